Context: an optimization exercise on an open-source flow, tuned for small area, a short achievable clock period and few clock cycles per item. The choices shown serve that exercise and are no tape-out recipe.
RTL that was checked went through simulation tests only; none was proved equivalent to the original.
Runs are listed by start time; runs that overlapped did not see each other's results, and the first one shown may already differ from the original design.
Some runs may be left out. An edit can pass the tests and still lose a function that they never use.
No functional check of the RTL was part of run 3.

<file path="flow/config.mk">
export PLATFORM = sky130hd
export DESIGN_NAME = cosine_similarity_stream_core
export DESIGN_NICKNAME = cosine_similarity_stream_core
export VERILOG_FILES = /design/flow/design.v
export SDC_FILE = /design/flow/constraint.sdc
export NUM_CORES = 4
export LEC_CHECK = 0
export CAP_MARGIN = 20
export CORE_MARGIN = 2
export CORE_UTILIZATION = 40
export SLEW_MARGIN = 20
</file>
<file path="flow/constraint.sdc">
create_clock -name core_clock -period 16.0 [get_ports {clk}]
set_input_delay 3.2000 -clock core_clock [delete_from_list [all_inputs] [get_ports {clk}]]
set_output_delay 3.2000 -clock core_clock [all_outputs]
set_load 0.01 [all_outputs]
</file>
<file path="flow/design.v">
`timescale 1ns / 1ps
package csim_pkg;
  localparam int ELEM_W  = 16;
  localparam int DOT_W   = 44;
  localparam int NORM_W  = 43;
  localparam int SIM_W   = 16;
endpackage
`timescale 1ns / 1ps
module csim_front (
  input  logic               clk,
  input  logic               rst_n,
  input  logic               in_push,
  input  logic signed [15:0] in_a_value,
  input  logic signed [15:0] in_b_value,
  input  logic               in_is_last,
  output logic               in_full,
  input  logic               s_full,
  input  logic               s_take,
  input  logic               b_ready_soon,
  output logic               s_we,
  output logic [43:0]        s_dot,
  output logic [42:0]        s_na,
  output logic [42:0]        s_nb
);
  logic               accept, acc_last;
  logic               v0_r, l0_r, v1_r, l1_r, full_r;
  logic signed [15:0] a0_r, b0_r;
  logic signed [31:0] pab_r;
  logic [30:0]        paa_r, pbb_r;
  logic signed [31:0] pab, paa, pbb;
  logic signed [43:0] dot_r, dot_nxt;
  logic [42:0]        na_r, na_nxt, nb_r, nb_nxt;
  logic signed [44:0] dot_sum;
  logic [43:0]        na_sum, nb_sum;
  logic [2:0]         pend;
  assign in_full  = full_r;
  assign accept   = in_push & ~full_r;
  assign acc_last = accept & in_is_last;
  assign pend = 3'(s_full & ~s_take) + 3'(v1_r & l1_r) + 3'(v0_r & l0_r) + 3'(acc_last);
  always_ff @(posedge clk) begin
    if (!rst_n) begin
      v0_r   <= 1'b0;
      v1_r   <= 1'b0;
      full_r <= 1'b0;
    end else begin
      v0_r   <= accept;
      v1_r   <= v0_r;
      full_r <= ~((pend == 3'd0) | ((pend == 3'd1) & b_ready_soon));
    end
    l0_r <= in_is_last;
    a0_r <= in_a_value;
    b0_r <= in_b_value;
    l1_r <= l0_r;
    pab_r <= pab;
    paa_r <= paa[30:0];
    pbb_r <= pbb[30:0];
  end
  assign pab = a0_r * b0_r;
  assign paa = a0_r * a0_r;
  assign pbb = b0_r * b0_r;
  always_comb begin
    dot_sum = {dot_r[43], dot_r} + 45'(pab_r);
    na_sum  = {1'b0, na_r} + 44'(paa_r);
    nb_sum  = {1'b0, nb_r} + 44'(pbb_r);
    if (dot_sum[44] != dot_sum[43])
      dot_nxt = dot_sum[44] ? {1'b1, 43'd0} : {1'b0, {43{1'b1}}};
    else
      dot_nxt = dot_sum[43:0];
    na_nxt = na_sum[43] ? {43{1'b1}} : na_sum[42:0];
    nb_nxt = nb_sum[43] ? {43{1'b1}} : nb_sum[42:0];
  end
  assign s_we  = v1_r & l1_r;
  assign s_dot = dot_nxt;
  assign s_na  = na_nxt;
  assign s_nb  = nb_nxt;
  always_ff @(posedge clk) begin
    if (!rst_n || (v1_r && l1_r)) begin
      dot_r <= '0;
      na_r  <= '0;
      nb_r  <= '0;
    end else if (v1_r) begin
      dot_r <= dot_nxt;
      na_r  <= na_nxt;
      nb_r  <= nb_nxt;
    end
  end
endmodule
`timescale 1ns / 1ps
module csim_queue (
  input  logic        clk,
  input  logic        rst_n,
  input  logic        we,
  input  logic [43:0] w_dot,
  input  logic [42:0] w_na,
  input  logic [42:0] w_nb,
  input  logic        take,
  output logic        full,
  output logic [43:0] r_dot,
  output logic [42:0] r_na,
  output logic [42:0] r_nb
);
  always_ff @(posedge clk) begin
    if (!rst_n) full <= 1'b0;
    else        full <= we | (full & ~take);
    if (we) begin
      r_dot <= w_dot;
      r_na  <= w_na;
      r_nb  <= w_nb;
    end
  end
endmodule
`timescale 1ns / 1ps
module csim_back (
  input  logic                                clk,
  input  logic                                rst_n,
  input  logic                                s_full,
  input  logic [43:0]                         s_dot,
  input  logic [42:0]                         s_na,
  input  logic [42:0]                         s_nb,
  output logic                                s_take,
  output logic                                ready_soon,
  input  logic                                out_pop,
  output logic                                out_empty,
  output logic signed [csim_pkg::SIM_W-1:0]   out_similarity,
  output logic                                out_status
);
  localparam logic [1:0] ST_IDLE = 2'd0;
  localparam logic [1:0] ST_MUL  = 2'd1;
  localparam logic [1:0] ST_SQRT = 2'd2;
  localparam logic [1:0] ST_FIN  = 2'd3;
  logic [1:0]   st_r;
  logic [4:0]   cnt_r;
  logic [103:0] r_r;
  logic [101:0] pa_r;
  logic [86:0]  p_r;
  logic [15:0]  m_r;
  logic         neg_r, stat_r, ovf_r;
  logic         oval_r, ostat_r;
  logic [15:0]  osim_r;
  logic         is_mul, ready, wr_out, bit_y, ovf;
  logic [43:0]  mag, mul_mag;
  logic [42:0]  mul_na;
  logic [1:0]   dr, dp;
  logic [105:0] ra, rb, rc, rsum;
  logic [103:0] pa_a, pa_b, pa_c, psum;
  logic [15:0]  q;
  logic [15:0]  sim_val;
  assign is_mul  = (st_r == ST_MUL);
  assign mul_mag = pa_r[86:43];
  assign mul_na  = pa_r[42:0];
  assign dr      = r_r[103:102];
  assign dp      = p_r[86:85];
  assign ra   = {r_r, 2'b00};
  assign rb   = is_mul ? (dr[1] ? {61'd0, mul_mag, 1'b0} : 106'd0) : ~{2'b00, pa_r, 2'b00};
  assign rc   = is_mul ? (dr[0] ? {62'd0, mul_mag} : 106'd0) : ~{19'd0, p_r};
  assign rsum = ra + rb + rc + (is_mul ? 106'd0 : 106'd2);
  assign pa_a = is_mul ? {15'd0, p_r, 2'b00} : {1'b0, pa_r, 1'b0};
  assign pa_b = is_mul ? (dp[1] ? {60'd0, mul_na, 1'b0} : 104'd0) : {17'd0, p_r};
  assign pa_c = is_mul ? (dp[0] ? {61'd0, mul_na} : 104'd0) : 104'd0;
  assign psum = pa_a + pa_b + pa_c;
  assign ovf   = ovf_r | (r_r[103:102] != 2'b00);
  assign bit_y = ovf | ~rsum[105];
  assign mag = s_dot[43] ? (44'd0 - s_dot) : s_dot;
  assign wr_out = (st_r == ST_FIN) & (~oval_r | out_pop);
  assign ready  = (st_r == ST_IDLE) | wr_out;
  assign s_take = ready & s_full;
  assign ready_soon = ~s_take & ((st_r == ST_IDLE) |
                      (((st_r == ST_FIN) | ((st_r == ST_SQRT) & (cnt_r <= 5'd1))) & (~oval_r | out_pop)));
  assign q = {1'b0, m_r[15:1]} + {15'd0, m_r[0]};
  always_comb begin
    if (stat_r)     sim_val = 16'd0;
    else if (neg_r) sim_val = 16'd0 - q;
    else            sim_val = q[15] ? 16'h7FFF : q;
  end
  always_ff @(posedge clk) begin
    if (!rst_n) begin
      st_r   <= ST_IDLE;
      oval_r <= 1'b0;
    end else begin
      if (wr_out)       oval_r <= 1'b1;
      else if (out_pop) oval_r <= 1'b0;
      case (st_r)
        ST_IDLE: if (s_full) st_r <= ST_MUL;
        ST_MUL:  if (cnt_r == 5'd0) st_r <= ST_SQRT;
        ST_SQRT: if (cnt_r == 5'd0) st_r <= ST_FIN;
        default: if (wr_out) st_r <= s_full ? ST_MUL : ST_IDLE;
      endcase
    end
  end
  always_ff @(posedge clk) begin
    if (s_take) begin
      r_r    <= {mag, 60'd0};
      pa_r   <= {15'd0, mag, s_na};
      p_r    <= {1'b0, s_nb, 43'd0};
      neg_r  <= s_dot[43];
      stat_r <= (s_na == 43'd0) | (s_nb == 43'd0);
      cnt_r  <= 5'd21;
    end else if (is_mul) begin
      r_r   <= rsum[103:0];
      p_r   <= psum[86:0];
      cnt_r <= cnt_r - 5'd1;
      if (cnt_r == 5'd0) begin
        pa_r  <= '0;
        ovf_r <= 1'b0;
        cnt_r <= 5'd15;
      end
    end else if (st_r == ST_SQRT) begin
      r_r   <= bit_y ? rsum[103:0] : {r_r[101:0], 2'b00};
      pa_r  <= bit_y ? psum[101:0] : {pa_r[100:0], 1'b0};
      m_r   <= {m_r[14:0], bit_y};
      ovf_r <= ovf;
      cnt_r <= cnt_r - 5'd1;
    end
    if (wr_out) begin
      osim_r  <= sim_val;
      ostat_r <= stat_r;
    end
  end
  assign out_empty      = ~oval_r;
  assign out_similarity = osim_r;
  assign out_status     = ostat_r;
endmodule
`timescale 1ns / 1ps
module cosine_similarity_stream_core (
  input  logic                                clk,
  input  logic                                rst_n,
  input  logic                                in_push,
  output logic                                in_full,
  input  logic signed [csim_pkg::ELEM_W-1:0]  in_a_value,
  input  logic signed [csim_pkg::ELEM_W-1:0]  in_b_value,
  input  logic                                in_is_last,
  input  logic                                out_pop,
  output logic                                out_empty,
  output logic signed [csim_pkg::SIM_W-1:0]   out_similarity,
  output logic                                out_status
);
  logic        s_we, s_full, s_take, b_ready_soon;
  logic [43:0] s_dot_w, s_dot;
  logic [42:0] s_na_w, s_na, s_nb_w, s_nb;
  csim_front u_front (
    .clk          (clk),
    .rst_n        (rst_n),
    .in_push      (in_push),
    .in_a_value   (in_a_value),
    .in_b_value   (in_b_value),
    .in_is_last   (in_is_last),
    .in_full      (in_full),
    .s_full       (s_full),
    .s_take       (s_take),
    .b_ready_soon (b_ready_soon),
    .s_we         (s_we),
    .s_dot        (s_dot_w),
    .s_na         (s_na_w),
    .s_nb         (s_nb_w)
  );
  csim_queue u_queue (
    .clk    (clk),
    .rst_n  (rst_n),
    .we     (s_we),
    .w_dot  (s_dot_w),
    .w_na   (s_na_w),
    .w_nb   (s_nb_w),
    .take   (s_take),
    .full   (s_full),
    .r_dot  (s_dot),
    .r_na   (s_na),
    .r_nb   (s_nb)
  );
  csim_back u_back (
    .clk            (clk),
    .rst_n          (rst_n),
    .s_full         (s_full),
    .s_dot          (s_dot),
    .s_na           (s_na),
    .s_nb           (s_nb),
    .s_take         (s_take),
    .ready_soon     (b_ready_soon),
    .out_pop        (out_pop),
    .out_empty      (out_empty),
    .out_similarity (out_similarity),
    .out_status     (out_status)
  );
endmodule
</file>
<file path="flow/run.sh">
#!/bin/bash
# synth_recipe.tcl (not shown) runs the flow's synth.tcl, then flattens the netlist and writes it again
# the make line also repeats each setting of config.mk as NAME=value (left out here)
make -C /OpenROAD-flow-scripts/flow DESIGN_CONFIG=/design/flow/config.mk WORK_HOME=/design/flow/orfs CLKGATE_MAP_FILE= SYNTH_SCRIPT=/design/flow/synth_recipe.tcl finish
</file>
==> results of run 1 <==
==> sequential cells by signal, summed over array words and instances, names as in the netlist, 32 cells and up <==
signal	cells
u_front.nb_r	43
u_queue.r_dot	44
u_back.pa_r	102
u_front.dot_r	44
u_front.na_r	43
u_back.r_r	104
u_queue.r_nb	43
u_queue.r_na	43
u_back.p_r	87
u_front.pab_r	32
==> layer usage <==
| metal | part of all wire [%] | vias to the layer above | global-route usage (%) |
|---|---|---|---|
| met5 | 0 | - | 0 |
| met2 | 45 | 2218 | 37.87 |
| met1 | 44 | 32113 | 33.28 |
| met4 | 3.6 | 0 | 7.604 |
| met3 | 7.0 | 363 | 3.722 |
| li1 | - | 30286 | - |
==> worst max-delay path: stages (launching register included) <==
cell	delay [ns]
dfxtp_1	0.34
inv_1	0.15
ha_4	0.69
buf_4	0.70
buf_4	0.77
nor2_1	0.11
a31oi_1	0.22
fa_1	0.49
fa_1	0.45
nand2b_1	0.19
a21oi_1	0.19
o21ai_1	0.19
o31ai_2	0.48
a41oi_2	0.38
nor4_1	0.61
nor4_1	0.17
a211oi_4	0.23
buf_4	0.67
buf_4	0.85
mux2i_1	0.30
o21ai_0	0.10
==> placed cells by master (no fill, tap or decap), types with 90 or more instances in the layout <==
master	Yosys	routed
a21o_1	202	202
a21oi_1	503	503
a31oi_1	152	151
and2_1	174	174
and3_1	90	90
clkbuf_16	0	93
dfxtp_1	387	386
edfxtp_1	340	340
fa_1	849	849
ha_1	621	619
inv_1	1332	1329
mux2i_1	124	123
nand2_1	865	862
nand3_1	110	110
nand4_1	122	122
nor2_1	721	719
nor2b_1	103	102
nor3_1	90	90
o21ai_0	332	331
o21bai_1	102	102
or2_2	105	105
xnor2_1	277	277
xor2_1	203	203
==> how the worst max path moves through the flow <==
stage | startpoint | end | slack (ns) | cells after the start
CTS | u_back.st_r[1] | u_back.pa_r[19] | 7.34 | 20
global placement | u_back.st_r[1] | u_back.pa_r[34] | 7.43 | 20
global route | u_back.st_r[1] | u_back.pa_r[34] | 6.83 | 20
floorplan | out_pop | u_back.pa_r[0] | 8.72 | 7
finish | u_back.st_r[1] | u_back.pa_r[19] | 7.22 | 20
detailed placement | u_back.st_r[1] | u_back.pa_r[19] | 7.35 | 20
==> kinds of logic (layout without fill, tap and decap cells) <==
kind of cell	count (synthesis)	in the layout
xor gates and xnor gates	481	481
buffers and inverters	1816	1640
other	1	2
DFF	727	727
and+or+nand+nor	2566	2566
AOI/OAI and AO/OA	1900	1900
adders and majority gates	1484	1484
muxes	210	210
==> layout make-up <==
cell class	count	area share, %
Antenna cell	1	0.002896
Clock buffer	118	2.906
Clock inverter	51	0.6819
Inverter	1341	5.837
Multi-Input combinational cell	6642	64.63
Sequential cell	727	20.78
Tap cell	2656	3.845
Timing Repair Buffer	130	1.317
==> metrics by stage <==
stage                     setup WS, ns  cell area [um2]  hold WS [ns]  util (%)  std cells
after floorplan                  8.725            80660        0.3230         -       9185
after global placement           7.430            83300        0.3673     41.64      11496
after detailed placement         7.347            83310        0.3594     41.64      11496
after CTS                        7.339            86410        0.3726     43.19      11665
after global routing             6.828            86420        0.3842     43.20      11665
final                            7.224            86420        0.3652     43.20      11666
==> impl_results.md, run 1 <==
- Status: no timing/DRC/antenna violations
- CTS clock-pin slew for the worst setup and hold paths: 0.06 ns
- Avg WL per Cell: about 21 um
- Distinct cells, synth: approximately 110
- Detailed-route DRC error count: 0
- Crit path DAT: between 9 and 10 ns
- Number of synthesized flops with an enable pin: 340
- Cell count after synthesis: 9185
- CTS resizes: 0
- GRT Total Usage: 23.88%
- Synth warn: 3
- Hold path startpoint: u_front.l0_r
- Post-synthesis simple-gate area fraction: 14.90%
- Syn avg cell area: 8.781 um2
- Worst setup SP type: flop
- Die footprint: 0.2053 mm2
- R2r endpoint: u_back.pa_r[19]
- Fraction of layout cells with a size suffix above 1: around 5.5%
- Synth-to-layout area growth: 7.147%
- Drt first pass iters: 7
- Slew Limit Headroom: approximately 20%
- TritonCTS clock tree: built
- Storage element area: ~0.018 mm2
- Area of the multi-input gates: 0.05585 mm2
- # rows: around 160
- Overall die width: 453.0 um
- Root Buffer: clkbuf_16
- Cell count of the worst reg-to-reg path: 20
- Global-route wire length before repair: 383.9 mm
- Reg2reg start: u_back.st_r[1]
- Postcts setup bufs: 0
- Clock Skews: 0.03975 ns
- Multiplexer share of the synthesized area: 2.740%
- Synthesized flop and latch total: 727
- Actual slew at the worst max-slew pin: 1.192 ns
- Reg-to-reg setup timing slack: 7.22 ns
- Fill count: 19.67k
- Xor/xnor share of the synthesized area: 5.232%
- Hold Crit Depth: 0
- WS Path Type: reg2reg
- Chip height: about 450 um
- Netlist Area Pre-Place: around 0.081 mm2
- Starting density of the core: 40.32%
- Inserted Clock Buffers: 92
- Post-Route WL: ~250 mm
- Vias/cell: ~5.6
- Max Transition Viols Final: 0
- RSZ-0062 raised after global routing: false
- Worst Path Required: about 16 ns
- CTS max path bufs: 3
- Synth area leader: fa_1
- Vias: between 60k and 70k
- PortBufs: 55
- I/O pins: 56
- Final period util: between 50% and 60%
- Core Footprint: 0.2001 mm2
- Crit end category: flop
- Area share of the largest cell type after synthesis: 21.07%
- Post-synthesis compound-gate area fraction: approximately 15%
- Hold Path Class: reg2reg
- Synth cell count leaders: 1332 x inv_1, 865 x nand2_1, 849 x fa_1
- Final #Nets: 10.44k
- Antenna violations before repair: 4
- Fmax: 0.1139 GHz
- Cts hold-fix bufs: 0
- Total negative slack: 0 ns
- GP Congestion: 0.9503
- H-tree Lvls: 3
- Ranking of synthesized cells by area: fa_1 21%, edfxtp_1 13%, ha_1 9.6%, dfxtp_1 9.6%, inv_1 6.2%
- Cell with the most instances after synthesis: inv_1
- Largest family of logic cells by synthesized area: adder cells
- Pin count of the biggest net entering global routing: 180
- Hold Path End: u_front.l1_r
- Global route overflow: 0
- Hold Vio Cnt, Final: 0
- Adder-cell share of the synthesized area: between 30% and 40%
- Clock network latency to the later pin of the worst-skew pair: between 0.7 and 0.8 ns
- Clk sinks: around 730
- Max_cap viols: 0
- First DRT Iteration DRCs: 5530
- Post-synthesis sequential area ratio: 22.26%
- Routed Antenna Nets: 0
- Final setup violation count: 0
- Worst-path maximum fanout: 85
- Ys flop type: dfxtp_1
- Post-layout min period: 8.776 ns
- HPWL Detailed: 191.6 mm
- Number of global-route vias before repair: 64.86k
- Syn_nets: 10.69k
- Fraction of registers with async set/reset: 0%
Testbench counts, summed over its fixed seeds: cycles 23,695, vectors 384.
Power of run 1 is not shown: default switching activity piles up to over one toggle a cycle in this logic, so the estimate is an artifact.
==> inputs of run 2 (changes only) <==
--- a/flow/design.v
+++ b/flow/design.v
@@ -15,7 +15,7 @@
   input  logic               in_is_last,
   output logic               in_full,
-  input  logic               s_full,
-  input  logic               s_take,
-  input  logic               b_ready_soon,
+  input  logic               s_full_nxt,
+  input  logic               slot_avail,
+  input  logic               eng_free_nxt,
   output logic               s_we,
   output logic [43:0]        s_dot,
@@ -23,19 +23,31 @@
   output logic [42:0]        s_nb
 );
-  logic               accept, acc_last;
+  function automatic logic [30:0] sq16(input logic [15:0] a);
+    logic [14:0] u;
+    logic [30:0] acc;
+    u   = a[14:0] ^ {15{a[15]}};
+    acc = a[15] ? {15'd0, u, 1'b1} : 31'd0;
+    for (int i = 0; i < 15; i++)
+      acc = acc + (u[i] ? (31'({u >> (i + 1), 2'b01}) << (2 * i)) : 31'd0);
+    sq16 = acc;
+  endfunction
+  logic               accept, stall, en0;
   logic               v0_r, l0_r, v1_r, l1_r, full_r;
+  logic               v0_nxt, v1_nxt, l1_nxt;
   logic signed [15:0] a0_r, b0_r;
   logic signed [31:0] pab_r;
   logic [30:0]        paa_r, pbb_r;
-  logic signed [31:0] pab, paa, pbb;
+  logic signed [31:0] pab;
   logic signed [43:0] dot_r, dot_nxt;
   logic [42:0]        na_r, na_nxt, nb_r, nb_nxt;
   logic signed [44:0] dot_sum;
   logic [43:0]        na_sum, nb_sum;
-  logic [2:0]         pend;
-  assign in_full  = full_r;
-  assign accept   = in_push & ~full_r;
-  assign acc_last = accept & in_is_last;
-  assign pend = 3'(s_full & ~s_take) + 3'(v1_r & l1_r) + 3'(v0_r & l0_r) + 3'(acc_last);
+  assign in_full = full_r;
+  assign accept  = in_push & ~full_r;
+  assign stall   = v1_r & l1_r & ~slot_avail;
+  assign en0     = ~stall | ~v0_r;
+  assign v0_nxt  = en0 ? accept : v0_r;
+  assign v1_nxt  = stall ? v1_r : v0_r;
+  assign l1_nxt  = stall ? l1_r : l0_r;
   always_ff @(posedge clk) begin
     if (!rst_n) begin
@@ -44,19 +56,21 @@
       full_r <= 1'b0;
     end else begin
-      v0_r   <= accept;
-      v1_r   <= v0_r;
-      full_r <= ~((pend == 3'd0) | ((pend == 3'd1) & b_ready_soon));
-    end
-    l0_r <= in_is_last;
-    a0_r <= in_a_value;
-    b0_r <= in_b_value;
-    l1_r <= l0_r;
-    pab_r <= pab;
-    paa_r <= paa[30:0];
-    pbb_r <= pbb[30:0];
+      v0_r   <= v0_nxt;
+      v1_r   <= v1_nxt;
+      full_r <= v0_nxt & v1_nxt & l1_nxt & s_full_nxt & ~eng_free_nxt;
+    end
+    if (en0) begin
+      l0_r <= in_is_last;
+      a0_r <= in_a_value;
+      b0_r <= in_b_value;
+    end
+    if (!stall) begin
+      l1_r  <= l0_r;
+      pab_r <= pab;
+      paa_r <= sq16(a0_r);
+      pbb_r <= sq16(b0_r);
+    end
   end
   assign pab = a0_r * b0_r;
-  assign paa = a0_r * a0_r;
-  assign pbb = b0_r * b0_r;
   always_comb begin
     dot_sum = {dot_r[43], dot_r} + 45'(pab_r);
@@ -70,14 +84,14 @@
     nb_nxt = nb_sum[43] ? {43{1'b1}} : nb_sum[42:0];
   end
-  assign s_we  = v1_r & l1_r;
+  assign s_we  = v1_r & l1_r & slot_avail;
   assign s_dot = dot_nxt;
   assign s_na  = na_nxt;
   assign s_nb  = nb_nxt;
   always_ff @(posedge clk) begin
-    if (!rst_n || (v1_r && l1_r)) begin
+    if (!rst_n || s_we) begin
       dot_r <= '0;
       na_r  <= '0;
       nb_r  <= '0;
-    end else if (v1_r) begin
+    end else if (v1_r && !l1_r) begin
       dot_r <= dot_nxt;
       na_r  <= na_nxt;
@@ -119,5 +133,5 @@
   input  logic [42:0]                         s_nb,
   output logic                                s_take,
-  output logic                                ready_soon,
+  output logic                                eng_free_nxt,
   input  logic                                out_pop,
   output logic                                out_empty,
@@ -162,9 +176,9 @@
   assign bit_y = ovf | ~rsum[105];
   assign mag = s_dot[43] ? (44'd0 - s_dot) : s_dot;
-  assign wr_out = (st_r == ST_FIN) & (~oval_r | out_pop);
+  assign wr_out = (st_r == ST_FIN) & ~oval_r;
   assign ready  = (st_r == ST_IDLE) | wr_out;
   assign s_take = ready & s_full;
-  assign ready_soon = ~s_take & ((st_r == ST_IDLE) |
-                      (((st_r == ST_FIN) | ((st_r == ST_SQRT) & (cnt_r <= 5'd1))) & (~oval_r | out_pop)));
+  assign eng_free_nxt = ~s_take & ((st_r == ST_IDLE) |
+                        ((st_r == ST_SQRT) & (cnt_r == 5'd0) & (~oval_r | out_pop)));
   assign q = {1'b0, m_r[15:1]} + {15'd0, m_r[0]};
   always_comb begin
@@ -190,22 +204,25 @@
   always_ff @(posedge clk) begin
     if (s_take) begin
-      r_r    <= {mag, 60'd0};
-      pa_r   <= {15'd0, mag, s_na};
-      p_r    <= {1'b0, s_nb, 43'd0};
+      r_r  <= {mag, 60'd0};
+      pa_r <= {15'd0, mag, s_na};
+      p_r  <= {1'b0, s_nb, 43'd0};
+    end else if (is_mul) begin
+      r_r  <= rsum[103:0];
+      p_r  <= psum[86:0];
+      pa_r <= (cnt_r == 5'd0) ? 102'd0 : pa_r;
+    end else begin
+      r_r  <= bit_y ? rsum[103:0] : {r_r[101:0], 2'b00};
+      pa_r <= bit_y ? psum[101:0] : {pa_r[100:0], 1'b0};
+    end
+  end
+  always_ff @(posedge clk) begin
+    if (s_take) begin
       neg_r  <= s_dot[43];
       stat_r <= (s_na == 43'd0) | (s_nb == 43'd0);
       cnt_r  <= 5'd21;
     end else if (is_mul) begin
-      r_r   <= rsum[103:0];
-      p_r   <= psum[86:0];
-      cnt_r <= cnt_r - 5'd1;
-      if (cnt_r == 5'd0) begin
-        pa_r  <= '0;
-        ovf_r <= 1'b0;
-        cnt_r <= 5'd15;
-      end
+      cnt_r <= (cnt_r == 5'd0) ? 5'd15 : cnt_r - 5'd1;
+      ovf_r <= 1'b0;
     end else if (st_r == ST_SQRT) begin
-      r_r   <= bit_y ? rsum[103:0] : {r_r[101:0], 2'b00};
-      pa_r  <= bit_y ? psum[101:0] : {pa_r[100:0], 1'b0};
       m_r   <= {m_r[14:0], bit_y};
       ovf_r <= ovf;
@@ -235,5 +252,5 @@
   output logic                                out_status
 );
-  logic        s_we, s_full, s_take, b_ready_soon;
+  logic        s_we, s_full, s_take, s_full_nxt, slot_avail, eng_free_nxt;
   logic [43:0] s_dot_w, s_dot;
   logic [42:0] s_na_w, s_na, s_nb_w, s_nb;
@@ -246,7 +263,7 @@
     .in_is_last   (in_is_last),
     .in_full      (in_full),
-    .s_full       (s_full),
-    .s_take       (s_take),
-    .b_ready_soon (b_ready_soon),
+    .s_full_nxt   (s_full_nxt),
+    .slot_avail   (slot_avail),
+    .eng_free_nxt (eng_free_nxt),
     .s_we         (s_we),
     .s_dot        (s_dot_w),
@@ -254,4 +271,6 @@
     .s_nb         (s_nb_w)
   );
+  assign slot_avail = ~s_full | s_take;
+  assign s_full_nxt = s_we | (s_full & ~s_take);
   csim_queue u_queue (
     .clk    (clk),
@@ -275,5 +294,5 @@
     .s_nb           (s_nb),
     .s_take         (s_take),
-    .ready_soon     (b_ready_soon),
+    .eng_free_nxt   (eng_free_nxt),
     .out_pop        (out_pop),
     .out_empty      (out_empty),
==> run 2 against run 1 <==
Non-clock buffer count decreased by 23; via count decreased by 11%; cell count decreased by 11%; worst setup slack got worse by 0.52 ns; global-route usage decreased by 0.74 points; design area decreased by 10%; maximum frequency decreased by 5.6%; largest cell class unchanged; critical path depth increased by 5.
==> impl_results.md, run 2 <==
- Max_cap viols: 0
- Hold Path Class: reg2reg
- Final period util: 58.11%
- Reg2reg start: u_back.st_r[0]
- First DRT Iteration DRCs: between 5k and 6k
- PortBufs: 55
- Crit path launch: u_back.st_r[0]
- Global route overflow: 0
- Cts hold-fix bufs: 0
- Worst-path maximum fanout: 95
- Avg WL per Cell: 20.89 um
- # rows: 155
- Worst setup SP type: flop
- R2r endpoint: u_back.pa_r[62]
- Vias/cell: 5.595
- Hold path startpoint: u_back.r_r[15]
- Clk sinks: around 730
- Starting density of the core: roughly 40%
- Actual slew at the worst max-slew pin: approximately 1.1 ns
- Number of synthesized flops with an enable pin: 421
- Global-route wire length before repair: 336.7 mm
- Reg-to-reg setup timing slack: 6.70 ns
- Synth area leader: edfxtp_1
- Ranking of synthesized cells by area: edfxtp_1 18%, fa_1 15%, ha_1 11%, dfxtp_1 8.5%, inv_1 4.4%
- Met2 wire len: about 94 mm
- Fill count: 17.46k
- Antenna violations before repair: 2
- Post-synthesis sequential area ratio: a little over a quarter
- Clock network latency to the later pin of the worst-skew pair: 0.74 ns
- Chip height: 428.1 um
- Netlist Area Pre-Place: 0.07195 mm2
- Slew Limit Headroom: 24.51%
- Overall die width: 428.1 um
- CTS resizes: 0
- TritonCTS clock tree: built
- Drt first pass iters: 6
- Worst Setup EP: u_back.pa_r[62]
- Area of the multi-input gates: around 0.048 mm2
- Biggest register: u_back.r_r
- Max Transition Viols Final: 0
- Worst Path Required: between 15 and 20 ns
- Root Buffer: clkbuf_16
- Hold Vio Cnt, Final: 0
- Fmax: ~0.11 GHz
- Commonest non-fill, non-tap cell in the layout: inv_1
- Vias: approximately 58k
- Crit path DAT: just under 10 ns
- Top Metal Used: met4
- Inserted Clock Buffers: 90
- Post-layout min period: 9.298 ns
- Detailed-route DRC error count: 0
- Area share of the largest cell type after synthesis: between 15 and 20%
- Number of global-route vias before repair: ~57k
- RSZ-0062 raised after global routing: false
- Status: no timing/DRC/antenna violations
- Most frequent cells in the layout: 838 x inv_1, 763 x nor2_1, 721 x nand2_1, 652 x ha_1, 534 x a21oi_1
- Distinct cells, synth: 93
- Fraction of layout cells with a size suffix above 1: between 6 and 7%
- Cell with the most instances after synthesis: inv_1
- HPWL Detailed: 168.9 mm
- Post-Route WL: 216.5 mm
- CTS clock-pin slew for the worst setup and hold paths: 0.06 ns
- Largest regs: u_back.r_r (104), u_back.pa_r (102), u_back.p_r (87)
- Postcts setup bufs: 0
- CTS max path bufs: 3
- Syn avg cell area: 8.851 um2
- Core Footprint: about 0.18 mm2
- Synth cell count leaders: 841 x inv_1, 766 x nor2_1, 723 x nand2_1
- GRT Total Usage: 23.14%
- Clock Skews: between 0.05 and 0.06 ns
- Routed Antenna Nets: 0
- Final #Nets: a little over 9k
- H-tree Lvls: 3
- Met3 wire len: 12.95 mm
- Die footprint: 0.1833 mm2
- Pin count of the biggest net entering global routing: 152
- Total negative slack: 0 ns
- Cell count of the worst reg-to-reg path: 25
- Synth warn: 3
- Fraction of registers with async set/reset: 0%
- Final setup violation count: 0
- WS Path Type: reg2reg
- Cell count after synthesis: between 8k and 9k
- Storage element area: around 0.019 mm2
- Synthesized flop and latch total: between 700 and 800
- Syn_nets: 9345
- Ys flop type: edfxtp_1
- Largest register FFs: 104
- GP Congestion: 0.9728
- M1 WL: slightly above 100 mm
- Crit end category: flop
- Synth-to-layout area growth: 7.712%
- I/O pins: 56
run 2: cell types whose count changed after synthesis, moves of 36 or more:
cell      delta
a311oi_1    -49
dfxtp_1     -81
and2_1     -136
or2_2       +87
nand2_1    -142
edfxtp_1    +81
inv_1      -491
clkbuf_1    -36
o21ai_1     -50
nor2_1      +45
fa_1       -323
run 2: kinds of logic after synthesis:
kind of cell / Yosys count / synth area share (%)
AO/OA/AOI/OAI: 1920 / 17.29
adder cells (fa/ha/maj): 1200 / 26.28
multiplexers: 204 / 2.988
buffers and inverters: 1264 / 6.671
AND/OR/NAND/NOR: 2361 / 15.18
other: 1 / 0.005212
flip-flops: 727 / 26.08
XOR/XNOR: 452 / 5.502
run 2: area by class of cell:
class,instances,share of cell area (%)
Sequential cell,727,24.22
Tap cell,2355,3.802
Timing Repair Buffer,107,1.230
Clock buffer,125,3.326
Multi-Input combinational cell,6138,62.51
Inverter,855,4.164
Antenna cell,13,0.04198
Clock inverter,43,0.7055
run 2: stage by stage:
step	instances	hold slack, ns	worst slack (ns)	area, um2	util (%)
6_report	10363	0.4507	6.702	77500	43.39
5_1_grt	10360	0.4579	6.217	77490	43.38
4_1_cts	10350	0.4518	6.795	77470	43.37
3_5_place_dp	10182	0.4398	6.829	74340	41.62
3_3_place_gp	10182	0.4417	6.896	74340	41.62
2_1_floorplan	8129	0.4244	9.306	71950	-
run 2: worst min-delay path by stage:
stage          slack (ns)  cells after the start                 to
6_report             0.45                      2     u_back.r_r[17]
5_1_grt              0.46                      0      u_back.m_r[2]
4_1_cts              0.45                      0      u_back.m_r[2]
3_5_place_dp         0.44                      0      u_back.m_r[2]
3_3_place_gp         0.44                      1  u_front.dot_r[31]
2_1_floorplan        0.42                      0       u_back.neg_r
run 2: per-layer routing:
metal,track usage [%],up-vias
met5,0,-
met4,7.720,0
met3,2.930,308
met2,35.56,1868
met1,33.50,28125
li1,-,27678
run 2: worst max-delay path, cell delays in order (launching register included):
cell	delay (ns)
dfxtp_1	0.45
ha_4	0.65
buf_4	0.77
buf_4	0.73
nor2b_1	0.18
a21o_1	0.20
ha_1	0.27
ha_1	0.21
inv_1	0.07
fa_1	0.41
nor2b_1	0.19
o31a_1	0.19
o31ai_1	0.12
a31oi_1	0.33
nand4_1	0.20
a31oi_1	0.70
a211oi_1	0.26
buf_4	0.25
and4_4	0.28
a21o_1	0.18
buf_4	0.27
inv_4	0.39
buf_4	0.64
buf_4	0.45
mux2i_1	0.23
o22ai_1	0.11
Testbench counts for the RTL of run 2, summed over its fixed seeds: cycles 21,049, vectors 384.
Power of run 2 is left out for the same reason.
## Run 3: large edit since run 2, in outline
flow/design.v: 302 -> 1452 lines; modules unchanged: 0
  csim_front: edited, 93 -> 107 lines
  csim_mul: new, 1127 lines, shown in part
  csim_queue: edited, 23 -> 23 lines
  csim_back: edited, 113 -> 117 lines
  cosine_similarity_stream_core: edited, 62 -> 66 lines
  code outside the modules changed too, not shown
==> module csim_front as of run 3 <==
module csim_front (
  input  logic               clk,
  input  logic               rst_n,
  input  logic               rst_d,
  input  logic               in_push,
  input  logic signed [15:0] in_a_value,
  input  logic signed [15:0] in_b_value,
  input  logic               in_is_last,
  output logic               in_full,
  input  logic               s_full_nxt,
  input  logic               slot_avail,
  input  logic               eng_free_nxt,
  output logic               s_we,
  output logic [43:0]        s_dot,
  output logic [42:0]        s_na,
  output logic [42:0]        s_nb
);
  logic               accept, stall, en0;
  logic               v0_r, l0_r, v1_r, l1_r, full_r;
  logic               v0_nxt, v1_nxt, l1_nxt;
  logic signed [15:0] a0_r, b0_r;
  logic [44:0]        ab_s, ab_c, ab_s_r, ab_c_r;
  logic [44:0]        dx, ds, dc;
  logic [43:0]        ax, as_, ac, bx, bs, bc;
  logic [30:0]        aa_s, aa_c, bb_s, bb_c, aa_s_r, aa_c_r, bb_s_r, bb_c_r;
  logic signed [43:0] dot_r, dot_nxt;
  logic [42:0]        na_r, na_nxt, nb_r, nb_nxt;
  logic signed [44:0] dot_sum;
  logic [43:0]        na_sum, nb_sum;
  assign in_full = full_r;
  assign accept  = in_push & ~full_r;
  assign stall   = v1_r & l1_r & ~slot_avail;
  assign en0     = ~stall | ~v0_r;
  assign v0_nxt  = en0 ? accept : v0_r;
  assign v1_nxt  = stall ? v1_r : v0_r;
  assign l1_nxt  = stall ? l1_r : l0_r;
  always_ff @(posedge clk) begin
    if (!rst_d) begin
      v0_r <= 1'b0;
      v1_r <= 1'b0;
    end else begin
      v0_r <= v0_nxt;
      v1_r <= v1_nxt;
    end
    if (!rst_n) full_r <= 1'b1;
    else        full_r <= v0_nxt & v1_nxt & l1_nxt & s_full_nxt & ~eng_free_nxt;
    if (en0) begin
      l0_r <= in_is_last;
      a0_r <= in_a_value;
      b0_r <= in_b_value;
    end
    if (!stall) begin
      l1_r  <= l0_r;
      ab_s_r <= ab_s;
      ab_c_r <= ab_c;
      aa_s_r <= aa_s;
      aa_c_r <= aa_c;
      bb_s_r <= bb_s;
      bb_c_r <= bb_c;
    end
  end
  csim_mul u_mul (
    .a    (a0_r),
    .b    (b0_r),
    .aa_s (aa_s),
    .aa_c (aa_c),
    .bb_s (bb_s),
    .bb_c (bb_c),
    .ab_s (ab_s),
    .ab_c (ab_c)
  );
  always_comb begin
    dx = {dot_r[43], dot_r};
    ds = dx ^ ab_s_r ^ ab_c_r;
    dc = {(dx[43:0] & ab_s_r[43:0]) | (ab_c_r[43:0] & (dx[43:0] ^ ab_s_r[43:0])), 1'b0};
    dot_sum = ds + dc;
    ax  = {1'b0, na_r};
    as_ = ax ^ 44'(aa_s_r) ^ 44'(aa_c_r);
    ac  = {(ax[42:0] & 43'(aa_s_r)) | (43'(aa_c_r) & (ax[42:0] ^ 43'(aa_s_r))), 1'b0};
    na_sum = as_ + ac;
    bx = {1'b0, nb_r};
    bs = bx ^ 44'(bb_s_r) ^ 44'(bb_c_r);
    bc = {(bx[42:0] & 43'(bb_s_r)) | (43'(bb_c_r) & (bx[42:0] ^ 43'(bb_s_r))), 1'b0};
    nb_sum = bs + bc;
    if (dot_sum[44] != dot_sum[43])
      dot_nxt = dot_sum[44] ? {1'b1, 43'd0} : {1'b0, {43{1'b1}}};
    else
      dot_nxt = dot_sum[43:0];
    na_nxt = na_sum[43] ? {43{1'b1}} : na_sum[42:0];
    nb_nxt = nb_sum[43] ? {43{1'b1}} : nb_sum[42:0];
  end
  assign s_we  = v1_r & l1_r & slot_avail;
  assign s_dot = dot_nxt;
  assign s_na  = na_nxt;
  assign s_nb  = nb_nxt;
  always_ff @(posedge clk) begin
    if (!rst_d || s_we) begin
      dot_r <= '0;
      na_r  <= '0;
      nb_r  <= '0;
    end else if (v1_r && !l1_r) begin
      dot_r <= dot_nxt;
      na_r  <= na_nxt;
      nb_r  <= nb_nxt;
    end
  end
endmodule
==> module csim_mul as of run 3, first 7 of 1127 lines <==
module csim_mul (
  input  logic [15:0] a,
  input  logic [15:0] b,
  output logic [30:0] aa_s, aa_c, bb_s, bb_c,
  output logic [44:0] ab_s, ab_c
);
  logic [14:0] aa_u;
==> module csim_queue, changes in run 3 <==
@@ -1,5 +1,5 @@
 module csim_queue (
   input  logic        clk,
-  input  logic        rst_n,
+  input  logic        rst_d,
   input  logic        we,
   input  logic [43:0] w_dot,
@@ -13,5 +13,5 @@
 );
   always_ff @(posedge clk) begin
-    if (!rst_n) full <= 1'b0;
+    if (!rst_d) full <= 1'b0;
     else        full <= we | (full & ~take);
     if (we) begin
==> module csim_back as of run 3 <==
module csim_back (
  input  logic                                clk,
  input  logic                                rst_n,
  input  logic                                rst_d,
  input  logic                                s_full,
  input  logic [43:0]                         s_dot,
  input  logic [42:0]                         s_na,
  input  logic [42:0]                         s_nb,
  output logic                                s_take,
  output logic                                eng_free_nxt,
  input  logic                                out_pop,
  output logic                                out_empty,
  output logic signed [csim_pkg::SIM_W-1:0]   out_similarity,
  output logic                                out_status
);
  logic         mul_r, sqrt_r, fin_r;
  logic         mul_ra, mul_pa;           
  logic [4:0]   cnt_r;
  logic [103:0] r_r;
  logic [101:0] pa_r;
  logic [86:0]  p_r;
  logic [15:0]  m_r;
  logic         neg_r, stat_r, ovf_r;
  logic         oval_r, ostat_r;
  logic [15:0]  osim_r;
  logic         idle, cnt_z, wr_out, bit_y, ovf;
  logic [43:0]  mag, mul_mag;
  logic [42:0]  mul_na;
  logic [1:0]   dr, dp;
  logic [105:0] rx, ry, rz, rs, rc, rsum;
  logic [103:0] px, py, pz, ps, pc, psum;
  logic [15:0]  q;
  logic [15:0]  sim_val;
  assign idle    = ~mul_r & ~sqrt_r & ~fin_r;
  assign cnt_z   = (cnt_r == 5'd0);
  assign mul_mag = pa_r[86:43];
  assign mul_na  = pa_r[42:0];
  assign dr      = r_r[103:102];
  assign dp      = p_r[86:85];
  assign rx   = mul_ra ? {2'b00, r_r[101:0], 2'b00} : {r_r, 2'b01};
  assign ry   = mul_ra ? (dr[1] ? {61'd0, mul_mag, 1'b0} : 106'd0) : ~{2'b00, pa_r, 2'b00};
  assign rz   = mul_ra ? (dr[0] ? {62'd0, mul_mag} : 106'd0) : ~{19'd0, p_r};
  assign rs   = rx ^ ry ^ rz;
  assign rc   = {(rx[104:0] & ry[104:0]) | (rz[104:0] & (rx[104:0] ^ ry[104:0])), ~mul_ra};
  assign rsum = rs + rc;
  assign px   = mul_pa ? {17'd0, p_r[84:0], 2'b00} : {1'b0, pa_r, 1'b0};
  assign py   = mul_pa ? (dp[1] ? {60'd0, mul_na, 1'b0} : 104'd0) : {17'd0, p_r};
  assign pz   = mul_pa ? (dp[0] ? {61'd0, mul_na} : 104'd0) : 104'd0;
  assign ps   = px ^ py ^ pz;
  assign pc   = {(px[102:0] & py[102:0]) | (pz[102:0] & (px[102:0] ^ py[102:0])), 1'b0};
  assign psum = ps + pc;
  assign ovf   = ovf_r | (r_r[103:102] != 2'b00);
  assign bit_y = ovf | ~rsum[105];
  assign mag = s_dot[43] ? (44'd0 - s_dot) : s_dot;
  assign wr_out = fin_r & ~oval_r;
  assign s_take = s_full & (idle | wr_out);
  assign eng_free_nxt = ~s_take & (idle | (sqrt_r & cnt_z & (~oval_r | out_pop)));
  assign q = {1'b0, m_r[15:1]} + {15'd0, m_r[0]};
  always_comb begin
    if (stat_r)     sim_val = 16'd0;
    else if (neg_r) sim_val = 16'd0 - q;
    else            sim_val = q[15] ? 16'h7FFF : q;
  end
  always_ff @(posedge clk) begin
    if (!rst_n)       oval_r <= 1'b0;
    else if (wr_out)  oval_r <= 1'b1;
    else if (out_pop) oval_r <= 1'b0;
    if (!rst_d) begin
      mul_r  <= 1'b0;
      mul_ra <= 1'b0;
      mul_pa <= 1'b0;
      sqrt_r <= 1'b0;
      fin_r  <= 1'b0;
    end else begin
      mul_r  <= s_take | (mul_r & ~cnt_z);
      mul_ra <= s_take | (mul_ra & ~cnt_z);
      mul_pa <= s_take | (mul_pa & ~cnt_z);
      sqrt_r <= (mul_r & cnt_z) | (sqrt_r & ~cnt_z);
      fin_r  <= (sqrt_r & cnt_z) | (fin_r & ~wr_out);
    end
  end
  always_ff @(posedge clk) begin
    if (s_take) begin
      r_r  <= {mag, 60'd0};
      pa_r <= {15'd0, mag, s_na};
      p_r  <= {1'b0, s_nb, 43'd0};
    end else if (mul_r) begin
      r_r  <= rsum[103:0];
      p_r  <= psum[86:0];
      pa_r <= cnt_z ? 102'd0 : pa_r;
    end else begin
      r_r  <= bit_y ? rsum[103:0] : {r_r[101:0], 2'b00};
      pa_r <= bit_y ? psum[101:0] : {pa_r[100:0], 1'b0};
    end
  end
  always_ff @(posedge clk) begin
    if (s_take) begin
      neg_r  <= s_dot[43];
      stat_r <= (s_na == 43'd0) | (s_nb == 43'd0);
      cnt_r  <= 5'd21;
    end else if (mul_r) begin
      cnt_r <= cnt_z ? 5'd15 : cnt_r - 5'd1;
      ovf_r <= 1'b0;
    end else if (sqrt_r) begin
      m_r   <= {m_r[14:0], bit_y};
      ovf_r <= ovf;
      cnt_r <= cnt_r - 5'd1;
    end
    if (wr_out) begin
      osim_r  <= sim_val;
      ostat_r <= stat_r;
    end
  end
  assign out_empty      = ~oval_r;
  assign out_similarity = osim_r;
  assign out_status     = ostat_r;
endmodule
==> module cosine_similarity_stream_core, changes in run 3 <==
@@ -13,4 +13,6 @@
 );
   logic        s_we, s_full, s_take, s_full_nxt, slot_avail, eng_free_nxt;
+  logic        rst_d;
+  always_ff @(posedge clk) rst_d <= rst_n;
   logic [43:0] s_dot_w, s_dot;
   logic [42:0] s_na_w, s_na, s_nb_w, s_nb;
@@ -18,4 +20,5 @@
     .clk          (clk),
     .rst_n        (rst_n),
+    .rst_d        (rst_d),
     .in_push      (in_push),
     .in_a_value   (in_a_value),
@@ -35,5 +38,5 @@
   csim_queue u_queue (
     .clk    (clk),
-    .rst_n  (rst_n),
+    .rst_d  (rst_d),
     .we     (s_we),
     .w_dot  (s_dot_w),
@@ -49,4 +52,5 @@
     .clk            (clk),
     .rst_n          (rst_n),
+    .rst_d          (rst_d),
     .s_full         (s_full),
     .s_dot          (s_dot),
removed: flow/run.sh
==> flow/flow/run.sh (new file) <==
#!/bin/bash
# Own flow: the standard layout (standard.sh, unchanged synthesis, same SDC and
# clock period), with repair_timing asked to keep a larger setup margin so that the
# layout is optimised for a shorter achieved period. make's full output goes to
# flow_make.log here; ORFS also keeps each step's log under orfs/logs/.
set -euo pipefail
bash standard.sh SETUP_SLACK_MARGIN=11 finish > flow_make.log 2>&1
==> flow/standard.sh (new file) <==
#!/bin/bash
# synth_recipe.tcl (not shown) runs the flow's synth.tcl, then flattens the netlist and writes it again
# the make line also repeats each setting of config.mk as NAME=value (left out here)
make -C /OpenROAD-flow-scripts/flow DESIGN_CONFIG=/design/flow/config.mk WORK_HOME=/design/flow/orfs CLKGATE_MAP_FILE= SYNTH_SCRIPT=/design/flow/synth_recipe.tcl "${@:-finish}"
==> run 3 against run 2 <==
Still clean on timing, DRC and antenna; clock skew down 0.012 ns; critical path depth is 1 lower; design area increased by 3.1%; count of clock-buffer cells in the layout grew 8; utilization is 3.8 points higher; maximum frequency is 80% higher; die area down 5.5%; non-clock buffer count increased by 214; first-iteration DRC count up 13%; via count decreased by 1.1%; synthesized cell count shrank 9.6%; critical endpoint is now u_back.r_r[70].
==> impl_results.md, run 3 <==
- Fraction of layout cells with a size suffix above 1: between 10% and 20%
- Routed Antenna Nets: 0
- H-tree Lvls: 3
- Cell with the most instances after synthesis: nor2_1
- Total negative slack: 0 ns
- Number of global-route vias before repair: 55.93k
- Area of the multi-input gates: 0.04607 mm2
- Clock Skews: 0.04066 ns
- Slowest cell on crit path: fa_1
- Syn avg cell area: ~9.3 um2
- Final setup violation count: 0
- Core Footprint: 0.1691 mm2
- CTS clock-pin slew for the worst setup and hold paths: 0.06 ns
- Worst-path maximum fanout: 7
- Overall die width: 416.1 um
- Max Transition Viols Final: 0
- Clk sinks: 816
- Largest register FFs: 104
- CTS max path bufs: 3
- WS Path Type: reg2reg
- Synth cell count leaders: 730 x nor2_1, 697 x nand2_1, 529 x inv_1
- Syn_nets: around 8.3k
- Storage element area: 0.02141 mm2
- Final #Nets: 8329
- Crit path buf inv count: 7
- Synth warn: 4
- Post-Route WL: approximately 260 mm
- Commonest non-fill, non-tap cell in the layout: nor2_1
- Avg WL per Cell: 26.51 um
- Chip height: 416.1 um
- Most frequent cells in the layout: 705 x nor2_1, 646 x nand2_1, 522 x inv_1, 506 x edfxtp_1, 471 x fa_1
- Ranking of synthesized cells by area: edfxtp_1 22%, fa_1 14%, dfxtp_1 9.1%, ha_1 8.5%, nor2_1 4.0%
- Die footprint: ~0.17 mm2
- Starting density of the core: 40.18%
- Hold Vio Cnt, Final: 0
- Root Buffer: clkbuf_16
- Netlist Area Pre-Place: 0.06795 mm2
- Reg-to-reg setup timing slack: 10.83 ns
- Slew Limit Headroom: 11.45%
- CP delay by family, top: compound AO/OA/AOI/OAI gates
- Clock network latency to the later pin of the worst-skew pair: about 0.75 ns
- Antenna violations before repair: 30
- GP Congestion: 1.056
- GRT Total Usage: 28.17%
- Synth-to-layout area growth: 17.56%
- Ys flop type: edfxtp_1
- Detailed-route DRC error count: 0
- I/O pins: 56
- Largest regs: u_back.r_r (104), u_back.pa_r (102), u_back.p_r (87)
- Final period util: 32.30%
- Cell Chain, Critical Path: and2_4, buf_6, buf_16, nand2_4, o21ai_4, fa_1, ha_4, a21o_1, a21o_1, a221oi_4, o2111ai_2, o21ai_2, o41ai_4, buf_4, o31ai_4, mux2_4, buf_12, clkinv_16, nor2_4, buf_6, buf_12, nor2_1, a211oi_1, a21oi_1
- Crit path DAT: roughly 5.8 ns
- RSZ-0062 raised after global routing: true
- Vias/cell: 5.927
- Number of synthesized flops with an enable pin: between 500 and 600
- Drt first pass iters: 6
- Area share of the largest cell type after synthesis: between 20% and 30%
- Worst Path Required: 16.59 ns
- Max_cap viols: 0
- TritonCTS clock tree: built
- Global-route wire length before repair: 368.1 mm
- Vias: roughly 57k
- Fraction of registers with async set/reset: 0%
- Hold Path Class: reg2reg
- HPWL Detailed: 186.4 mm
- Synth area leader: edfxtp_1
- Fmax: 0.1935 GHz
- Pin count of the biggest net entering global routing: 87
- Crit end category: flop
- Biggest register: u_back.r_r
- Synthesized flop and latch total: 816
- # rows: between 150 and 200
- Inserted Clock Buffers: 99
- Distinct cells, synth: 82
- Actual slew at the worst max-slew pin: 1.324 ns
- Fill count: 15.85k
- Cts hold-fix bufs: 0
- PortBufs: 55
- Post-synthesis sequential area ratio: between 30% and 40%
- Global route overflow: 0
- Status: no timing/DRC/antenna violations
- Post-layout min period: 5.168 ns
- Max incr delay on CP: 0.60 ns
- First DRT Iteration DRCs: between 6k and 7k
- Cell count after synthesis: 7345
- Worst setup SP type: flop
-- run 3: changes by cell type after synthesis, sizes merged, moves of 27 or more --
cell    change
a21o       -76
a21oi      -51
a22oi     +145
a31oi      -69
edfxtp     +85
fa         -53
ha        -193
inv       -315
mux2i      +34
nor2       -35
o21a       -27
o21ai      +95
o21bai     -55
or2       -120
-- run 3: final timing paths --
check                  from  depth (start not counted)              to
max reg2reg   u_back.mul_ra                         24  u_back.r_r[70]
min          u_back.r_r[46]                          2  u_back.r_r[48]
max           u_back.mul_ra                         24  u_back.r_r[70]
min reg2reg  u_back.r_r[46]                          2  u_back.r_r[48]
-- run 3: cell families (layout without fill, tap and decap cells) --
group / Yosys count / count (layout) / synth area share (%)
AND/OR/NAND/NOR: 2127 / 2131 / 14.17
AO/OA/AOI/OAI: 1799 / 1799 / 16.79
adder cells (fa/ha/maj): 964 / 964 / 22.86
buffers and inverters: 951 / 1045 / 5.278
flip-flops: 816 / 816 / 31.50
XOR/XNOR: 468 / 468 / 6.033
multiplexers: 220 / 220 / 3.366
other: 0 / 12 / 0
-- run 3: per-stage QoR --
stage | worst slack, ns | instance area [um2] | util (%) | hold slack, ns | cells
2_1_floorplan | 11.00 | 68020 | - | 0.4244 | 7345
3_3_place_gp | 8.200 | 70350 | 41.61 | 0.4360 | 9269
3_5_place_dp | 8.116 | 70400 | 41.63 | 0.4440 | 9269
4_1_cts | 10.85 | 76720 | 45.37 | 0.4550 | 9555
5_1_grt | 10.73 | 79850 | 47.22 | 0.4789 | 9663
6_report | 10.83 | 79870 | 47.24 | 0.4604 | 9673
-- run 3: metal layers --
| metal | vias to the layer above | part of all wire [%] | track usage, % | wire (um) |
|---|---|---|---|---|
| met5 | - | 0.036 | 0 | 93 |
| met3 | 620 | 8.4 | 5.393 | 21610 |
| met1 | 28396 | 42 | 37.96 | 107100 |
| met4 | 14 | 6.7 | 15.21 | 17270 |
| met2 | 2501 | 43 | 42.71 | 110400 |
| li1 | 25803 | - | - | - |
-- run 3: timing repair --
action	4_1_cts	5_1_grt
resized for setup	351	508
endpoints found under the setup margin	392	331
setup buffers	75	77
pin swaps	63	209
cloned	26	29
hold endpoints to repair	0	0
-- run 3: tightest hold or removal path, stage by stage (launching register included) --
cell and delay, ns:
dfxtp_1 0.32, nand2_1 0.06, a21oi_1 0.05
-- run 3: layout make-up --
type | instances | area share, %
tap | 2218 | 3.474
antenna | 12 | 0.03760
inverter | 533 | 2.566
sequential | 816 | 26.81
multi-input combinational | 5582 | 57.68
clock buffer | 133 | 3.570
timing repair inverter | 6 | 0.2130
timing repair buffer | 321 | 4.967
clock inverter | 52 | 0.6845
Power of run 3 is not shown: the default activity estimate is doubtful for this run.
==> inputs of run 4 (changes only) <==
--- a/flow/design.v
+++ b/flow/design.v
@@ -18,5 +18,5 @@
   input  logic               s_full_nxt,
   input  logic               slot_avail,
-  input  logic               eng_free_nxt,
+  input  logic               eng_soon_nxt,
   output logic               s_we,
   output logic [43:0]        s_dot,
@@ -24,7 +24,8 @@
   output logic [42:0]        s_nb
 );
-  logic               accept, stall, en0;
-  logic               v0_r, l0_r, v1_r, l1_r, full_r;
-  logic               v0_nxt, v1_nxt, l1_nxt;
+  logic               accept, acc_last;
+  logic               v0_r, l0_r, v1_r, l1_r, h_r, full_r;
+  logic               h_nxt, last1_nxt, safe_nxt;
+  logic [1:0]         n_nxt;
   logic signed [15:0] a0_r, b0_r;
   logic [44:0]        ab_s, ab_c, ab_s_r, ab_c_r;
@@ -36,35 +37,36 @@
   logic signed [44:0] dot_sum;
   logic [43:0]        na_sum, nb_sum;
-  assign in_full = full_r;
-  assign accept  = in_push & ~full_r;
-  assign stall   = v1_r & l1_r & ~slot_avail;
-  assign en0     = ~stall | ~v0_r;
-  assign v0_nxt  = en0 ? accept : v0_r;
-  assign v1_nxt  = stall ? v1_r : v0_r;
-  assign l1_nxt  = stall ? l1_r : l0_r;
+  assign in_full  = full_r;
+  assign accept   = in_push & ~full_r;
+  assign acc_last = accept & in_is_last;
+  assign s_we      = slot_avail & (h_r | (v1_r & l1_r));
+  assign h_nxt     = ~s_we & (h_r | (v1_r & l1_r));
+  assign last1_nxt = v0_r & l0_r;
+  assign n_nxt    = 2'(h_nxt) + 2'(last1_nxt) + 2'(acc_last);
+  assign safe_nxt = (n_nxt == 2'd0) |
+                    ((n_nxt == 2'd1) & ~s_full_nxt) |
+                    (((n_nxt == 2'd1) & s_full_nxt | (n_nxt == 2'd2) & ~s_full_nxt) & eng_soon_nxt);
   always_ff @(posedge clk) begin
     if (!rst_d) begin
       v0_r <= 1'b0;
       v1_r <= 1'b0;
+      h_r  <= 1'b0;
     end else begin
-      v0_r <= v0_nxt;
-      v1_r <= v1_nxt;
+      v0_r <= accept;
+      v1_r <= v0_r;
+      h_r  <= h_nxt;
     end
     if (!rst_n) full_r <= 1'b1;
-    else        full_r <= v0_nxt & v1_nxt & l1_nxt & s_full_nxt & ~eng_free_nxt;
-    if (en0) begin
-      l0_r <= in_is_last;
-      a0_r <= in_a_value;
-      b0_r <= in_b_value;
-    end
-    if (!stall) begin
-      l1_r  <= l0_r;
-      ab_s_r <= ab_s;
-      ab_c_r <= ab_c;
-      aa_s_r <= aa_s;
-      aa_c_r <= aa_c;
-      bb_s_r <= bb_s;
-      bb_c_r <= bb_c;
-    end
+    else        full_r <= ~safe_nxt;
+    l0_r   <= in_is_last;
+    a0_r   <= accept ? in_a_value : 16'sd0;
+    b0_r   <= accept ? in_b_value : 16'sd0;
+    l1_r   <= l0_r;
+    ab_s_r <= ab_s;
+    ab_c_r <= ab_c;
+    aa_s_r <= aa_s;
+    aa_c_r <= aa_c;
+    bb_s_r <= bb_s;
+    bb_c_r <= bb_c;
   end
   csim_mul u_mul (
@@ -98,5 +100,4 @@
     nb_nxt = nb_sum[43] ? {43{1'b1}} : nb_sum[42:0];
   end
-  assign s_we  = v1_r & l1_r & slot_avail;
   assign s_dot = dot_nxt;
   assign s_na  = na_nxt;
@@ -107,5 +108,5 @@
       na_r  <= '0;
       nb_r  <= '0;
-    end else if (v1_r && !l1_r) begin
+    end else begin
       dot_r <= dot_nxt;
       na_r  <= na_nxt;
@@ -1276,5 +1277,5 @@
   input  logic [42:0]                         s_nb,
   output logic                                s_take,
-  output logic                                eng_free_nxt,
+  output logic                                eng_soon_nxt,
   input  logic                                out_pop,
   output logic                                out_empty,
@@ -1293,4 +1294,7 @@
   logic [15:0]  osim_r;
   logic         idle, cnt_z, wr_out, bit_y, ovf;
+  logic         mul_nxt, sqrt_nxt, fin_nxt, idle_nxt, oval_nxt, cnt_z_nxt;
+  logic [4:0]   cnt_nxt;
+  logic         skip;
   logic [43:0]  mag, mul_mag;
   logic [42:0]  mul_na;
@@ -1321,7 +1325,8 @@
   assign bit_y = ovf | ~rsum[105];
   assign mag = s_dot[43] ? (44'd0 - s_dot) : s_dot;
+  assign skip = (mag[43:36] == 8'd0) & (s_nb[42:36] == 7'd0);
   assign wr_out = fin_r & ~oval_r;
   assign s_take = s_full & (idle | wr_out);
-  assign eng_free_nxt = ~s_take & (idle | (sqrt_r & cnt_z & (~oval_r | out_pop)));
+  assign eng_soon_nxt = idle_nxt | ((fin_nxt | (sqrt_nxt & cnt_z_nxt)) & ~oval_nxt);
   assign q = {1'b0, m_r[15:1]} + {15'd0, m_r[0]};
   always_comb begin
@@ -1330,8 +1335,14 @@
     else            sim_val = q[15] ? 16'h7FFF : q;
   end
+  assign mul_nxt   = s_take | (mul_r & ~cnt_z);
+  assign sqrt_nxt  = (mul_r & cnt_z) | (sqrt_r & ~cnt_z);
+  assign fin_nxt   = (sqrt_r & cnt_z) | (fin_r & ~wr_out);
+  assign idle_nxt  = ~mul_nxt & ~sqrt_nxt & ~fin_nxt;
+  assign oval_nxt  = wr_out | (oval_r & ~out_pop);
+  assign cnt_nxt   = s_take ? (skip ? 5'd17 : 5'd21) : (mul_r & cnt_z) ? 5'd15 : (mul_r | sqrt_r) ? cnt_r - 5'd1 : cnt_r;
+  assign cnt_z_nxt = (cnt_nxt == 5'd0);
   always_ff @(posedge clk) begin
-    if (!rst_n)       oval_r <= 1'b0;
-    else if (wr_out)  oval_r <= 1'b1;
-    else if (out_pop) oval_r <= 1'b0;
+    if (!rst_n) oval_r <= 1'b0;
+    else        oval_r <= oval_nxt;
     if (!rst_d) begin
       mul_r  <= 1'b0;
@@ -1341,16 +1352,16 @@
       fin_r  <= 1'b0;
     end else begin
-      mul_r  <= s_take | (mul_r & ~cnt_z);
+      mul_r  <= mul_nxt;
       mul_ra <= s_take | (mul_ra & ~cnt_z);
       mul_pa <= s_take | (mul_pa & ~cnt_z);
-      sqrt_r <= (mul_r & cnt_z) | (sqrt_r & ~cnt_z);
-      fin_r  <= (sqrt_r & cnt_z) | (fin_r & ~wr_out);
+      sqrt_r <= sqrt_nxt;
+      fin_r  <= fin_nxt;
     end
   end
   always_ff @(posedge clk) begin
     if (s_take) begin
-      r_r  <= {mag, 60'd0};
+      r_r  <= skip ? {mag[35:0], 68'd0} : {mag, 60'd0};
       pa_r <= {15'd0, mag, s_na};
-      p_r  <= {1'b0, s_nb, 43'd0};
+      p_r  <= skip ? {s_nb[35:0], 51'd0} : {1'b0, s_nb, 43'd0};
     end else if (mul_r) begin
       r_r  <= rsum[103:0];
@@ -1366,13 +1377,11 @@
       neg_r  <= s_dot[43];
       stat_r <= (s_na == 43'd0) | (s_nb == 43'd0);
-      cnt_r  <= 5'd21;
     end else if (mul_r) begin
-      cnt_r <= cnt_z ? 5'd15 : cnt_r - 5'd1;
       ovf_r <= 1'b0;
     end else if (sqrt_r) begin
       m_r   <= {m_r[14:0], bit_y};
       ovf_r <= ovf;
-      cnt_r <= cnt_r - 5'd1;
     end
+    cnt_r <= cnt_nxt;
     if (wr_out) begin
       osim_r  <= sim_val;
@@ -1398,5 +1407,5 @@
   output logic                                out_status
 );
-  logic        s_we, s_full, s_take, s_full_nxt, slot_avail, eng_free_nxt;
+  logic        s_we, s_full, s_take, s_full_nxt, slot_avail, eng_soon_nxt;
   logic        rst_d;
   always_ff @(posedge clk) rst_d <= rst_n;
@@ -1414,5 +1423,5 @@
     .s_full_nxt   (s_full_nxt),
     .slot_avail   (slot_avail),
-    .eng_free_nxt (eng_free_nxt),
+    .eng_soon_nxt (eng_soon_nxt),
     .s_we         (s_we),
     .s_dot        (s_dot_w),
@@ -1444,5 +1453,5 @@
     .s_nb           (s_nb),
     .s_take         (s_take),
-    .eng_free_nxt   (eng_free_nxt),
+    .eng_soon_nxt   (eng_soon_nxt),
     .out_pop        (out_pop),
     .out_empty      (out_empty),
--- a/flow/flow/run.sh
+++ b/flow/flow/run.sh
@@ -5,3 +5,3 @@
 # flow_make.log here; ORFS also keeps each step's log under orfs/logs/.
 set -euo pipefail
-bash standard.sh SETUP_SLACK_MARGIN=11 finish > flow_make.log 2>&1
+bash standard.sh SETUP_SLACK_MARGIN=11.5 finish > flow_make.log 2>&1
--- a/flow/config.mk
+++ b/flow/config.mk
@@ -8,4 +8,7 @@
 export CAP_MARGIN = 20
 export CORE_MARGIN = 2
-export CORE_UTILIZATION = 40
+export CORE_UTILIZATION = 60
+export CTS_BUF_LIST = sky130_fd_sc_hd__clkbuf_8
+export CTS_CLUSTER_SIZE = 20
 export SLEW_MARGIN = 20
+export TNS_END_PERCENT = 10
==> run 4 against run 3 <==
Synthesized cell count about the same; global-route usage grew 11 points; first-iteration DRC count rose by 13%; maximum frequency is 0.88% higher; critical path depth is 17 lower; via count increased by 2.1%; count of clock-buffer cells in the layout up 44; die area shrank 35%; clock skew barely moved; design area down 3.6%; sequential share of layout area fell by 1.1 points; routed wire length fell by 9.7%.
==> impl_results.md, run 4 <==
- Vias: 58.52k
- Non-Filler Instances: 9068
- WS Path Type: reg2reg
- Fill count: 8569
- Fmax: 0.1952 GHz
- Max Transition Viols Final: 0
- Fraction of registers with async set/reset: 0%
- Routed Antenna Nets: 0
- Cell Chain, Critical Path: buf_4, o31ai_1, nand2_4, inv_6, nor2_4, buf_4, and2_1
- Worst setup SP type: flop
- Cell with the most instances after synthesis: nand2_1
- PortBufs: 55
- Final period util: 32.02%
- HPWL Detailed: around 160 mm
- Synth-to-layout area growth: 15.94%
- RSZ-0062 raised after global routing: true
- Netlist Area Pre-Place: 0.06638 mm2
- WHS: 0.3513 ns
- Pin count of the biggest net entering global routing: 84
- Hold Vio Cnt, Final: 0
- Crit path buf inv count: 3
- Storage element area: 0.01977 mm2
- Post-synthesis sequential area ratio: 29.76%
- # rows: around 120
- Avg WL per Cell: 25.54 um
- Cell count after synthesis: 7352
- GP Congestion: approximately 1.0
- Placed cell count: 8531
- Worst path most repeated cell: buf_4
- Max_cap viols: 0
- Synth warn: 4
- Slowest cell on crit path: dfxtp_1
- Overall die width: 336.6 um
- H-tree Lvls: 4
- Number of global-route vias before repair: 55.94k
- Largest regs: u_back.r_r (104), u_back.pa_r (102), u_back.p_r (87)
- Max incr delay on CP: ~0.96 ns
- Fraction of layout cells with a size suffix above 1: 14.54%
- Post-layout min period: 5.123 ns
- Root Buffer: clkbuf_8
- First DRT Iteration DRCs: 6830
- I/O pins: 56
- CTS max path bufs: 3
- Area share of the largest cell type after synthesis: 15.38%
- GRT Total Usage: approximately 39%
- Ranking of synthesized cells by area: edfxtp_1 15%, dfxtp_1 14%, fa_1 14%, ha_1 8.7%, a21oi_1 4.3%
- Worst Path Required: 16.50 ns
- Largest register FFs: 104
- Actual slew at the worst max-slew pin: 1.055 ns
- Clk sinks: 817
- Core Footprint: between 0.1 and 0.15 mm2
- Final #Nets: 8413
- Detailed-route DRC error count: 0
- Vias/cell: 6.453
- Synth cell count leaders: 658 x nand2_1, 630 x nor2_1, 575 x a21oi_1
- Hold Crit Depth: 0
- Crit end category: flop
- Area of the multi-input gates: 0.04551 mm2
- CP delay by family, top: simple AND/OR/NAND/NOR gates
- Syn avg cell area: about 9.0 um2
- Syn_nets: 8323
- Inserted Clock Buffers: 150
- TritonCTS clock tree: built
- Biggest register: u_back.r_r
- Distinct cells, synth: 96
- Hold Path Class: reg2reg
- Starting density of the core: about three fifths
- CTS clock-pin slew for the worst setup and hold paths: about 0.07 ns
- Most frequent cells in the layout: 627 x nand2_1, 605 x nor2_1, 597 x inv_1, 533 x a21oi_1, 472 x dfxtp_1
- Clock network latency to the later pin of the worst-skew pair: 0.89 ns
- Status: no timing/DRC/antenna violations
- Antenna violations before repair: 12
- Chip height: 336.6 um
- Synth area leader: edfxtp_1
- Hold path startpoint: u_front.l0_r
- Slew Limit Headroom: 29.42%
- Drt first pass iters: 6
- Global-route wire length before repair: 339.7 mm
- Clock Skews: 0.04019 ns
- Crit path DAT: 5.62 ns
- Commonest non-fill, non-tap cell in the layout: nand2_1
- Number of synthesized flops with an enable pin: 340
- Post-Route WL: 231.6 mm
- Die footprint: 0.1133 mm2
- Global route overflow: 0
- Final setup violation count: 0
- R2r endpoint: u_back.m_r[14]
- Cell count of the worst reg-to-reg path: 7
- Synthesized flop and latch total: 817
- Ys flop type: dfxtp_1
- Total negative slack: 0 ns
- Reg-to-reg setup timing slack: about 11 ns
- Worst-path maximum fanout: 43
- Reg2reg start: u_back.mul_r
- Hold Path End: u_front.l1_r
run 4: changes by cell type after synthesis, sizes merged, moves of 39 or more:
cell,delta
a21oi,+92
and2,+104
dfxtp,+167
edfxtp,-166
mux2i,-72
nand2,-39
nor2,-101
run 4: timing repair:
action / in CTS / in global routing
gates cloned: 35 / 20
setup endpoints to repair: 563 / 624
gates resized for setup: 490 / 247
setup buffers: 121 / 71
pin swaps: 132 / 109
hold buffers: 0 / 0
endpoints found under the hold margin: 0 / 0
run 4: worst max-delay path by stage:
stage	from	endpoint	slack, ns	depth (start not counted)
5_1_grt	u_back.mul_pa	u_back.pa_r[95]	10.82	21
3_3_place_gp	u_back.mul_ra	u_back.pa_r[99]	7.71	19
6_report	u_back.mul_r	u_back.m_r[14]	10.88	7
3_5_place_dp	u_back.mul_ra	u_back.pa_r[99]	7.65	19
4_1_cts	u_back.mul_ra	u_back.pa_r[83]	11.06	21
2_1_floorplan	u_back.mul_ra	u_back.pa_r[77]	10.86	23
run 4: cell families (layout without fill, tap and decap cells):
logic type,after synthesis,count (layout),synth area share [%]
compound gates,1935,1937,18.58
mux,146,146,2.326
flops,817,817,29.76
buf+inv,985,1197,5.683
simple gates,2070,2071,14.54
fa+ha+maj,941,941,23.07
xor+xnor,458,458,6.043
other cells,0,13,0
run 4: layer usage:
metal | up-vias | GRT usage, % | routed length, um
met5 | - | 0 | 10
met4 | 2 | 23.03 | 17200
met3 | 874 | 8.581 | 26060
met2 | 3538 | 57.95 | 97450
met1 | 28175 | 53.39 | 90850
li1 | 25927 | - | -
run 4: layout make-up:
cell class	count	share of cell area [%]
Tap cell	1488	2.419
Timing Repair inverter	1	0.02601
Timing Repair Buffer	362	5.800
Multi-Input combinational cell	5553	59.13
Antenna cell	13	0.04227
Sequential cell	817	25.69
Inverter	557	2.757
Clock buffer	177	3.165
Clock inverter	100	0.9689
run 4: worst register-to-register path, stage by stage (launching register included):
cell     delay, ns
dfxtp_1       0.96
buf_4         0.41
o31ai_1       0.22
nand2_4       0.48
inv_6         0.31
nor2_4        0.85
buf_4         0.61
and2_1        0.88
run 4: stage by stage:
step	setup WS (ns)	cell area, um2	util, %
after global routing	10.82	76940	69.81
after global placement	7.714	67690	61.42
after floorplan	10.86	66410	-
after CTS	11.06	74930	67.98
final	10.88	76970	69.84
after detailed placement	7.654	67690	61.42
Testbench counts for the RTL of run 4, summed over its fixed seeds: cycles 20,537, vectors 384.
Power of run 4 is not shown: the default activity estimate is doubtful for this run.
==> inputs of run 5 (changes only) <==
--- a/flow/design.v
+++ b/flow/design.v
@@ -1284,5 +1284,7 @@
 );
   logic         mul_r, sqrt_r, fin_r;
-  logic         mul_ra, mul_pa;           
+  logic         mul_rx, mul_ry, mul_rz;   
+  logic         mul_px, mul_py, mul_pz;
+  logic [1:0]   dr_r, dp_r;               
   logic [4:0]   cnt_r;
   logic [103:0] r_r;
@@ -1291,5 +1293,5 @@
   logic [15:0]  m_r;
   logic         neg_r, stat_r, ovf_r;
-  logic         oval_r, ostat_r;
+  logic         oval_r, oempty_r, ostat_r;
   logic [15:0]  osim_r;
   logic         idle, cnt_z, wr_out, bit_y, ovf;
@@ -1308,15 +1310,15 @@
   assign mul_mag = pa_r[86:43];
   assign mul_na  = pa_r[42:0];
-  assign dr      = r_r[103:102];
-  assign dp      = p_r[86:85];
-  assign rx   = mul_ra ? {2'b00, r_r[101:0], 2'b00} : {r_r, 2'b01};
-  assign ry   = mul_ra ? (dr[1] ? {61'd0, mul_mag, 1'b0} : 106'd0) : ~{2'b00, pa_r, 2'b00};
-  assign rz   = mul_ra ? (dr[0] ? {62'd0, mul_mag} : 106'd0) : ~{19'd0, p_r};
+  assign dr      = dr_r;
+  assign dp      = dp_r;
+  assign rx   = mul_rx ? {2'b00, r_r[101:0], 2'b00} : {r_r, 2'b01};
+  assign ry   = mul_ry ? (dr[1] ? {61'd0, mul_mag, 1'b0} : 106'd0) : ~{2'b00, pa_r, 2'b00};
+  assign rz   = mul_rz ? (dr[0] ? {62'd0, mul_mag} : 106'd0) : ~{19'd0, p_r};
   assign rs   = rx ^ ry ^ rz;
-  assign rc   = {(rx[104:0] & ry[104:0]) | (rz[104:0] & (rx[104:0] ^ ry[104:0])), ~mul_ra};
+  assign rc   = {(rx[104:0] & ry[104:0]) | (rz[104:0] & (rx[104:0] ^ ry[104:0])), ~mul_rz};
   assign rsum = rs + rc;
-  assign px   = mul_pa ? {17'd0, p_r[84:0], 2'b00} : {1'b0, pa_r, 1'b0};
-  assign py   = mul_pa ? (dp[1] ? {60'd0, mul_na, 1'b0} : 104'd0) : {17'd0, p_r};
-  assign pz   = mul_pa ? (dp[0] ? {61'd0, mul_na} : 104'd0) : 104'd0;
+  assign px   = mul_px ? {17'd0, p_r[84:0], 2'b00} : {1'b0, pa_r, 1'b0};
+  assign py   = mul_py ? (dp[1] ? {60'd0, mul_na, 1'b0} : 104'd0) : {17'd0, p_r};
+  assign pz   = mul_pz ? (dp[0] ? {61'd0, mul_na} : 104'd0) : 104'd0;
   assign ps   = px ^ py ^ pz;
   assign pc   = {(px[102:0] & py[102:0]) | (pz[102:0] & (px[102:0] ^ py[102:0])), 1'b0};
@@ -1343,16 +1345,29 @@
   assign cnt_z_nxt = (cnt_nxt == 5'd0);
   always_ff @(posedge clk) begin
-    if (!rst_n) oval_r <= 1'b0;
-    else        oval_r <= oval_nxt;
+    if (!rst_n) begin
+      oval_r   <= 1'b0;
+      oempty_r <= 1'b1;
+    end else begin
+      oval_r   <= oval_nxt;
+      oempty_r <= ~oval_nxt;
+    end
     if (!rst_d) begin
       mul_r  <= 1'b0;
-      mul_ra <= 1'b0;
-      mul_pa <= 1'b0;
+      mul_rx <= 1'b0;
+      mul_ry <= 1'b0;
+      mul_rz <= 1'b0;
+      mul_px <= 1'b0;
+      mul_py <= 1'b0;
+      mul_pz <= 1'b0;
       sqrt_r <= 1'b0;
       fin_r  <= 1'b0;
     end else begin
       mul_r  <= mul_nxt;
-      mul_ra <= s_take | (mul_ra & ~cnt_z);
-      mul_pa <= s_take | (mul_pa & ~cnt_z);
+      mul_rx <= s_take | (mul_rx & ~cnt_z);
+      mul_ry <= s_take | (mul_ry & ~cnt_z);
+      mul_rz <= s_take | (mul_rz & ~cnt_z);
+      mul_px <= s_take | (mul_px & ~cnt_z);
+      mul_py <= s_take | (mul_py & ~cnt_z);
+      mul_pz <= s_take | (mul_pz & ~cnt_z);
       sqrt_r <= sqrt_nxt;
       fin_r  <= fin_nxt;
@@ -1364,7 +1379,11 @@
       pa_r <= {15'd0, mag, s_na};
       p_r  <= skip ? {s_nb[35:0], 51'd0} : {1'b0, s_nb, 43'd0};
+      dr_r <= skip ? mag[35:34] : mag[43:42];
+      dp_r <= skip ? s_nb[35:34] : {1'b0, s_nb[42]};
     end else if (mul_r) begin
       r_r  <= rsum[103:0];
       p_r  <= psum[86:0];
+      dr_r <= r_r[101:100];
+      dp_r <= p_r[84:83];
       pa_r <= cnt_z ? 102'd0 : pa_r;
     end else begin
@@ -1389,5 +1408,5 @@
     end
   end
-  assign out_empty      = ~oval_r;
+  assign out_empty      = oempty_r;
   assign out_similarity = osim_r;
   assign out_status     = ostat_r;
==> run 5 against run 4 <==
Still clean on timing, DRC and antenna; critical path depth is 11 higher; synthesized area is 1.6% higher; sequential share of layout area hardly changed; synthesized cell count is 2.3% higher; worst setup slack better by 0.17 ns; design area is 0.99% higher.
==> impl_results.md, run 5 <==
- Status: no timing/DRC/antenna violations
- First DRT Iteration DRCs: 7244
- Worst setup SP type: flop
- Cell count after synthesis: 7522
- Avg WL per Cell: 25.41 um
- Clock network latency to the later pin of the worst-skew pair: 0.89 ns
- Hold Path Class: reg2reg
- Synth-to-layout area growth: 15.20%
- Syn avg cell area: between 8 and 9 um2
- Worst-path maximum fanout: 34
- Fraction of registers with async set/reset: 0%
- Largest regs: u_back.r_r (104), u_back.pa_r (102), u_back.p_r (87)
- TritonCTS clock tree: built
- Die footprint: 0.1152 mm2
- Number of synthesized flops with an enable pin: around 340
- Biggest register: u_back.r_r
- Total negative slack: 0 ns
- Overall die width: about 340 um
- Max Transition Viols Final: 0
- # rows: 123
- CTS clock-pin slew for the worst setup and hold paths: 0.06 ns
- Crit path DAT: 5.68 ns
- Synth warn: 4
- Final period util: 30.96%
- WHS: 0.3511 ns
- Inserted Clock Buffers: ~150
- PortBufs: between 50 and 60
- Detailed-route DRC error count: 0
- Vias: 59.38k
- Fmax: 0.2019 GHz
- Starting density of the core: between 60% and 70%
- Chip height: roughly 340 um
- Distinct cells, synth: 87
- Ranking of synthesized cells by area: edfxtp_1 15%, dfxtp_1 14%, fa_1 14%, ha_1 8.5%, a21oi_1 4.2%
- Ys flop type: dfxtp_1
- HPWL Detailed: 166.2 mm
- Post-layout min period: 4.953 ns
- I/O pins: 56
- Final #Nets: between 8k and 9k
- Hold Crit Depth: 0
- Worst Path Required: 16.73 ns
- WS Path Type: reg2reg
- Crit end category: flop
- Antenna violations before repair: 11
- Area of the multi-input gates: 0.04652 mm2
- Slew Limit Headroom: 26.75%
- Global-route wire length before repair: 351.4 mm
- Cts hold-fix bufs: 0
- Most frequent cells in the layout: 638 x nor2_1, 627 x nand2_1, 614 x inv_1, 496 x a21oi_1, 476 x dfxtp_1
- Root Buffer: clkbuf_8
- Synth area leader: edfxtp_1
- Post-synthesis sequential area ratio: 29.61%
- Clk sinks: between 800 and 900
- Storage element area: 0.02000 mm2
- Vias/cell: around 6.4
- Fraction of layout cells with a size suffix above 1: between 10% and 20%
- Clock Skews: 0.04627 ns
- Global route overflow: 0
- Actual slew at the worst max-slew pin: 1.092 ns
- Post-Route WL: 234.5 mm
- Drt first pass iters: 8
- RSZ-0062 raised after global routing: true
- Number of global-route vias before repair: roughly 58k
- Cell with the most instances after synthesis: nor2_1
- Routed Antenna Nets: 0
- Commonest non-fill, non-tap cell in the layout: nor2_1
- Max_cap viols: 0
- Largest register FFs: 104
- Cell count of the worst reg-to-reg path: 18
- H-tree Lvls: 4
- Core Footprint: 0.1120 mm2
- Hold Vio Cnt, Final: 0
- Pin count of the biggest net entering global routing: 93
- Synth cell count leaders: 671 x nor2_1, 655 x nand2_1, 576 x inv_1
- Final setup violation count: 0
- Fill count: 8842
- Netlist Area Pre-Place: around 0.067 mm2
- Area share of the largest cell type after synthesis: around 15%
- GRT Total Usage: 39.56%
- CTS max path bufs: 3
- Synthesized flop and latch total: 826
- Syn_nets: around 8.5k
- GP Congestion: 1.039
[run 5: changes by cell type after synthesis, sizes merged, moves of 18 or more]
cell,delta
o21ai,-31
xnor2,+23
a22o,-58
a31oi,+32
a22oi,-23
nor2b,+22
nand3,+59
maj3,+18
inv,+22
nor3,+19
mux2i,+57
nor2,+41
[run 5: through the flow]
stage / util (%) / worst slack (ns) / std cells / area [um2]
2_1_floorplan: - / 11.31 / 7522 / 67600
3_3_place_gp: 61.56 / 8.824 / 8717 / 68970
3_5_place_dp: 61.56 / 8.580 / 8717 / 68970
4_1_cts: 67.94 / 11.30 / 9159 / 76120
5_1_grt: 69.38 / 10.99 / 9228 / 77730
6_report: 69.38 / 11.05 / 9228 / 77730
[run 5: timing repair]
action / in CTS / in global routing
pin swaps: 107 / 93
endpoints found under the setup margin: 633 / 613
setup buffers: 133 / 60
gates resized for setup: 557 / 237
cloned: 29 / 8
[run 5: final cells by class]
type	instances	area share (%)
Multi-Input combinational cell	5690	59.84
Clock buffer	175	3.099
Timing Repair inverter	4	0.07243
Clock inverter	105	0.9529
Antenna cell	1	0.003219
Sequential cell	826	25.73
Timing Repair Buffer	346	5.027
Tap cell	1500	2.414
Inverter	581	2.856
[run 5: layer usage]
layer,GRT usage (%),wire (um),vias up,share of wire (%)
li1,-,-,26379,-
met1,53.56,92200,28670,39
met2,58.64,99300,3565,42
met3,9.061,27370,761,12
met4,22.18,15580,8,6.6
met5,0,68,-,0.029
[run 5: worst paths after layout]
path                                       end  slack, ns          start
worst max-delay path            u_back.r_r[71]      11.05  u_back.mul_rz
worst min-delay path              u_front.l1_r       0.35   u_front.l0_r
worst max register to register  u_back.r_r[71]      11.05  u_back.mul_rz
worst min register to register    u_front.l1_r       0.35   u_front.l0_r
[run 5: worst max-delay path: stages (launching register included)]
cell and delay, ns:
dfxtp_4 0.39, buf_12 0.17, buf_16 0.19, nor2_1 0.35, fa_1 0.49, ha_1 0.42
nand2_1 0.13, nor2_1 0.24, nand2_1 0.13, nor2_2 0.23, and3_1 0.32, o2111ai_4 0.23
a211o_4 0.42, buf_6 0.13, a21oi_4 0.22, buf_12 0.15, nor2_4 0.05, buf_6 0.20
a221o_1 0.32
[run 5: cells by family (layout without fill, tap and decap cells)]
family,Yosys count,count (layout),share of synthesized area (%)
other cells,0,1,0
compound gates,1820,1821,16.86
fa+ha+maj,963,963,23.07
flops,826,826,29.61
simple gates,2220,2223,15.40
mux,209,209,3.234
buf+inv,1010,1211,5.663
xor+xnor,474,474,6.153
Testbench counts for the RTL of run 5, summed over its fixed seeds: cycles 20,537, vectors 384.
Power of run 5 is not shown: the default activity estimate is doubtful for this run.
==> inputs of run 6 (changes only) <==
--- a/flow/config.mk
+++ b/flow/config.mk
@@ -8,5 +8,5 @@
 export CAP_MARGIN = 20
 export CORE_MARGIN = 2
-export CORE_UTILIZATION = 60
+export CORE_UTILIZATION = 50
 export CTS_BUF_LIST = sky130_fd_sc_hd__clkbuf_8
 export CTS_CLUSTER_SIZE = 20
==> run 6 against run 5 <==
Still clean; first-iteration DRC count down 6.5%; non-clock buffer count down 9; sequential share of layout area up 0.083 points; clock skew up 0.013 ns; sequential cell count unchanged; utilization down 11 points; global-route usage down 5.0 points; critical path depth up 3; design area down 0.32%; maximum frequency down 1.1%; count of clock-buffer cells in the layout up 14; die area up 20%.
==> impl_results.md, run 6 <==
- Overall die width: 371.3 um
- Largest family of logic cells by synthesized area: adder cells
- Post-synthesis compound-gate area fraction: 16.86%
- Ranking of synthesized cells by area: edfxtp_1 15%, dfxtp_1 14%, fa_1 14%, ha_1 8.5%, a21oi_1 4.2%
- H-tree Lvls: 4
- Syn_nets: 8497
- Netlist Area Pre-Place: 0.06747 mm2
- Synth warn: 4
- Clock network latency to the later pin of the worst-skew pair: 0.96 ns
- Cell count after synthesis: 7522
- Placed cell count: 8986
- CTS max path bufs: 3
- Crit path launch: u_back.mul_ry
- Global route overflow: 0
- Final #Nets: 8566
- Final worst slack: between 10 and 15 ns
- Largest regs: u_back.r_r (104), u_back.pa_r (102), u_back.p_r (87)
- Hold Crit Depth: 0
- Most frequent cells in the layout: 655 x nor2_1, 633 x nand2_1, 599 x inv_1, 519 x a21oi_1, 476 x dfxtp_1
- WS Path Type: reg2reg
- Avg WL per Cell: roughly 25 um
- Commonest non-fill, non-tap cell in the layout: nor2_1
- TritonCTS clock tree: built
- Biggest register: u_back.r_r
- Largest register FFs: 104
- Area share of the largest cell type after synthesis: 15.31%
- Fmax: approximately 0.20 GHz
- Final setup violation count: 0
- Synth cell count leaders: 671 x nor2_1, 655 x nand2_1, 576 x inv_1
- Area of the multi-input gates: about 0.046 mm2
- Post-Route WL: around 240 mm
- Inserted Clock Buffers: 156
- Worst slack, placed: 8.256 ns
- PortBufs: 55
- Synthesized flop and latch total: approximately 830
- Max_cap viols: 0
- Clk sinks: between 800 and 900
- Pin count of the biggest net entering global routing: between 80 and 90
- WHS: 0.3583 ns
- Slew Limit Headroom: just under 9%
- Post-synthesis simple-gate area fraction: 15.40%
- Non-Filler Instances: about 9.5k
- Number of global-route vias before repair: 56.03k
- Fraction of layout cells with a size suffix above 1: 13.48%
- Final period util: 31.30%
- Xor/xnor share of the synthesized area: 6.153%
- Worst-path maximum fanout: 15
- Root Buffer: clkbuf_8
- Detailed-route DRC error count: 0
- Worst Path Required: 16.85 ns
- Met3 wire len: 23.02 mm
- Cell count of the worst reg-to-reg path: 21
- Met2 wire len: 102.0 mm
- Multiplexer share of the synthesized area: about 3.2%
- Hold Path Class: reg2reg
- Synth-to-layout area growth: 14.83%
- Reg2reg start: u_back.mul_ry
- R2r endpoint: u_back.r_r[27]
- Hold Vio Cnt, Final: 0
- Fraction of registers with async set/reset: 0%
- Die footprint: 0.1379 mm2
- # rows: 134
- Core Footprint: roughly 0.13 mm2
- CTS clock-pin slew for the worst setup and hold paths: ~0.060 ns
- Antenna violations before repair: 10
- Global-route wire length before repair: approximately 360 mm
- Number of synthesized flops with an enable pin: 344
- Post-synthesis sequential area ratio: 29.61%
- Total negative slack: 0 ns
- First DRT Iteration DRCs: 6773
- Actual slew at the worst max-slew pin: 1.329 ns
- HPWL Detailed: 172.9 mm
- I/O pins: 56
- M1 WL: roughly 100 mm
- GRT Total Usage: 34.54%
- Post-layout min period: between 5 and 6 ns
- Worst Setup EP: u_back.r_r[27]
- RSZ-0062 raised after global routing: true
- Crit end category: flop
- Reg-to-reg setup timing slack: 10.99 ns
- Starting density of the core: around half
- Routed Antenna Nets: 0
- Adder-cell share of the synthesized area: 23.07%
- Vias/cell: between 6 and 7
- Crit path DAT: between 5 and 6 ns
- Ys flop type: dfxtp_1
- Top Metal Used: met5
- Synth area leader: edfxtp_1
- Status: no timing/DRC/antenna violations
- GP Congestion: 1.004
- Distinct cells, synth: 87
- Syn avg cell area: 8.970 um2
- Fill count: 11.82k
- Storage element area: 0.02000 mm2
- Chip height: 371.3 um
- Clock Skews: 0.05898 ns
- Drt first pass iters: 8
- Worst setup SP type: flop
- Cell with the most instances after synthesis: nor2_1
- Max Transition Viols Final: 0
- Vias: between 50k and 60k
## run 6: metrics by stage
step | area [um2] | util (%)
2_1_floorplan | 67600 | -
3_3_place_gp | 69310 | 51.87
3_5_place_dp | 69310 | 51.87
4_1_cts | 76580 | 57.31
5_1_grt | 77470 | 57.98
6_report | 77480 | 57.98
## run 6: layer usage
metal	up-vias	track usage (%)
met5	-	0
met4	2	19.63
met3	621	7.032
met2	2958	50.69
met1	28079	47.38
li1	26382	-
## run 6: layout make-up
cell class	count	area share [%]
multi-input cells	5688	59.07
flip-flops and latches	826	25.82
repair buffers	337	5.042
clock buffers	189	3.357
inverters	581	2.865
well taps	1768	2.855
clock inverters	99	0.9641
diodes	6	0.01938
repair inverters	1	0.01453
## run 6: timing repair
action,in CTS,in global routing
setup buffers,155,27
resized for setup,468,135
hold endpoints to repair,0,0
hold buffers,0,0
pin swaps,74,55
endpoints found under the setup margin,538,502
gates cloned,28,5
## run 6: logic make-up (layout without fill, tap and decap cells)
kind of cell	Yosys count	after routing
AOI/OAI and AO/OA	1820	1820
xor gates and xnor gates	474	474
buffers and inverters	1010	1207
muxes	209	209
DFF	826	826
other	0	6
adders and majority gates	963	963
and+or+nand+nor	2220	2222
## run 6: worst min path at each step
stage	from	to
after floorplan	u_front.l0_r	u_front.l1_r
after global placement	u_front.l0_r	u_front.l1_r
after detailed placement	u_front.l0_r	u_front.l1_r
after CTS	u_front.l0_r	u_front.l1_r
after global routing	u_front.l0_r	u_front.l1_r
final	u_front.l0_r	u_front.l1_r
## run 6: worst max-delay path: stages (launching register included)
cell       delay (ns)
dfxtp_4          0.41
buf_12           0.18
clkbuf_16        0.20
or2_2            0.31
fa_1             0.48
inv_1            0.05
ha_2             0.33
and3_2           0.24
nand2_1          0.14
nor2_1           0.10
a221oi_1         0.29
o211ai_1         0.15
buf_4            0.20
o2111ai_4        0.28
nand4_1          0.29
buf_4            0.25
a21oi_4          0.23
buf_6            0.14
buf_12           0.15
clkbuf_16        0.24
nand2_4          0.06
a21oi_2          0.13
Power of run 6 is not shown: the default activity estimate is doubtful for this run.
==> inputs of run 7 (changes only) <==
--- a/flow/design.v
+++ b/flow/design.v
@@ -1328,5 +1328,5 @@
   assign mag = s_dot[43] ? (44'd0 - s_dot) : s_dot;
   assign skip = (mag[43:36] == 8'd0) & (s_nb[42:36] == 7'd0);
-  assign wr_out = fin_r & ~oval_r;
+  assign wr_out = fin_r & ~oval_r & rst_d;
   assign s_take = s_full & (idle | wr_out);
   assign eng_soon_nxt = idle_nxt | ((fin_nxt | (sqrt_nxt & cnt_z_nxt)) & ~oval_nxt);
--- a/flow/flow/run.sh
+++ b/flow/flow/run.sh
@@ -5,3 +5,3 @@
 # flow_make.log here; ORFS also keeps each step's log under orfs/logs/.
 set -euo pipefail
-bash standard.sh SETUP_SLACK_MARGIN=11.5 finish > flow_make.log 2>&1
+bash standard.sh SETUP_SLACK_MARGIN=12 finish > flow_make.log 2>&1
--- a/flow/config.mk
+++ b/flow/config.mk
@@ -8,5 +8,5 @@
 export CAP_MARGIN = 20
 export CORE_MARGIN = 2
-export CORE_UTILIZATION = 50
+export CORE_UTILIZATION = 60
 export CTS_BUF_LIST = sky130_fd_sc_hd__clkbuf_8
 export CTS_CLUSTER_SIZE = 20
==> run 7 against run 6 <==
Still clean; clock skew rose by 0.017 ns; design area rose by 0.43%; largest cell class unchanged; maximum frequency fell by 9.3%; routed wire length fell by 1.9%.
==> impl_results.md, run 7 <==
- Root Buffer: clkbuf_8
- Syn avg cell area: 8.952 um2
- PortBufs: 55
- Fraction of layout cells with a size suffix above 1: 15.21%
- Slew Limit Headroom: 20.49%
- RSZ-0062 raised after global routing: true
- Non-Filler Instances: 9197
- Synthesized flop and latch total: 826
- Total negative slack: 0 ns
- Distinct cells, synth: 84
- Antenna violations before repair: 8
- Cell with the most instances after synthesis: nor2_1
- Ys flop type: dfxtp_1
- Most frequent cells in the layout: 708 x nor2_1, 613 x a21oi_1, 611 x inv_1, 497 x nand2_1
- Actual slew at the worst max-slew pin: 1.176 ns
- Slowest cell on crit path: a2111oi_4
- Max incr delay on CP: about 0.56 ns
- Starting density of the core: 60.38%
- CTS max path bufs: 3
- Clock Skews: 0.07589 ns
- TritonCTS clock tree: built
- Fraction of registers with async set/reset: 0%
- Vias: 58.52k
- Biggest register: u_back.r_r
- Synth-to-layout area growth: 16.77%
- Final period util: 34.49%
- GP Congestion: between 1 and 1.5
- Post-synthesis sequential area ratio: 29.98%
- Max_cap viols: 0
- H-tree Lvls: 4
- Number of synthesized flops with an enable pin: 344
- Area share of the largest cell type after synthesis: about 16%
- WS Path Type: reg2reg
- Largest regs: u_back.r_r (104), u_back.pa_r (102), u_back.p_r (87)
- Syn_nets: 8419
- GRT Total Usage: 40.54%
- Netlist Area Pre-Place: approximately 0.067 mm2
- Worst setup SP type: flop
- Placed cell count: 8629
- Final setup violation count: 0
- Clock network latency to the later pin of the worst-skew pair: roughly 0.94 ns
- Ranking of synthesized cells by area: edfxtp_1 16%, dfxtp_1 14%, fa_1 14%, ha_1 8.7%, a21oi_1 5.0%
- Fmax: around 0.18 GHz
- First DRT Iteration DRCs: roughly 6.5k
- Synth warn: 4
- Chip height: around 340 um
- Avg WL per Cell: 25.71 um
- Cell Chain, Critical Path: and2_4, buf_12, nand2_1, o21ai_1, fa_1, ha_4, o211ai_1, o211a_4, nor3_4, o2111ai_2, a31o_4, a211oi_2, buf_4, o211ai_1, a2111oi_4, o21ai_4, nor2b_4, a21oi_1, a31o_2, a221o_1
- Fill count: 8403
- CTS clock-pin slew for the worst setup and hold paths: 0.07 ns
- Overall die width: 337.3 um
- Cell count after synthesis: 7444
- Largest register FFs: 104
- Post-Route WL: 236.5 mm
- Crit path DAT: 6.35 ns
- HPWL Detailed: 166.7 mm
- Global route overflow: 0
- Crit end category: flop
- Worst path most repeated cell: o211ai_1
- Pin count of the biggest net entering global routing: 82
- Worst Path Required: 16.83 ns
- Die footprint: 0.1137 mm2
- Max Transition Viols Final: 0
- Global-route wire length before repair: 347.4 mm
- I/O pins: 56
- Synth area leader: edfxtp_1
- Vias/cell: around 6.4
- Drt first pass iters: 8
- Core Footprint: 0.1104 mm2
- Hold Vio Cnt, Final: 0
- Number of global-route vias before repair: 56.86k
- Routed Antenna Nets: 0
- Worst-path maximum fanout: 5
- Hold Path Class: reg2reg
- Post-layout min period: 5.519 ns
- Detailed-route DRC error count: 0
- Final #Nets: 8554
- Synth cell count leaders: 756 x nor2_1, 667 x a21oi_1, 578 x inv_1
- Status: no timing/DRC/antenna violations
- Inserted Clock Buffers: 148
- # rows: 122
- Commonest non-fill, non-tap cell in the layout: nor2_1
- Clk sinks: around 830
- WHS: between 0.3 and 0.4 ns
==> run 7: path summary, 6_finish.rpt <==
check | start | endpoint | slack [ns] | cells after the start
worst max-delay path | u_back.dp_r[1] | u_back.pa_r[97] | 10.48 | 20
worst min-delay path | u_front.l0_r | u_front.l1_r | 0.35 | 0
worst max register to register | u_back.dp_r[1] | u_back.pa_r[97] | 10.48 | 20
worst min register to register | u_front.l0_r | u_front.l1_r | 0.35 | 0
==> run 7: metrics by stage <==
step | instance area [um2] | setup WS, ns | util [%]
3_3_place_gp | 68140 | 7.729 | 61.74
3_5_place_dp | 68140 | 7.547 | 61.75
6_report | 77810 | 10.48 | 70.51
4_1_cts | 75880 | 10.54 | 68.76
2_1_floorplan | 66990 | 10.81 | -
5_1_grt | 77810 | 10.43 | 70.50
==> run 7: timing repair <==
item,CTS,global route
cloned,37,20
setup buffers,177,54
resized for setup,437,311
hold buffers,0,0
pin swaps,140,105
endpoints found under the setup margin,696,747
==> run 7: metal layers <==
layer,GRT usage [%],vias up,routed length (um),share of wire (%)
met5,0,-,79,0.033
li1,-,26059,-,-
met2,60.51,3428,101200,43
met3,10.66,805,26580,11
met4,26.66,8,18380,7.8
met1,52.00,28217,90230,38
==> run 7: critical path: cells and delay by family, from the launching register on <==
family          cells  cell delay (ns)
simple gates        4             0.77
fa+ha+maj           2             0.81
compound gates     12             2.93
flops               1             0.52
buf+inv             2             0.35
==> run 7: kinds of logic after synthesis <==
logic type | after synthesis | share of synthesized area (%)
xor gates and xnor gates | 493 | 6.480
buffers and inverters | 1008 | 5.730
DFF | 826 | 29.98
and+or+nand+nor | 2112 | 14.93
adders and majority gates | 945 | 23.09
AOI/OAI and AO/OA | 1913 | 17.44
muxes | 147 | 2.341
==> run 7: layout make-up <==
cell class                 instances  area [um2]  area share [%]
timing repair buffer             393        4748           6.102
inverter                         582        2208           2.838
antenna                            3       7.507        0.009648
multi-input combinational       5628       45770           58.82
tap                             1488        1862           2.393
clock buffer                     179        2464           3.166
clock inverter                    98       757.0          0.9728
sequential                       826       20000           25.70
Testbench counts for the RTL of run 7, summed over its fixed seeds: cycles 20,537, vectors 384.
Power of run 7 is not shown: the default activity estimate is doubtful for this run.
==> inputs of run 8 (changes only) <==
--- a/flow/design.v
+++ b/flow/design.v
@@ -1328,5 +1328,5 @@
   assign mag = s_dot[43] ? (44'd0 - s_dot) : s_dot;
   assign skip = (mag[43:36] == 8'd0) & (s_nb[42:36] == 7'd0);
-  assign wr_out = fin_r & ~oval_r & rst_d;
+  assign wr_out = fin_r & ~oval_r;
   assign s_take = s_full & (idle | wr_out);
   assign eng_soon_nxt = idle_nxt | ((fin_nxt | (sqrt_nxt & cnt_z_nxt)) & ~oval_nxt);
--- a/flow/flow/run.sh
+++ b/flow/flow/run.sh
@@ -5,3 +5,3 @@
 # flow_make.log here; ORFS also keeps each step's log under orfs/logs/.
 set -euo pipefail
-bash standard.sh SETUP_SLACK_MARGIN=12 finish > flow_make.log 2>&1
+bash standard.sh SETUP_SLACK_MARGIN=11.5 finish > flow_make.log 2>&1
--- a/flow/config.mk
+++ b/flow/config.mk
@@ -10,5 +10,5 @@
 export CORE_UTILIZATION = 60
 export CTS_BUF_LIST = sky130_fd_sc_hd__clkbuf_8
-export CTS_CLUSTER_SIZE = 20
+export CTS_CLUSTER_SIZE = 30
 export SLEW_MARGIN = 20
 export TNS_END_PERCENT = 10
==> run 8 against run 7 <==
Sequential cell count did not move; global-route usage fell by 0.51 points; non-clock buffer count rose by 25; routed wire length up 1.4%; design area grew 1.7%; critical endpoint is now u_back.r_r[2]; largest cell class unchanged.
==> impl_results.md, run 8 <==
- TritonCTS clock tree: built
- Avg WL per Cell: 25.77 um
- Detailed-route DRC error count: 0
- # rows: 123
- Distinct cells, synth: 87
- Crit end category: flop
- Post-synthesis simple-gate area fraction: between 10% and 20%
- Fmax: 0.2029 GHz
- Synth area leader: edfxtp_1
- Antenna violations before repair: 9
- Number of synthesized flops with an enable pin: 344
- Reg2reg start: u_back.mul_ry
- Commonest non-fill, non-tap cell in the layout: nor2_1
- CTS clock-pin slew for the worst setup and hold paths: 0.06 ns
- Core Footprint: about 0.11 mm2
- RSZ-0062 raised after global routing: true
- Multiplexer share of the synthesized area: 3.234%
- CTS max path bufs: 3
- Routed Antenna Nets: 0
- Max Transition Viols Final: 0
- Hold Vio Cnt, Final: 0
- Global route overflow: 0
- R2r endpoint: u_back.r_r[2]
- Area share of the largest cell type after synthesis: 15.31%
- Fraction of registers with async set/reset: 0%
- Status: no timing/DRC/antenna violations
- Final setup violation count: 0
- Cell count after synthesis: 7522
- Netlist Area Pre-Place: 0.06747 mm2
- Global-route wire length before repair: 354.8 mm
- Post-layout min period: 4.928 ns
- Cell with the most instances after synthesis: nor2_1
- HPWL Detailed: around 170 mm
- Biggest register: u_back.r_r
- M1 WL: 92.96 mm
- Inserted Clock Buffers: 153
- Reg-to-reg setup timing slack: 11.07 ns
- Vias: between 60k and 70k
- Synth cell count leaders: 671 x nor2_1, 655 x nand2_1, 576 x inv_1
- Max_cap viols: 0
- Top Metal Used: met5
- Synth warn: 4
- Vias/cell: 6.488
- Clk sinks: 826
- GP Congestion: slightly above 1
- H-tree Lvls: 4
- Chip height: 339.3 um
- Hold path startpoint: u_front.l0_r
- Met2 wire len: 100.7 mm
- Hold Path Class: reg2reg
- Cell count of the worst reg-to-reg path: 22
- Synth-to-layout area growth: 17.29%
- Largest regs: u_back.r_r (104), u_back.pa_r (102), u_back.p_r (87)
- Starting density of the core: 60.22%
- Adder-cell share of the synthesized area: 23.07%
- Number of global-route vias before repair: 58.31k
- Worst-path maximum fanout: 9
- Worst Path Required: ~17 ns
- Post-synthesis sequential area ratio: between 20% and 30%
- Fraction of layout cells with a size suffix above 1: roughly 16%
- Syn avg cell area: 8.970 um2
- Crit path launch: u_back.mul_ry
- Crit path DAT: 5.76 ns
- Slew Limit Headroom: 26.17%
- Final #Nets: 8648
- Post-synthesis compound-gate area fraction: 16.86%
- Hold Crit Depth: 0
- Hold Path End: u_front.l1_r
- Final period util: 30.80%
- Pin count of the biggest net entering global routing: 93
- Total negative slack: 0 ns
- Die footprint: 0.1152 mm2
- Root Buffer: clkbuf_8
- Ys flop type: dfxtp_1
- Largest family of logic cells by synthesized area: adder cells
- PortBufs: 55
- Drt first pass iters: 7
- Post-Route WL: 239.9 mm
- Cts hold-fix bufs: 0
- Clock Skews: 0.05563 ns
- I/O pins: 56
- Largest register FFs: 104
- First DRT Iteration DRCs: around 7.7k
- Most frequent cells in the layout: 637 x nor2_1, 610 x nand2_1, 608 x inv_1, 481 x a21oi_1
- Worst setup SP type: flop
- Clock network latency to the later pin of the worst-skew pair: 0.91 ns
- Synthesized flop and latch total: a little over 800
- Overall die width: 339.3 um
- Met3 wire len: 28.71 mm
- Actual slew at the worst max-slew pin: 1.101 ns
- Xor/xnor share of the synthesized area: 6.153%
- Ranking of synthesized cells by area: edfxtp_1 15%, dfxtp_1 14%, fa_1 14%, ha_1 8.5%, a21oi_1 4.2%
- GRT Total Usage: 40.03%
- WS Path Type: reg2reg
- Syn_nets: 8497
==> run 8: how the worst max path moves through the flow <==
stage                            to
floorplan           u_back.pa_r[90]
global placement     u_back.pa_r[6]
detailed placement  u_back.pa_r[11]
CTS                  u_back.p_r[79]
global route         u_back.pa_r[6]
finish                u_back.r_r[2]
==> run 8: routing by layer <==
metal  track usage [%]  vias up
li1                  -    26554
met1             53.59    29143
met2             59.03     3815
met3             9.873      856
met4             23.50        6
met5                 0        -
==> run 8: logic make-up (layout without fill, tap and decap cells) <==
kind of cell	after synthesis	in the layout
AO/OA/AOI/OAI	1820	1821
other	0	5
flip-flops	826	826
multiplexers	209	209
AND/OR/NAND/NOR	2220	2223
adder cells (fa/ha/maj)	963	963
buffers and inverters	1010	1285
XOR/XNOR	474	474
==> run 8: worst max-delay path, stage by stage (launching register included) <==
cell       delay, ns
dfxtp_4         0.39
buf_12          0.17
buf_12          0.15
buf_16          0.15
or2_4           0.25
fa_1            0.48
inv_1           0.04
ha_2            0.20
a21oi_4         0.16
o21ai_1         0.11
a221o_1         0.38
a21o_1          0.18
a21o_1          0.24
a21o_1          0.21
o2111ai_4       0.13
nand4_1         0.30
buf_4           0.27
a21oi_4         0.22
buf_6           0.16
buf_12          0.16
clkbuf_16       0.22
nand2_1         0.08
a21oi_1         0.16
==> run 8: cell type report <==
class                   count  area [um2]
clock buffers             178        2450
well taps                1500        1877
clock inverters           105       641.9
fillers                  8675       32900
diodes                      5       12.51
repair inverters            3       48.80
flip-flops and latches    826       20000
repair buffers            418        4842
inverters                 581        2230
multi-input cells        5690       47040
==> run 8: repair_timing <==
| item | CTS | global route |
|---|---|---|
| endpoints found under the setup margin | 639 | 619 |
| setup buffers | 189 | 64 |
| pin swaps | 92 | 127 |
| cloned | 36 | 12 |
| gates resized for setup | 559 | 328 |
==> run 8: stage by stage <==
step / utilization, % / setup slack, ns / hold WS (ns) / cell area, um2 / cells
floorplan: - / 11.31 / 0.3230 / 67600 / 7522
global placement: 61.56 / 8.824 / 0.3252 / 68970 / 8717
detailed placement: 61.56 / 8.580 / 0.3401 / 68970 / 8717
CTS: 68.72 / 11.18 / 0.3534 / 77000 / 9225
global route: 70.63 / 11.02 / 0.3621 / 79130 / 9302
finish: 70.64 / 11.07 / 0.3510 / 79140 / 9306
Testbench counts for the RTL of run 8, summed over its fixed seeds: cycles 20,537, vectors 384.
Power of run 8 is not shown: the default activity estimate is doubtful for this run.
==> inputs of run 9 (changes only) <==
--- a/flow/design.v
+++ b/flow/design.v
@@ -1328,5 +1328,5 @@
   assign mag = s_dot[43] ? (44'd0 - s_dot) : s_dot;
   assign skip = (mag[43:36] == 8'd0) & (s_nb[42:36] == 7'd0);
-  assign wr_out = fin_r & ~oval_r;
+  assign wr_out = fin_r & ~oval_r & rst_d;
   assign s_take = s_full & (idle | wr_out);
   assign eng_soon_nxt = idle_nxt | ((fin_nxt | (sqrt_nxt & cnt_z_nxt)) & ~oval_nxt);
--- a/flow/config.mk
+++ b/flow/config.mk
@@ -10,5 +10,5 @@
 export CORE_UTILIZATION = 60
 export CTS_BUF_LIST = sky130_fd_sc_hd__clkbuf_8
-export CTS_CLUSTER_SIZE = 30
+export CTS_CLUSTER_SIZE = 20
 export SLEW_MARGIN = 20
 export TNS_END_PERCENT = 10
==> run 9 against run 8 <==
Worst setup slack worse by 0.55 ns; count of clock-buffer cells in the layout is 1 higher; global-route usage is 0.72 points higher; maximum frequency is 10% lower; routed wire length is 0.24% lower; first-iteration DRC count is 8.8% lower; non-clock buffer count is 3 higher; critical endpoint is now u_back.pa_r[79].
==> impl_results.md, run 9 <==
- Overall die width: 337.3 um
- Ys flop type: dfxtp_1
- Total negative slack: 0 ns
- Cell count after synthesis: 7444
- H-tree Lvls: 4
- Clock network latency to the later pin of the worst-skew pair: ~0.94 ns
- Cell with the most instances after synthesis: nor2_1
- CTS clock-pin slew for the worst setup and hold paths: 0.07 ns
- Fmax: 0.1826 GHz
- TritonCTS clock tree: built
- Inserted Clock Buffers: 150
- Chip height: 337.3 um
- Slew Limit Headroom: 21.12%
- Routed Antenna Nets: 0
- Fraction of registers with async set/reset: 0%
- Syn_nets: about 8.4k
- First DRT Iteration DRCs: around 7k
- Max Transition Viols Final: 0
- Area share of the largest cell type after synthesis: 15.50%
- Actual slew at the worst max-slew pin: 1.170 ns
- GRT Total Usage: 40.75%
- Largest regs: u_back.r_r (104), u_back.pa_r (102), u_back.p_r (87)
- Global-route wire length before repair: 348.7 mm
- Synth-to-layout area growth: 17.20%
- RSZ-0062 raised after global routing: true
- Post-Route WL: between 200 and 250 mm
- Global route overflow: 0
- Post-layout min period: 5.477 ns
- Number of global-route vias before repair: 56.85k
- Worst Path Required: 16.64 ns
- HPWL Detailed: 168.9 mm
- Hold Path Class: reg2reg
- Netlist Area Pre-Place: 0.06664 mm2
- Synthesized flop and latch total: 826
- Drt first pass iters: 9
- Antenna violations before repair: 13
- WS Path Type: reg2reg
- Final #Nets: 8569
- Die footprint: 0.1137 mm2
- Max_cap viols: 0
- Fill count: 8478
- Synth cell count leaders: 756 x nor2_1, 667 x a21oi_1, 578 x inv_1
- Vias: 59.08k
- Avg WL per Cell: 25.95 um
- Syn avg cell area: 8.952 um2
- Storage element area: 0.02000 mm2
- GP Congestion: 1.046
- Pin count of the biggest net entering global routing: 96
- Cts hold-fix bufs: 0
- Clock Skews: 0.05439 ns
- Area of the multi-input gates: 0.04562 mm2
- Synth area leader: edfxtp_1
- Synth warn: 4
- Most frequent cells in the layout: 710 x nor2_1, 603 x a21oi_1, 602 x inv_1, 495 x nand2_1, 477 x dfxtp_1
- Hold Vio Cnt, Final: 0
- Largest register FFs: 104
- Core Footprint: 0.1104 mm2
- Status: no timing/DRC/antenna violations
- Vias/cell: 6.409
- Post-synthesis sequential area ratio: 29.98%
- PortBufs: 55
- Root Buffer: clkbuf_8
- Crit end category: flop
- Final period util: between 30% and 40%
- # rows: around 120
- Biggest register: u_back.r_r
- Distinct cells, synth: 84
- Starting density of the core: 60.38%
- Detailed-route DRC error count: 0
- Crit path DAT: 6.12 ns
- CTS max path bufs: 3
- Number of synthesized flops with an enable pin: 344
- Ranking of synthesized cells by area: edfxtp_1 16%, dfxtp_1 14%, fa_1 14%, ha_1 8.7%, a21oi_1 5.0%
- Worst setup SP type: flop
- Final setup violation count: 0
- I/O pins: 56
- Clk sinks: 826
- Commonest non-fill, non-tap cell in the layout: nor2_1
- Fraction of layout cells with a size suffix above 1: about 15%
- Worst-path maximum fanout: 5
## run 9: changes by cell type in the layout (fill, tap and decap cells not counted), moves of 36 or more
cell,previous run,this run
mux2i_1,132,72
nand2_1,610,495
nor2_1,637,710
and2_1,131,73
a21oi_1,481,603
nor2b_1,97,133
o21ai_0,303,354
## run 9: stage by stage
stage | std cells | hold slack (ns) | area [um2] | utilization (%) | worst slack [ns]
after floorplan | 7444 | 0.3230 | 66800 | - | 10.71
final | 9219 | 0.3469 | 78100 | 70.77 | 10.52
after detailed placement | 8624 | 0.3339 | 68010 | 61.62 | 7.561
after global placement | 8624 | 0.3300 | 68010 | 61.62 | 7.618
after global routing | 9213 | 0.3678 | 78090 | 70.75 | 10.50
after CTS | 9127 | 0.3488 | 76000 | 68.86 | 10.62
## run 9: critical path: stages, from the launching register on
cell and delay, ns:
edfxtp_1 0.56, and2_4 0.29, buf_12 0.13, a21oi_2 0.06
fa_1 0.52, inv_2 0.05, ha_4 0.16, fa_2 0.44
a211oi_4 0.26, o211a_4 0.27, nor3_4 0.07, o311a_4 0.40
o211ai_1 0.34, nand2_2 0.16, o21ai_2 0.16, buf_6 0.13
o31a_1 0.19, o32a_1 0.27, nor2_1 0.06, or3_4 0.36
xnor2_4 0.21, o21ai_0 0.10
## run 9: final cells by class
class,count,area share (%)
multi-input combinational,5613,58.41
sequential,826,25.61
timing repair buffer,421,6.442
clock buffer,179,3.154
inverter,582,2.834
tap,1488,2.384
clock inverter,101,1.141
antenna,9,0.02884
## run 9: path summary, 6_finish.rpt
check,slack (ns),cells past startpoint,end,from
setup / recovery,10.52,21,u_back.pa_r[79],u_back.dp_r[1]
hold / removal,0.35,0,u_front.l1_r,u_front.l0_r
setup reg to reg,10.52,21,u_back.pa_r[79],u_back.dp_r[1]
hold reg to reg,0.35,0,u_front.l1_r,u_front.l0_r
## run 9: kinds of logic after synthesis
| kind of cell | share of synthesized area (%) |
|---|---|
| AOI/OAI and AO/OA | 17.44 |
| and+or+nand+nor | 14.93 |
| buffers and inverters | 5.730 |
| xor gates and xnor gates | 6.480 |
| adders and majority gates | 23.09 |
| DFF | 29.98 |
| muxes | 2.341 |
## run 9: what timing repair did
item | CTS | global route
setup buffers | 191 | 68
gates resized for setup | 442 | 293
pin swaps | 154 | 130
setup endpoints to repair | 618 | 628
cloned | 32 | 15
## run 9: layer usage
layer	track usage (%)	vias to the layer above	share of wire [%]
met1	52.99	28532	39
li1	-	26091	-
met3	9.935	915	11
met4	25.91	2	8.0
met5	0	-	0.023
met2	60.99	3544	42
Testbench counts for the RTL of run 9, summed over its fixed seeds: cycles 20,537, vectors 384.
Power of run 9 is not shown: the default activity estimate is doubtful for this run.

## re-timing with driven ports
No port has a modelled driver above. Below, the same layouts with a new extraction and two added sets of constraints.
Step 1 assumes that a clkbuf_16 drives the clock port and a buf_2 every other input.
Step 2 also shifts input and output timing later by t, the mid clock arrival at the registers, as if the neighbouring blocks saw the same clock.
a / b / c = no drivers / after step 1 / after step 2; a / b = the first two.
run	shift t [ns]	slack for setup (ns)	latest minus earliest clock arrival (ns)	worst slew at a driven data input, ns	cell pins on the clock port's net
run 1	0.786	7.224 / 7.224 / 7.224	0.045 / 0.044	0.10	1
run 2	0.793	6.702 / 6.702 / 6.702	0.053 / 0.054	0.05	1
run 3	0.799	10.832 / 10.832 / 10.832	0.055 / 0.055	0.07	1
run 4	0.937	10.877 / 10.877 / 10.346	0.043 / 0.042	0.11	1
run 5	0.934	11.047 / 11.047 / 10.851	0.051 / 0.052	0.06	1
run 6	0.994	10.992 / 10.992 / 10.876	0.062 / 0.062	0.05	1
run 7	0.979	10.481 / 10.481 / 10.481	0.076 / 0.076	0.06	1
run 8	0.957	11.072 / 11.072 / 10.837	0.060 / 0.060	0.06	1
run 9	0.993	10.523 / 10.523 / 10.523	0.059 / 0.058	0.07	1
After both steps every run listed still meets setup and hold. The setup slack of run 4, which loses most, moves by 0.000 ns with the drivers and by -0.531 ns with both steps.
